This is an optimization exercise on Yosys and OpenROAD, whose aim is small area, not a production implementation.
Where RTL was checked, it was by simulation tests only, not by an equivalence proof against the original.
Order is by start time. A run may have started before the one above it ended, and the first run may already hold edits.
The series may have gaps, and a smaller design here may also do less where the tests do not look.
No functional check of the RTL was part of run 2.
Power and IR drop assume default switching activity.

**design/flow/run.sh**
```bash
#!/bin/bash
# synth_recipe.tcl (not shown) runs the flow's synth.tcl, then flattens the netlist and writes it again
# the make line also repeats each setting of config.mk as NAME=value (left out here)
make -C /OpenROAD-flow-scripts/flow DESIGN_CONFIG=/design/flow/config.mk WORK_HOME=/design/flow/orfs CLKGATE_MAP_FILE= SYNTH_SCRIPT=/design/flow/synth_recipe.tcl finish
```
**design/flow/config.mk**
```make
export PLATFORM = sky130hd
export DESIGN_NAME = adc_dc_remover
export DESIGN_NICKNAME = adc_dc_remover
export VERILOG_FILES = /design/flow/design.v
export SDC_FILE = /design/flow/constraint.sdc
export NUM_CORES = 4
export LEC_CHECK = 0
export CAP_MARGIN = 20
export CORE_MARGIN = 2
export CORE_UTILIZATION = 40
export SLEW_MARGIN = 20
```
**design/flow/constraint.sdc**
```tcl
create_clock -name core_clock -period 10.0 [get_ports {CLK_20M}]
set_input_delay 2.0000 -clock core_clock [delete_from_list [all_inputs] [get_ports {CLK_20M}]]
set_output_delay 2.0000 -clock core_clock [all_outputs]
set_load 0.01 [all_outputs]
```
**design/flow/design.v**
```verilog
package adc_dc_pkg;
  localparam int unsigned DefW       = 16;
  localparam int unsigned DefAvgLog2 = 10;
endpackage
import adc_dc_pkg::*;
module adc_dc_chan
#(
  parameter int unsigned W        = DefW,
  parameter int unsigned AVG_LOG2 = DefAvgLog2
) (
  input  logic                clk,
  input  logic                rst_n,
  input  logic                din_valid,
  input  logic                s1_valid,
  input  logic                win_last,
  input  logic                mean_hold,
  input  logic                bypass,
  input  logic signed [W-1:0] din,
  output logic signed [W-1:0] dout,
  output logic signed [W-1:0] mean
);
  function automatic integer acc_width(input integer w, input integer avg_log2);
    acc_width = w + avg_log2;
  endfunction
  localparam int unsigned AccW = acc_width(W, AVG_LOG2);
  localparam int unsigned DiffW = W + 1;
  function automatic logic signed [31:0] sat_w(input logic signed [31:0] d, input integer w);
    logic signed [31:0] hi;
    logic signed [31:0] lo;
    hi = (32'sd1 <<< (w - 1)) - 32'sd1;
    lo = -hi - 32'sd1;
    if (d > hi) begin
      sat_w = hi;
    end else if (d < lo) begin
      sat_w = lo;
    end else begin
      sat_w = d;
    end
  endfunction
  logic signed [AccW-1:0]  acc_q, acc_d, sum;
  logic signed [W-1:0]     mean_q, mean_d;
  logic signed [W-1:0]     s1_data_q, s1_mean_q;
  logic                    s1_byp_q;
  logic signed [W-1:0]     dout_q, dout_d;
  logic signed [DiffW-1:0] diff;
  always_comb begin
    sum    = acc_q + AccW'(din);
    acc_d  = acc_q;
    mean_d = mean_q;
    if (din_valid) begin
      if (win_last) begin
        acc_d = '0;
        if (!mean_hold) begin
          mean_d = W'(sum >>> AVG_LOG2);
        end
      end else begin
        acc_d = sum;
      end
    end
  end
  always_comb begin
    diff   = DiffW'(s1_data_q) - DiffW'(s1_mean_q);
    dout_d = s1_byp_q ? s1_data_q : W'(sat_w(32'(diff), W));
  end
  always_ff @(posedge clk or negedge rst_n) begin
    if (!rst_n) begin
      acc_q     <= '0;
      mean_q    <= '0;
      s1_data_q <= '0;
      s1_mean_q <= '0;
      s1_byp_q  <= 1'b0;
      dout_q    <= '0;
    end else begin
      acc_q  <= acc_d;
      mean_q <= mean_d;
      if (din_valid) begin
        s1_data_q <= din;
        s1_mean_q <= mean_q;
        s1_byp_q  <= bypass;
      end
      if (s1_valid) begin
        dout_q <= dout_d;
      end
    end
  end
  assign dout = dout_q;
  assign mean = mean_q;
endmodule
import adc_dc_pkg::*;
module adc_dc_remover
#(
  parameter int unsigned NCH      = 16,
  parameter int unsigned W        = DefW,
  parameter int unsigned AVG_LOG2 = DefAvgLog2
) (
  input  logic              CLK_20M,
  input  logic              RESET_n,
  input  logic              DIN_VALID,
  input  logic [NCH*W-1:0]  DIN,
  input  logic [NCH-1:0]    BYPASS,
  input  logic              MEAN_HOLD,
  output logic              DOUT_VALID,
  output logic [NCH*W-1:0]  DOUT,
  output logic [NCH*W-1:0]  MEAN_OUT,
  output logic              MEAN_UPDATE
);
  logic [AVG_LOG2-1:0] cnt_q, cnt_d;
  logic                win_last;
  logic                s1_valid_q;
  logic                dout_valid_q;
  logic                mean_update_q, mean_update_d;
  logic [NCH*W-1:0]    dout_all;
  logic [NCH*W-1:0]    mean_all;
  always_comb begin
    win_last      = &cnt_q;
    cnt_d         = DIN_VALID ? cnt_q + AVG_LOG2'(1) : cnt_q;
    mean_update_d = DIN_VALID & win_last & ~MEAN_HOLD;
  end
  always_ff @(posedge CLK_20M or negedge RESET_n) begin
    if (!RESET_n) begin
      cnt_q         <= '0;
      s1_valid_q    <= 1'b0;
      dout_valid_q  <= 1'b0;
      mean_update_q <= 1'b0;
    end else begin
      cnt_q         <= cnt_d;
      s1_valid_q    <= DIN_VALID;
      dout_valid_q  <= s1_valid_q;
      mean_update_q <= mean_update_d;
    end
  end
  for (genvar k = 0; k < NCH; k++) begin : g_chan
    adc_dc_chan #(
      .W        (W),
      .AVG_LOG2 (AVG_LOG2)
    ) u_chan (
      .clk       (CLK_20M),
      .rst_n     (RESET_n),
      .din_valid (DIN_VALID),
      .s1_valid  (s1_valid_q),
      .win_last  (win_last),
      .mean_hold (MEAN_HOLD),
      .bypass    (BYPASS[k]),
      .din       (DIN[k*W +: W]),
      .dout      (dout_all[k*W +: W]),
      .mean      (mean_all[k*W +: W])
    );
  end
  assign DOUT        = dout_all;
  assign MEAN_OUT    = mean_all;
  assign DOUT_VALID  = dout_valid_q;
  assign MEAN_UPDATE = mean_update_q;
endmodule
```
==> results.py, run 1 <==
metrics = {
    "synthesis": {
        "ys_seq_elements": 1469,
        "synth_area_leader_cell": "dfrtp_1",
        "syn_avg_cell_area_um2": 9.54,
        "syn_nets": 10100,
        "syn_inst": 9109,
        "ys.flop_type": "dfrtp_1",
        "ys_seq_area_frac": 0.423,
        "ys_types": 102,
        "synth-edff-count": 0,
        "synth_warnings": 2,
        "synth_area_leaders": "dfrtp_1 42%, ha_1 9.5%, o21ai_0 5.8%",
        "yosys.area.top_type_share": 0.423,
        "synth_area_um2": 86900,
        "async_flop_share": 1.00,
    },
    "final_layout": {
        "layout_common_cells": "1468 x dfrtp_1, 1010 x o21ai_0, 942 x nand2_1",
        "nFillCells": 20300,
        "syn_to_final_growth_pct": 19.1,
        "final_cell_area_um2": 104000,
        "multi_input_area_um2": 47000,
        "final_util": 0.478,
        "seq_area_um2": 36800,
        "stdcell_count": 12800,
        "drive_gt1_frac": 0.0772,
        "final_common_cell": "dfrtp_1",
        "finalNetCount": 10700,
    },
    "pwr": {
        "power_frac_clock": 0.251,
        "comb_power_share": 0.434,
        "intPower_mw": 16.2,
        "totalPowerFinal_mw": 26.1,
        "swShare": 0.377,
        "power_leakage_nw": 45.0,
        "p_sw_mw": 9.82,
        "seqPwrFrac": 0.315,
        "powerDensity_nw_per_um2": 252,
        "vdd_drop_max_v": 0.000172,
    },
    "critical_path": {
        "endpoint_kind": "flop",
        "arrival_ns": 5.38,
        "path_max_fanout": 12,
        "cp.depth": 11,
        "r2r_start": "g_chan[6].u_chan.s1_data_q[0]",
        "endpoint": "g_chan[8].u_chan.acc_q[25]",
        "r2r_cells": 12,
        "slowest_stage": "clkdlybuf4s50_1",
        "slowest_delay_ns": 0.84,
        "path_cells": "clkdlybuf4s50_1 -> ha_1 -> and4_1 -> and2_1 -> a221oi_1 -> o221ai_1 -> a31o_2 -> a21oi_1 -> xnor2_1 -> o21ai_0 -> a21bo_2",
        "reg2reg_to": "g_chan[6].u_chan.dout_q[12]",
        "cp-start-kind": "input port",
        "critPathBufInv": 1,
        "critPathLaunch": "DIN[143]",
        "crit_family": "compound AO/OA/AOI/OAI gates",
        "critPathKind": "input port to flop",
        "worstPathRequired_ns": 10.70,
        "r2r_slack_ns": 6.31,
    },
    "clocking": {
        "ctsHoldBuffers": 0,
        "clockBufferDepth": 3,
        "cts.clk_slew.worst_paths_ns": 0.06,
        "postCtsSetupBuffers": 0,
        "clk_latency_ns": 0.83,
        "cts_resized": 0,
        "cts_root_buffer": "clkbuf_16",
        "htreeDepth": 4,
        "clock_sinks": 1469,
        "numCtsBuffers": 174,
        "tritoncts": "built",
    },
    "timing": {
        "fin_crit_ns": 4.68,
        "rsz0062_at_grt": "no",
        "max-slew-margin-rel": 0.297,
        "tightest_slew_ns": 1.05,
        "period_share": 0.468,
        "drv_slew": 0,
        "hold_viol": 0,
        "fin_ws_ns": 5.32,
        "finClkSkew_ns": 0.0301,
        "setup-violations-final": 0,
        "fin_tns_setup_ns": 0,
        "fmax_mhz": 214,
        "hold-worst-slack_ns": 0.479,
    },
    "global_route": {
        "grt_pass1_vias": 70200,
        "grt.overflow.total": 0,
        "grt_use_total": 0.243,
        "antenna_found_initial": 29,
        "grt_first_pass_wirelength_um": 424000,
        "grt_max_degree": 171,
    },
    "route": {
        "wl_per_cell_um": 21.5,
        "dr.pass1.iters": 6,
        "ant_nets": 0,
        "avgViaCountPerCell": 5.61,
        "drc_errors": 0,
        "routed_wl_um": 274000,
        "vias": 71600,
        "drt_iter0_drc": 5047,
    },
    "floorplanning": {
        "initial_utilization": 0.402,
        "rows": 171,
        "die_h_um": 470,
        "die_x_um": 470,
        "pin_count": 790,
        "die_area_um2": 221000,
        "core_area_um2": 217000,
    },
    "place": {
        "placed_area_um2": 97700,
        "dp.cells": 12500,
        "place_ws_ns": 4.52,
        "place_congestion": 0.904,
        "dp_hpwl_um": 201000,
        "io_buffers": 789,
    },
    "min_path": {
        "hp-class": "flop to flop",
    },
    "run": {
        "max_cap_viol_count": 0,
    },
    "outcome": {
        "status": "complete, no violations",
    },
}
[logic make-up after synthesis]
family          after synthesis  share of synthesized area
simple gates               2290                      0.126
xor+xnor                    522                     0.0529
flops                      1469                      0.423
fa+ha+maj                   689                      0.102
buf+inv                     855                     0.0373
compound gates             2991                      0.221
mux                         293                     0.0378
[cell type report]
| type | instances | area share |
|---|---|---|
| Multi-Input combinational cell | 6785 | 0.453 |
| Inverter | 484 | 0.0177 |
| Antenna cell | 7 | 0.000169 |
| Tap cell | 2854 | 0.0345 |
| Clock inverter | 62 | 0.00689 |
| Sequential cell | 1469 | 0.355 |
| Clock buffer | 248 | 0.0494 |
| Timing Repair Buffer | 863 | 0.0830 |
[synthesized netlist by cell type, types with 216 or more instances]
cell	count
a21oi_1	642
xnor2_1	328
dfrtp_1	1469
nor2_1	380
ha_1	657
nand2_1	943
o2bb2ai_1	265
a21o_1	216
clkbuf_1	333
mux2_2	283
inv_1	483
o21ai_0	1010
[layer usage]
metal / share of wire / vias to the layer above / track usage
li1: - / 34200 / -
met3: 0.052 / 429 / 0.0395
met4: 0.043 / 22 / 0.102
met5: 0.00044 / - / 0
met1: 0.45 / 35100 / 0.331
met2: 0.45 / 1849 / 0.383
[worst min-delay path by stage]
stage                                      startpoint                     endpoint  slack [ns]  cells past startpoint
after floorplan                            s1_valid_q                 dout_valid_q        0.35                      0
after global placement                       cnt_q[9]                     cnt_q[9]        0.46                      1
after detailed placement  g_chan[3].u_chan.dout_q[10]  g_chan[3].u_chan.dout_q[10]        0.47                      2
after CTS                 g_chan[3].u_chan.dout_q[10]  g_chan[3].u_chan.dout_q[10]        0.48                      2
after global routing       g_chan[8].u_chan.acc_q[18]   g_chan[8].u_chan.acc_q[18]        0.50                      2
final                                        cnt_q[9]                     cnt_q[9]        0.48                      1
[worst reg2reg max path, cell delays in order, from the launching register on]
cell and delay, ns:
dfrtp_1 0.36, inv_1 0.10, ha_1 0.21, fa_1 0.22, nor2b_1 0.06, o21a_1 0.17
o21ai_0 0.42, a211oi_1 0.24, o31ai_1 0.36, o22ai_1 0.14, a31o_2 0.29, nor2_1 0.78
a21oi_1 0.16
[flip-flops by register name (all words and copies together) (netlist names)]
signal,count
g_chan.u_chan.acc_q,416
cnt_q,10
dout_valid_q,1
g_chan.u_chan.s1_mean_q,256
g_chan.u_chan.mean_q,256
g_chan.u_chan.dout_q,256
g_chan.u_chan.s1_byp_q,16
g_chan.u_chan.s1_data_q,256
s1_valid_q,1
mean_update_q,1
[power by group through the flow]
stage / sequential (mW) / combinational [mW] / clock [mW]
after floorplan: 8.11 / 8.20 / 0
after global placement: 8.26 / 11.0 / 0
after detailed placement: 8.27 / 11.2 / 0
after CTS: 8.20 / 11.3 / 6.71
after global routing: 8.36 / 12.6 / 6.95
final: 8.20 / 11.3 / 6.54
==> inputs of run 2 (changes only) <==
==> design/flow/design.v (replaced) <==
package adc_dc_pkg;
  localparam int unsigned DefW       = 16;
  localparam int unsigned DefAvgLog2 = 10;
endpackage
import adc_dc_pkg::*;
module adc_dc_chan
#(
  parameter int unsigned W        = DefW,
  parameter int unsigned AVG_LOG2 = DefAvgLog2
) (
  input  logic                clk,
  input  logic                rst_n,
  input  logic                din_valid,
  input  logic                win_first,
  input  logic                mean_ld,
  input  logic                bypass,
  input  logic signed [W-1:0] din,
  output logic signed [W-1:0] dout,
  output logic signed [W-1:0] mean
);
  localparam int unsigned AccW = W + AVG_LOG2;
  logic [AccW-1:0] acc_q, acc_a, acc_b, acc_d;
  logic [AccW:0]   acc_c;
  logic [W-1:0]    mean_q;
  logic [W-1:0]    s1_q, dout_q;
  logic [W-1:0]    sub_b, sub_s, sub_r;
  logic [W:0]      sub_c;
  logic            ovf;
  always_comb begin
    acc_a = win_first ? '0 : acc_q;
    acc_b = '0;
    acc_b[W-1:0] = din_valid ? {~din[W-1], din[W-2:0]} : '0;
    acc_c[0] = 1'b0;
    for (int i = 0; i < AccW; i++) begin
      acc_d[i]   = acc_a[i] ^ acc_b[i] ^ acc_c[i];
      acc_c[i+1] = (acc_a[i] & acc_b[i]) | (acc_c[i] & (acc_a[i] ^ acc_b[i]));
    end
  end
  always_comb begin
    sub_b    = ~(mean_q & {W{~bypass}});
    sub_c[0] = 1'b1;
    for (int i = 0; i < W; i++) begin
      sub_s[i]   = din[i] ^ sub_b[i] ^ sub_c[i];
      sub_c[i+1] = (din[i] & sub_b[i]) | (sub_c[i] & (din[i] ^ sub_b[i]));
    end
    ovf   = (din[W-1] == sub_b[W-1]) && (sub_s[W-1] != din[W-1]);
    sub_r = ovf ? {din[W-1], {(W-1){~din[W-1]}}} : sub_s;
  end
  always_ff @(posedge clk) begin
    acc_q  <= acc_d;
    s1_q   <= sub_r;
    dout_q <= s1_q;
  end
  always_ff @(posedge clk or negedge rst_n) begin
    if (!rst_n) begin
      mean_q <= '0;
    end else if (mean_ld) begin
      mean_q <= {~acc_d[AccW-1], acc_d[AccW-2:AVG_LOG2]};
    end
  end
  assign dout = dout_q;
  assign mean = mean_q;
endmodule
import adc_dc_pkg::*;
module adc_dc_remover
#(
  parameter int unsigned NCH      = 16,
  parameter int unsigned W        = DefW,
  parameter int unsigned AVG_LOG2 = DefAvgLog2
) (
  input  logic              CLK_20M,
  input  logic              RESET_n,
  input  logic              DIN_VALID,
  input  logic [NCH*W-1:0]  DIN,
  input  logic [NCH-1:0]    BYPASS,
  input  logic              MEAN_HOLD,
  output logic              DOUT_VALID,
  output logic [NCH*W-1:0]  DOUT,
  output logic [NCH*W-1:0]  MEAN_OUT,
  output logic              MEAN_UPDATE
);
  logic [AVG_LOG2-1:0] cnt_q;
  logic                win_first, win_last, mean_ld;
  logic                s1_valid_q, dout_valid_q, mean_update_q;
  always_comb begin
    win_first = DIN_VALID & ~|cnt_q;
    win_last  = &cnt_q;
    mean_ld   = DIN_VALID & win_last & ~MEAN_HOLD;
  end
  always_ff @(posedge CLK_20M or negedge RESET_n) begin
    if (!RESET_n) begin
      cnt_q         <= '0;
      s1_valid_q    <= 1'b0;
      dout_valid_q  <= 1'b0;
      mean_update_q <= 1'b0;
    end else begin
      if (DIN_VALID) cnt_q <= cnt_q + AVG_LOG2'(1);
      s1_valid_q    <= DIN_VALID;
      dout_valid_q  <= s1_valid_q;
      mean_update_q <= mean_ld;
    end
  end
  for (genvar k = 0; k < NCH; k++) begin : g_chan
    adc_dc_chan #(
      .W        (W),
      .AVG_LOG2 (AVG_LOG2)
    ) u_chan (
      .clk       (CLK_20M),
      .rst_n     (RESET_n),
      .din_valid (DIN_VALID),
      .win_first (win_first),
      .mean_ld   (mean_ld),
      .bypass    (BYPASS[k]),
      .din       (DIN[k*W +: W]),
      .dout      (DOUT[k*W +: W]),
      .mean      (MEAN_OUT[k*W +: W])
    );
  end
  assign DOUT_VALID  = dout_valid_q;
  assign MEAN_UPDATE = mean_update_q;
endmodule
==> results.py, run 2 <==
metrics = {
    "outcome": {
        "status": "complete, no violations",
    },
    "final_layout": {
        "finalNetCount": 5629,
        "final_util": 0.530,
        "regMostFlops": "g_chan.u_chan.acc_q",
        "final_common_cell": "dfxtp_1",
        "layout_common_cells": "928 x dfxtp_1, 787 x clkdlybuf4s50_1, 539 x and2_1",
        "drive_gt1_frac": 0.119,
        "largest_reg_flops": 416,
        "syn_to_final_growth_pct": 31.3,
    },
    "synthesis": {
        "ys.flop_type": "dfxtp_1",
        "synth_area_leaders": "dfxtp_1 38%, fa_1 19%, dfrtp_1 14%",
        "syn_avg_cell_area_um2": 12.7,
        "ys_seq_elements": 1197,
        "ys_types": 32,
        "ys_seq_area_frac": 0.514,
        "async_flop_share": 0.225,
        "syn_inst": 3871,
        "syn_nets": 4789,
        "synth_area_leader_cell": "dfxtp_1",
        "synth-edff-count": 0,
        "yosysMostFrequentCell": "dfxtp_1",
        "yosys-top-cells-count": "928 x dfxtp_1, 544 x and2_1, 464 x fa_1, 355 x inv_1, 269 x dfrtp_1",
        "synth_warnings": 2,
        "synth_area_um2": 49200,
        "yosys.area.top_type_share": 0.377,
    },
    "route": {
        "drt_iter0_drc": 1305,
        "wl_met3_um": 8930,
        "routed.top_layer": "met5",
        "met2_length_um": 62000,
        "drc_errors": 0,
        "vias": 29600,
        "dr.pass1.iters": 5,
        "routed_wl_um": 128000,
        "wl_per_cell_um": 19.8,
        "ant_nets": 0,
        "drt-met1-wl_um": 53400,
        "avgViaCountPerCell": 4.59,
    },
    "clocking": {
        "cts.clk_slew.worst_paths_ns": 0.06,
        "clockBufferDepth": 3,
        "numCtsBuffers": 132,
        "clock_sinks": 1197,
        "clk_latency_ns": 0.75,
        "cts_root_buffer": "clkbuf_16",
        "ctsHoldBuffers": 0,
        "htreeDepth": 4,
        "cts_resized": 0,
        "tritoncts": "built",
        "postCtsSetupBuffers": 0,
    },
    "timing": {
        "drv_slew": 0,
        "max-slew-margin-rel": 0.301,
        "fmax_mhz": 104,
        "fin_tns_setup_ns": 0,
        "setup-violations-final": 0,
        "fin_crit_ns": 9.63,
        "hold_viol": 0,
        "finClkSkew_ns": 0.0199,
        "rsz0062_at_grt": "no",
        "period_share": 0.963,
        "tightest_slew_ns": 1.05,
    },
    "critical_path": {
        "arrival_ns": 10.25,
        "path_max_fanout": 18,
        "slowest_stage": "fa_1",
        "critPathKind": "input port to flop",
        "endpoint_kind": "flop",
        "slowest_delay_ns": 0.40,
        "worstPathRequired_ns": 10.62,
        "cp-start-kind": "input port",
    },
    "pwr": {
        "power_leakage_nw": 29.1,
        "vdd_drop_max_v": 0.000166,
        "p_sw_mw": 3.77,
        "totalPowerFinal_mw": 13.9,
        "swShare": 0.272,
        "powerDensity_nw_per_um2": 215,
        "seqPwrFrac": 0.427,
        "intPower_mw": 10.1,
        "comb_power_share": 0.222,
        "power_frac_clock": 0.351,
    },
    "floorplanning": {
        "rows": 128,
        "die_x_um": 355,
        "die_h_um": 355,
        "die_area_um2": 126000,
        "pin_count": 790,
        "initial_utilization": 0.403,
        "core_area_um2": 122000,
    },
    "run": {
        "max_cap_viol_count": 0,
    },
    "place": {
        "dp_hpwl_um": 98000,
        "place_congestion": 0.880,
        "io_buffers": 789,
    },
    "global_route": {
        "grt_use_total": 0.206,
        "grt.overflow.total": 0,
        "grt_first_pass_wirelength_um": 195000,
        "grt_max_degree": 138,
        "grt_pass1_vias": 31800,
        "antenna_found_initial": 22,
    },
    "min_path": {
        "hp-class": "flop to flop",
    },
}
-- run 2: cell types whose count changed after synthesis, moves of 216 or more --
cell and change:
dfrtp_1 -1200, dfxtp_1 +928, nand2_1 -836, o21ai_0 -773, a21oi_1 -634, and2_1 +514, ha_1 -479, fa_1 +432
nor2_1 -365, xnor2_1 -322, o2bb2ai_1 -265, mux2_2 -256, a21o_1 -216
-- run 2: worst max-delay path, delay by kind of cell --
kind / cells / cell delay, ns
simple gates: 3 / 0.62
buf+inv: 4 / 0.44
fa+ha+maj: 25 / 6.88
mux: 1 / 0.29
-- run 2: worst paths after layout --
kind | from | endpoint | slack, ns | cells past startpoint
setup / recovery | DIN_VALID | g_chan[9].u_chan.mean_q[14] | 0.37 | 33
hold / removal | g_chan[6].u_chan.s1_q[0] | g_chan[6].u_chan.dout_q[0] | 0.32 | 0
setup reg to reg | cnt_q[0] | g_chan[9].u_chan.mean_q[14] | 0.99 | 34
hold reg to reg | g_chan[6].u_chan.s1_q[0] | g_chan[6].u_chan.dout_q[0] | 0.32 | 0
max in group asynchronous | RESET_n | g_chan[9].u_chan.mean_q[14] | 7.27 | 2
min in group asynchronous | RESET_n | g_chan[10].u_chan.mean_q[1] | 1.25 | 1
-- run 2: layer usage --
layer / track usage / vias to the layer above
met5: 0 / -
met4: 0.0681 / 24
met3: 0.0615 / 201
met2: 0.343 / 779
met1: 0.256 / 14800
li1: - / 13800
-- run 2: power groups by stage --
stage | clock network, mW | registers [mW] | logic (mW)
2_1_floorplan | 0 | 5.99 | 2.05
3_3_place_gp | 0 | 6.00 | 3.05
3_5_place_dp | 0 | 6.01 | 3.14
4_1_cts | 5.00 | 5.93 | 3.18
5_1_grt | 5.19 | 6.00 | 3.60
6_report | 4.87 | 5.92 | 3.09
-- run 2: final cells by class --
type	count	area, µm²
clock inverter	54	490
tap	1625	2030
clock buffer	191	3920
antenna	5	12.5
multi-input combinational	2166	23000
sequential	1197	25300
inverter	355	1330
fill	10500	57400
timing repair buffer	859	8540
-- run 2: kinds of logic (layout without fill, tap and decap cells) --
kind of cell,after synthesis,count (layout),synth area share
xor gates and xnor gates,25,25,0.00445
adders and majority gates,654,654,0.236
AOI/OAI and AO/OA,261,261,0.0269
other,0,5,0
muxes,256,256,0.0581
and+or+nand+nor,970,970,0.117
DFF,1197,1197,0.514
buffers and inverters,508,1459,0.0426
-- run 2: per-stage QoR --
step                      hold slack, ns  cell area (µm²)  cells  setup WS (ns)
after global placement             0.310            60200   6202         -0.306
after CTS                          0.319            64600   6447          0.394
after global routing               0.324            64600   6452         0.0764
after detailed placement           0.312            60200   6202         -0.399
final                              0.321            64600   6452          0.375
after floorplan                    0.310            50500   3871        -0.0788
==> inputs of run 3 (changes only) <==
--- a/design/flow/design.v
+++ b/design/flow/design.v
@@ -84,5 +84,5 @@
   logic                s1_valid_q, dout_valid_q, mean_update_q;
   always_comb begin
-    win_first = DIN_VALID & ~|cnt_q;
+    win_first = ~|cnt_q;
     win_last  = &cnt_q;
     mean_ld   = DIN_VALID & win_last & ~MEAN_HOLD;
==> design/flow/flow/run.sh (new file) <==
#!/bin/bash
# Standard ORFS layout with two changes: the port buffers are the smallest buffer
# (buf_1), and the clock tree uses clkbuf_8 with sink clusters of 20 and no dummy loads.
set -euo pipefail
CTS="-sink_clustering_enable -repair_clock_nets -dont_use_dummy_load -buf_list sky130_fd_sc_hd__clkbuf_8 -sink_clustering_size 20 -sink_clustering_max_diameter 60"
bash standard.sh \
  "BUFFER_PORTS_ARGS=-buffer_cell sky130_fd_sc_hd__buf_1" \
  "CTS_ARGS=$CTS" \
  finish > run_standard.log 2>&1
==> design/flow/standard.sh (new file) <==
#!/bin/bash
# synth_recipe.tcl (not shown) runs the flow's synth.tcl, then flattens the netlist and writes it again
# the make line also repeats each setting of config.mk as NAME=value (left out here)
make -C /OpenROAD-flow-scripts/flow DESIGN_CONFIG=/design/flow/config.mk WORK_HOME=/design/flow/orfs CLKGATE_MAP_FILE= SYNTH_SCRIPT=/design/flow/synth_recipe.tcl "${@:-finish}"
removed: design/flow/run.sh
==> results.py, run 3 <==
metrics = {
    "clocking": {
        "cts.clk_slew.worst_paths_ns": 0.09,
        "clockBufferDepth": 3,
        "numCtsBuffers": 107,
        "tritoncts": "built",
        "clock_sinks": 1197,
        "ctsHoldBuffers": 0,
        "clk_latency_ns": 0.83,
        "htreeDepth": 3,
        "cts_root_buffer": "clkbuf_8",
        "postCtsSetupBuffers": 0,
        "cts_resized": 0,
    },
    "floorplanning": {
        "die_area_um2": 126000,
        "rows": 128,
        "die_h_um": 354,
        "pin_count": 790,
        "die_x_um": 354,
        "core_area_um2": 122000,
        "initial_utilization": 0.403,
    },
    "timing": {
        "fin_tns_setup_ns": 0,
        "finClkSkew_ns": 0.0913,
        "period_share": 0.963,
        "rsz0062_at_grt": "no",
        "fin_crit_ns": 9.63,
        "max-slew-margin-rel": 0.227,
        "fin_ws_ns": 0.372,
        "hold_viol": 0,
        "fmax_mhz": 104,
        "hold-worst-slack_ns": 0.282,
        "setup-violations-final": 0,
        "drv_slew": 0,
        "tightest_slew_ns": 1.16,
    },
    "critical_path": {
        "cp-start-kind": "input port",
        "r2r_start": "cnt_q[0]",
        "path_max_fanout": 17,
        "crit_top_cell": "fa_1",
        "endpoint_kind": "flop",
        "critPathLaunch": "DIN_VALID",
        "worstPathRequired_ns": 10.68,
        "critPathKind": "input port to flop",
        "r2r_cells": 33,
        "slowest_stage": "fa_1",
        "slowest_delay_ns": 0.42,
        "arrival_ns": 10.30,
    },
    "synthesis": {
        "synth_warnings": 2,
        "synth_area_leader_cell": "dfxtp_1",
        "syn_avg_cell_area_um2": 12.7,
        "ys.flop_type": "dfxtp_1",
        "ys_seq_elements": 1197,
        "syn_inst": 3874,
        "yosysMostFrequentCell": "dfxtp_1",
        "synth_area_um2": 49100,
        "yosys.area.top_type_share": 0.378,
        "synth_area_leaders": "dfxtp_1 38%, fa_1 19%, dfrtp_1 14%",
        "async_flop_share": 0.225,
        "ys_seq_area_frac": 0.515,
        "synth-edff-count": 0,
        "yosys-top-cells-count": "928 x dfxtp_1, 544 x and2_1, 464 x fa_1, 355 x inv_1, 269 x dfrtp_1",
        "ys_types": 31,
        "syn_nets": 4792,
    },
    "pwr": {
        "comb_power_share": 0.248,
        "p_sw_mw": 3.28,
        "power_frac_clock": 0.222,
        "powerDensity_nw_per_um2": 201,
        "intPower_mw": 7.88,
        "vdd_drop_max_v": 0.000150,
        "seqPwrFrac": 0.530,
        "power_leakage_nw": 25.9,
        "swShare": 0.294,
    },
    "place": {
        "placed_area_um2": 54100,
        "io_buffers": 789,
        "dp_hpwl_um": 96100,
        "place_ws_ns": -0.511,
        "place_congestion": 0.862,
    },
    "final_layout": {
        "syn_to_final_growth_pct": 13.2,
        "regMostFlops": "g_chan.u_chan.acc_q",
        "finalNetCount": 5598,
        "final_cell_area_um2": 55600,
        "drive_gt1_frac": 0.0460,
        "final_common_cell": "dfxtp_1",
        "nFillCells": 11500,
        "layout_common_cells": "928 x dfxtp_1, 787 x buf_1, 544 x and2_1",
        "largest_reg_flops": 416,
    },
    "global_route": {
        "grt.overflow.total": 0,
        "grt_use_total": 0.199,
        "grt_first_pass_wirelength_um": 189000,
        "grt_pass1_vias": 31200,
        "grt_max_degree": 138,
        "antenna_found_initial": 26,
    },
    "route": {
        "drt_iter0_drc": 1420,
        "ant_nets": 0,
        "routed.top_layer": "met5",
        "vias": 29200,
        "wl_per_cell_um": 19.6,
        "met2_length_um": 58200,
        "wl_met3_um": 9230,
        "routed_wl_um": 124000,
        "drt-met1-wl_um": 51700,
        "avgViaCountPerCell": 4.63,
        "drc_errors": 0,
        "dr.pass1.iters": 5,
    },
    "min_path": {
        "min_path_cells": 0,
        "holdCritStartpoint": "g_chan[1].u_chan.s1_q[5]",
        "hp-class": "flop to flop",
    },
    "outcome": {
        "status": "complete, no violations",
    },
    "run": {
        "max_cap_viol_count": 0,
    },
}
run 3: per-stage QoR:
| step | utilization | instances | total power, mW |
|---|---|---|---|
| 6_report | 0.456 | 6311 | 11.2 |
| 5_1_grt | 0.456 | 6308 | 12.0 |
| 4_1_cts | 0.456 | 6303 | 11.4 |
| 3_5_place_dp | 0.444 | 6196 | 8.83 |
| 3_3_place_gp | 0.444 | 6196 | 8.74 |
| 2_1_floorplan | - | 3874 | 7.85 |
run 3: cell type report:
type                            instances  area, µm²  share of cell area
Sequential cell                      1197      25300               0.455
Inverter                              355       1330              0.0240
Timing Repair Buffer                  849       3560              0.0640
Antenna cell                            8       20.0            0.000360
Clock buffer                          107       1470              0.0265
Multi-Input combinational cell       2170      21900               0.394
Tap cell                             1625       2030              0.0366
run 3: worst max-delay path, delay by kind of cell:
family | cells | cell delay [ns]
adder cells (fa/ha/maj) | 25 | 7.33
buffers and inverters | 4 | 0.51
multiplexers | 1 | 0.29
AND/OR/NAND/NOR | 1 | 0.15
run 3: cell families (layout without fill, tap and decap cells):
family / after synthesis / count (layout) / synth area share
other: 0 / 8 / 0
adders and majority gates: 652 / 652 / 0.236
buffers and inverters: 507 / 1311 / 0.0407
xor gates and xnor gates: 25 / 25 / 0.00446
and+or+nand+nor: 974 / 974 / 0.118
muxes: 256 / 256 / 0.0583
DFF: 1197 / 1197 / 0.515
AOI/OAI and AO/OA: 263 / 263 / 0.0272
run 3: layer usage:
metal	track usage	vias up
li1	-	13600
met1	0.250	14600
met2	0.323	811
met3	0.0635	247
met4	0.0666	24
met5	0	-
run 3: power by group through the flow:
stage	registers, mW	clock network, mW	logic, mW
4_1_cts	5.92	2.60	2.85
2_1_floorplan	5.98	0	1.86
6_report	5.91	2.48	2.77
5_1_grt	6.00	2.76	3.28
3_3_place_gp	6.00	0	2.74
3_5_place_dp	6.01	0	2.82
run 3: final timing paths:
check                                                   end  slack, ns
min in group asynchronous        g_chan[3].u_chan.mean_q[5]       1.29
max in group asynchronous       g_chan[11].u_chan.mean_q[8]       7.39
worst min-delay path             g_chan[1].u_chan.dout_q[5]       0.28
worst max-delay path            g_chan[8].u_chan.mean_q[14]       0.37
worst min register to register   g_chan[1].u_chan.dout_q[5]       0.28
worst max register to register  g_chan[8].u_chan.mean_q[14]       0.51
==> inputs of run 4 (changes only) <==
--- a/design/flow/design.v
+++ b/design/flow/design.v
@@ -38,6 +38,6 @@
   end
   always_comb begin
-    sub_b    = ~(mean_q & {W{~bypass}});
-    sub_c[0] = 1'b1;
+    sub_b    = ~(mean_q | {W{bypass}});
+    sub_c[0] = ~bypass;
     for (int i = 0; i < W; i++) begin
       sub_s[i]   = din[i] ^ sub_b[i] ^ sub_c[i];
==> design/flow/flow/run.sh (replaced) <==
#!/bin/bash
# Standard ORFS layout with these changes: the port buffers are the smallest buffer (buf_1);
# after floorplanning every cell is swapped to the smallest cell of its family (downsize.tcl),
# and the later repair steps upsize only what timing needs; the clock tree uses clkbuf_8 with
# sink clusters of 20 and no dummy loads. All tool output is in run_standard.log and orfs/logs.
set -euo pipefail
HERE=$(pwd)
CTS="-sink_clustering_enable -repair_clock_nets -dont_use_dummy_load -buf_list sky130_fd_sc_hd__clkbuf_8 -sink_clustering_size 20 -sink_clustering_max_diameter 60"
bash standard.sh \
  "BUFFER_PORTS_ARGS=-buffer_cell sky130_fd_sc_hd__buf_1" \
  "CTS_ARGS=$CTS" \
  "POST_FLOORPLAN_TCL=$HERE/flow/downsize.tcl" \
  finish > run_standard.log 2>&1
==> design/flow/flow/downsize.tcl (new file) <==
# Swap every standard cell for the smallest-area cell of the same function family
# (same name up to the drive-strength suffix); later repair steps upsize what timing needs.
set db [ord::get_db]
set small [dict create]
foreach lib [$db getLibs] {
  foreach m [$lib getMasters] {
    set n [$m getName]
    if {![regexp {^(sky130_fd_sc_hd__[a-z0-9]+)_([0-9]+)$} $n -> base drv]} continue
    if {[regexp {clkbuf|clkinv|clkdly|dlygate|dlymetal|probe|lpflow|tap|fill|decap|conb} $base]} continue
    set a [expr {[$m getWidth] * [$m getHeight]}]
    if {![dict exists $small $base] || $a < [lindex [dict get $small $base] 1]} {
      dict set small $base [list $n $a]
    }
  }
}
set cnt 0
foreach inst [[ord::get_db_block] getInsts] {
  set n [[$inst getMaster] getName]
  if {![regexp {^(sky130_fd_sc_hd__[a-z0-9]+)_([0-9]+)$} $n -> base drv]} continue
  if {![dict exists $small $base]} continue
  lassign [dict get $small $base] to a
  set cur [expr {[[$inst getMaster] getWidth] * [[$inst getMaster] getHeight]}]
  if {$a < $cur} {
    replace_cell [$inst getName] $to
    incr cnt
  }
}
puts "downsize: replaced $cnt instances"
--- a/design/flow/config.mk
+++ b/design/flow/config.mk
@@ -8,4 +8,4 @@
 export CAP_MARGIN = 20
 export CORE_MARGIN = 2
-export CORE_UTILIZATION = 40
+export CORE_UTILIZATION = 65
 export SLEW_MARGIN = 20
==> results.py, run 4 <==
metrics = {
    "critical_path": {
        "critPathKind": "input port to flop",
        "slowest_delay_ns": 0.42,
        "r2r_slack_ns": 0.41,
        "critPathBufInv": 4,
        "worstPathRequired_ns": 10.57,
        "crit_top_cell": "fa_1",
        "arrival_ns": 10.28,
        "endpoint_kind": "flop",
        "crit_family": "adder cells",
        "cp-start-kind": "input port",
        "path_max_fanout": 24,
        "slowest_stage": "fa_1",
        "r2r_cells": 35,
        "reg2reg_to": "g_chan[3].u_chan.mean_q[14]",
        "r2r_start": "cnt_q[0]",
    },
    "synthesis": {
        "yosys.area.top_type_share": 0.375,
        "syn_avg_cell_area_um2": 13.5,
        "synth_area_leaders": "dfxtp_1 37%, fa_1 19%, dfrtp_1 14%",
        "ys_types": 38,
        "yosysMostFrequentCell": "dfxtp_1",
        "synth-edff-count": 0,
        "ys_seq_area_frac": 0.511,
        "syn_nets": 4590,
        "syn_inst": 3672,
        "ys.flop_type": "dfxtp_1",
        "synth_warnings": 2,
        "async_flop_share": 0.225,
        "synth_area_leader_cell": "dfxtp_1",
        "synth_area_um2": 49600,
        "ys_seq_elements": 1197,
        "yosys-top-cells-count": "928 x dfxtp_1, 544 x and2_1, 480 x fa_1, 269 x dfrtp_1, 258 x nor2_1",
    },
    "route": {
        "routed_wl_um": 114000,
        "vias": 28500,
        "drt_iter0_drc": 1455,
        "dr.pass1.iters": 5,
        "wl_per_cell_um": 20.9,
        "drc_errors": 0,
        "avgViaCountPerCell": 5.22,
        "ant_nets": 0,
    },
    "timing": {
        "max-slew-margin-rel": 0.314,
        "fin_crit_ns": 9.71,
        "drv_slew": 0,
        "fmax_mhz": 103,
        "fin_tns_setup_ns": 0,
        "hold_viol": 0,
        "fin_ws_ns": 0.285,
        "tightest_slew_ns": 1.03,
        "finClkSkew_ns": 0.0689,
        "setup-violations-final": 0,
        "period_share": 0.971,
    },
    "clocking": {
        "numCtsBuffers": 82,
        "htreeDepth": 3,
        "cts.clk_slew.worst_paths_ns": 0.11,
        "clockBufferDepth": 3,
        "cts_root_buffer": "clkbuf_8",
        "clock_sinks": 1197,
        "ctsHoldBuffers": 0,
        "tritoncts": "built",
        "clk_latency_ns": 0.71,
    },
    "final_layout": {
        "drive_gt1_frac": 0.0517,
        "largest_reg_flops": 416,
        "multi_input_area_um2": 21900,
        "regMostFlops": "g_chan.u_chan.acc_q",
        "layout_common_cells": "928 x dfxtp_1, 787 x buf_1, 544 x and2_1",
        "nFillCells": 5587,
        "seq_area_um2": 25300,
        "final_common_cell": "dfxtp_1",
        "finalNetCount": 5392,
        "syn_to_final_growth_pct": 8.97,
    },
    "global_route": {
        "grt_first_pass_wirelength_um": 176000,
        "antenna_found_initial": 26,
        "grt_max_degree": 161,
        "grt_pass1_vias": 29600,
        "grt.overflow.total": 0,
        "grt_use_total": 0.299,
    },
    "min_path": {
        "min_path_cells": 0,
        "holdCritStartpoint": "g_chan[12].u_chan.s1_q[4]",
        "hp-class": "flop to flop",
        "min_delay_worst_endpoint": "g_chan[12].u_chan.dout_q[4]",
    },
    "place": {
        "dp_hpwl_um": 89100,
        "place_ws_ns": -0.507,
        "io_buffers": 789,
        "place_congestion": 0.903,
    },
    "floorplanning": {
        "initial_utilization": 0.655,
        "rows": 101,
        "pin_count": 790,
        "die_x_um": 280,
        "die_h_um": 280,
        "die_area_um2": 78500,
        "core_area_um2": 75700,
    },
    "outcome": {
        "status": "complete, no violations",
    },
    "pwr": {
        "power_leakage_nw": 24.4,
        "vdd_drop_max_v": 0.000136,
        "powerDensity_nw_per_um2": 218,
    },
    "run": {
        "max_cap_viol_count": 0,
    },
}
-- run 4: cell type report --
cell class                 instances  area share
clock buffer                      82      0.0209
sequential                      1197       0.469
inverter                         142     0.00987
multi-input combinational       2162       0.406
antenna                           19    0.000880
timing repair buffer             889      0.0707
tap                              978      0.0227
-- run 4: worst max path at each step --
stage	from	cells after the start	end	slack, ns
4_1_cts	cnt_q[0]	34	g_chan[13].u_chan.mean_q[14]	0.20
3_5_place_dp	DIN_VALID	31	g_chan[13].u_chan.mean_q[14]	-0.51
3_3_place_gp	DIN_VALID	32	g_chan[15].u_chan.mean_q[14]	-0.32
5_1_grt	cnt_q[0]	35	g_chan[3].u_chan.mean_q[14]	-0.003
6_report	DIN_VALID	31	g_chan[3].u_chan.mean_q[14]	0.29
2_1_floorplan	DIN_VALID	32	g_chan[15].u_chan.mean_q[14]	-0.04
-- run 4: cell families after synthesis --
logic type	after synthesis	synth area share
compound gates	265	0.0395
xor+xnor	25	0.00442
fa+ha+maj	654	0.237
buf+inv	313	0.0320
flops	1197	0.511
mux	256	0.0729
simple gates	962	0.103
-- run 4: timing repair --
item / CTS / global route
endpoints found under the setup margin: 0 / 37
setup buffers: 0 / 2
resized for setup: 0 / 2
-- run 4: stage by stage --
stage | std cells | instance area (µm²) | util | power [mW] | hold slack (ns)
after floorplan | 3672 | 49700 | - | 8.62 | 0.310
after global placement | 5366 | 52800 | 0.697 | 9.58 | 0.310
after detailed placement | 5366 | 52800 | 0.697 | 9.73 | 0.312
after CTS | 5448 | 53900 | 0.712 | 11.9 | 0.279
after global routing | 5465 | 54000 | 0.713 | 12.7 | 0.285
final | 5469 | 54000 | 0.714 | 11.8 | 0.273
-- run 4: power breakdown --
part	internal, mW	leakage (nW)	switching (mW)
Sequential	5.93	11.4	0.261
Combinational	1.53	12.3	1.90
Clock	0.740	0.590	1.44
-- run 4: metal layers --
| metal | GRT usage | vias up | part of all wire |
|---|---|---|---|
| met2 | 0.487 | 816 | 0.48 |
| met4 | 0.110 | 16 | 0.038 |
| met5 | 0 | - | 0.00092 |
| met3 | 0.0731 | 218 | 0.069 |
| li1 | - | 13200 | - |
| met1 | 0.390 | 14300 | 0.41 |
==> inputs of run 5 (changes only) <==
==> design/flow/flow/run.sh (replaced) <==
#!/bin/bash
# Standard ORFS layout with these changes: the port buffers are the smallest buffer (buf_1);
# after floorplanning every cell is swapped to the smallest cell of its family (downsize.tcl),
# and the later repair steps upsize only what timing needs; the clock tree uses clkbuf_8 with
# sink clusters of 18 and no dummy loads. All tool output is in run_standard.log and orfs/logs.
set -euo pipefail
HERE=$(pwd)
CTS="-sink_clustering_enable -repair_clock_nets -dont_use_dummy_load -buf_list sky130_fd_sc_hd__clkbuf_8 -sink_clustering_size 18 -sink_clustering_max_diameter 60"
bash standard.sh \
  "BUFFER_PORTS_ARGS=-buffer_cell sky130_fd_sc_hd__buf_1" \
  "CTS_ARGS=$CTS" \
  "POST_FLOORPLAN_TCL=$HERE/flow/downsize.tcl" \
  finish > run_standard.log 2>&1
--- a/design/flow/config.mk
+++ b/design/flow/config.mk
@@ -8,4 +8,4 @@
 export CAP_MARGIN = 20
 export CORE_MARGIN = 2
-export CORE_UTILIZATION = 65
+export CORE_UTILIZATION = 75
 export SLEW_MARGIN = 20
==> results.py, run 5 <==
metrics = {
    "outcome": {
        "status": "complete, no violations",
    },
    "synthesis": {
        "synth_warnings": 2,
        "ys_types": 38,
        "yosysMostFrequentCell": "dfxtp_1",
        "ys_seq_area_frac": 0.511,
        "ys_seq_elements": 1197,
        "async_flop_share": 0.225,
        "synth_area_um2": 49600,
        "synth_area_leaders": "dfxtp_1 37%, fa_1 19%, dfrtp_1 14%",
        "synth_area_leader_cell": "dfxtp_1",
        "syn_avg_cell_area_um2": 13.5,
        "syn_inst": 3672,
        "synth-edff-count": 0,
        "yosys-top-cells-count": "928 x dfxtp_1, 544 x and2_1, 480 x fa_1, 269 x dfrtp_1, 258 x nor2_1",
        "yosys.area.top_type_share": 0.375,
        "ys.flop_type": "dfxtp_1",
        "syn_nets": 4590,
    },
    "timing": {
        "setup-violations-final": 0,
        "finClkSkew_ns": 0.0451,
        "fmax_mhz": 103,
        "max-slew-margin-rel": 0.261,
        "fin_tns_setup_ns": 0,
        "period_share": 0.974,
        "hold_viol": 0,
        "tightest_slew_ns": 1.11,
        "drv_slew": 0,
        "fin_crit_ns": 9.74,
        "hold-worst-slack_ns": 0.298,
    },
    "final_layout": {
        "regMostFlops": "g_chan.u_chan.acc_q",
        "final_cell_area_um2": 53600,
        "finalNetCount": 5362,
        "multi_input_area_um2": 21900,
        "seq_area_um2": 25300,
        "final_common_cell": "dfxtp_1",
        "layout_common_cells": "928 x dfxtp_1, 787 x buf_1, 544 x and2_1",
        "drive_gt1_frac": 0.0450,
        "stdcell_count": 5331,
        "nFillCells": 3922,
        "largest_reg_flops": 416,
        "syn_to_final_growth_pct": 8.19,
    },
    "clocking": {
        "clk_latency_ns": 0.70,
        "clockBufferDepth": 3,
        "cts.clk_slew.worst_paths_ns": 0.11,
        "htreeDepth": 3,
        "clock_sinks": 1197,
        "ctsHoldBuffers": 0,
        "cts_root_buffer": "clkbuf_8",
        "tritoncts": "built",
        "numCtsBuffers": 78,
    },
    "floorplanning": {
        "core_area_um2": 65600,
        "die_h_um": 261,
        "die_area_um2": 68200,
        "rows": 94,
        "die_x_um": 261,
        "pin_count": 790,
        "initial_utilization": 0.755,
    },
    "global_route": {
        "grt_first_pass_wirelength_um": 173000,
        "grt_max_degree": 179,
        "grt.overflow.total": 0,
        "antenna_found_initial": 33,
        "grt_pass1_vias": 30200,
        "grt_use_total": 0.338,
    },
    "route": {
        "ant_nets": 0,
        "vias": 28900,
        "wl_per_cell_um": 21.2,
        "drt_iter0_drc": 1750,
        "drc_errors": 0,
        "dr.pass1.iters": 5,
        "wl_met3_um": 7850,
        "routed_wl_um": 113000,
        "met2_length_um": 54500,
        "routed.top_layer": "met5",
        "avgViaCountPerCell": 5.43,
        "drt-met1-wl_um": 43800,
    },
    "pwr": {
        "comb_power_share": 0.293,
        "intPower_mw": 8.16,
        "p_sw_mw": 3.60,
        "powerDensity_nw_per_um2": 219,
        "power_leakage_nw": 24.2,
        "power_frac_clock": 0.181,
        "swShare": 0.306,
        "vdd_drop_max_v": 0.000187,
        "seqPwrFrac": 0.527,
    },
    "critical_path": {
        "slowest_delay_ns": 0.41,
        "path_max_fanout": 47,
        "critPathKind": "input port to flop",
        "slowest_stage": "fa_1",
        "endpoint_kind": "flop",
        "crit_top_cell": "fa_1",
        "cp-start-kind": "input port",
        "arrival_ns": 10.33,
        "worstPathRequired_ns": 10.59,
    },
    "place": {
        "placed_area_um2": 52500,
        "dp_hpwl_um": 87500,
        "place_congestion": 0.929,
        "io_buffers": 789,
        "dp.cells": 5228,
    },
    "min_path": {
        "hp-class": "flop to flop",
    },
    "run": {
        "max_cap_viol_count": 0,
    },
}
run 5: cell counts after synthesis:
No cell type changed its count.
run 5: power by group through the flow:
stage	Sequential, mW	Clock, mW	Combinational (mW)
2_1_floorplan	6.31	0	2.32
3_3_place_gp	6.25	0	3.26
3_5_place_dp	6.30	0	3.43
4_1_cts	6.19	2.16	3.48
5_1_grt	6.29	2.31	3.99
6_report	6.19	2.12	3.44
run 5: timing repair:
action	in CTS	in global routing
gates resized for setup	0	1
setup endpoints to repair	0	1
setup buffers	0	0
run 5: critical path, delay by kind of cell:
family	cells	cell delay, ns
adder cells (fa/ha/maj)	25	7.34
buffers and inverters	4	0.46
multiplexers	1	0.30
AND/OR/NAND/NOR	1	0.17
run 5: kinds of logic (layout without fill, tap and decap cells):
logic type | after synthesis | after routing | share of synthesized area
adders and majority gates | 654 | 654 | 0.237
buffers and inverters | 313 | 1083 | 0.0320
DFF | 1197 | 1197 | 0.511
muxes | 256 | 256 | 0.0729
AOI/OAI and AO/OA | 265 | 265 | 0.0395
xor gates and xnor gates | 25 | 25 | 0.00442
and+or+nand+nor | 962 | 962 | 0.103
other | 0 | 25 | 0
run 5: per-layer routing:
layer,global-route usage,vias up
met5,0,-
li1,-,13100
met4,0.179,16
met1,0.437,14500
met3,0.0777,316
met2,0.541,1021
run 5: stage by stage:
step	power, mW	setup slack (ns)	util
finish	11.8	0.256	0.817
floorplan	8.62	-0.0380	-
global route	12.6	-0.00916	0.817
detailed placement	9.72	-0.444	0.800
CTS	11.8	0.329	0.816
global placement	9.51	-0.207	0.800
run 5: final cells by class:
type / count / area share
clock buffers: 78 / 0.0200
diodes: 25 / 0.00117
flip-flops and latches: 1197 / 0.472
multi-input cells: 2162 / 0.409
repair buffers: 863 / 0.0676
inverters: 142 / 0.00994
well taps: 864 / 0.0202
run 5: final timing paths:
kind / depth (start not counted) / from / end / slack [ns]
worst max-delay path: 31 / DIN_VALID / g_chan[0].u_chan.mean_q[14] / 0.26
worst min-delay path: 0 / g_chan[1].u_chan.s1_q[13] / g_chan[1].u_chan.dout_q[13] / 0.30
worst max register to register: 34 / cnt_q[0] / g_chan[0].u_chan.mean_q[14] / 0.45
worst min register to register: 0 / g_chan[1].u_chan.s1_q[13] / g_chan[1].u_chan.dout_q[13] / 0.30
max in group asynchronous: 3 / RESET_n / mean_update_q / 6.68
min in group asynchronous: 1 / RESET_n / g_chan[5].u_chan.mean_q[7] / 1.26
==> inputs of run 6 (changes only) <==
--- a/design/flow/flow/run.sh
+++ b/design/flow/flow/run.sh
@@ -3,5 +3,6 @@
 # after floorplanning every cell is swapped to the smallest cell of its family (downsize.tcl),
 # and the later repair steps upsize only what timing needs; the clock tree uses clkbuf_8 with
-# sink clusters of 18 and no dummy loads. All tool output is in run_standard.log and orfs/logs.
+# sink clusters of 18 and no dummy loads; after global routing, cells off the critical
+# paths are sized down again (RECOVER_POWER). All tool output is in run_standard.log and orfs/logs.
 set -euo pipefail
 HERE=$(pwd)
@@ -11,3 +12,4 @@
   "CTS_ARGS=$CTS" \
   "POST_FLOORPLAN_TCL=$HERE/flow/downsize.tcl" \
+  RECOVER_POWER=100 \
   finish > run_standard.log 2>&1
==> results.py, run 6 <==
metrics = {
    "clocking": {
        "numCtsBuffers": 78,
        "ctsHoldBuffers": 0,
        "cts.clk_slew.worst_paths_ns": 0.11,
        "tritoncts": "built",
        "postCtsSetupBuffers": 0,
        "cts_root_buffer": "clkbuf_8",
        "htreeDepth": 3,
        "clk_latency_ns": 0.70,
        "clockBufferDepth": 3,
        "clock_sinks": 1197,
    },
    "floorplanning": {
        "die_h_um": 261,
        "initial_utilization": 0.755,
        "die_area_um2": 68200,
        "die_x_um": 261,
        "core_area_um2": 65600,
        "rows": 94,
        "pin_count": 790,
    },
    "place": {
        "place_congestion": 0.929,
        "io_buffers": 789,
        "dp_hpwl_um": 87500,
        "placed_area_um2": 52500,
    },
    "pwr": {
        "intPower_mw": 8.15,
        "power_frac_clock": 0.181,
        "seqPwrFrac": 0.527,
        "p_sw_mw": 3.60,
        "power_leakage_nw": 24.1,
        "vdd_drop_max_v": 0.000187,
        "swShare": 0.306,
        "comb_power_share": 0.292,
        "powerDensity_nw_per_um2": 219,
    },
    "global_route": {
        "grt_max_degree": 179,
        "grt_pass1_vias": 30200,
        "grt_first_pass_wirelength_um": 173000,
        "antenna_found_initial": 33,
        "grt_use_total": 0.338,
        "grt.overflow.total": 0,
    },
    "synthesis": {
        "ys_types": 38,
        "synth_area_leader_cell": "dfxtp_1",
        "ys.flop_type": "dfxtp_1",
        "ys_seq_elements": 1197,
        "async_flop_share": 0.225,
        "ys_seq_area_frac": 0.511,
        "synth_area_um2": 49600,
        "synth_warnings": 2,
        "yosys-top-cells-count": "928 x dfxtp_1, 544 x and2_1, 480 x fa_1, 269 x dfrtp_1, 258 x nor2_1",
        "synth_area_leaders": "dfxtp_1 37%, fa_1 19%, dfrtp_1 14%",
        "yosysMostFrequentCell": "dfxtp_1",
        "syn_nets": 4590,
        "yosys.area.top_type_share": 0.375,
        "syn_inst": 3672,
        "syn_avg_cell_area_um2": 13.5,
        "synth-edff-count": 0,
    },
    "route": {
        "vias": 28900,
        "dr.pass1.iters": 5,
        "wl_per_cell_um": 21.2,
        "routed_wl_um": 113000,
        "drt_iter0_drc": 1893,
        "drc_errors": 0,
        "ant_nets": 0,
        "avgViaCountPerCell": 5.41,
    },
    "timing": {
        "max-slew-margin-rel": -1.63,
        "fmax_mhz": 103,
        "finClkSkew_ns": 0.0443,
        "period_share": 0.974,
        "drv_slew": 278,
        "setup-violations-final": 0,
        "hold_viol": 0,
        "fin_crit_ns": 9.74,
        "tightest_slew_ns": 3.94,
    },
    "final_layout": {
        "final_common_cell": "dfxtp_1",
        "drive_gt1_frac": 0.0414,
        "layout_common_cells": "928 x dfxtp_1, 746 x buf_1, 534 x and2_1",
        "largest_reg_flops": 416,
        "final_cell_area_um2": 53600,
        "final_util": 0.816,
        "syn_to_final_growth_pct": 8.05,
        "nFillCells": 3946,
        "regMostFlops": "g_chan.u_chan.acc_q",
        "finalNetCount": 5362,
    },
    "critical_path": {
        "endpoint_kind": "flop",
        "critPathKind": "input port to flop",
        "cp-start-kind": "input port",
        "slowest_stage": "fa_1",
        "crit_top_cell": "fa_1",
        "arrival_ns": 10.33,
        "path_max_fanout": 47,
        "worstPathRequired_ns": 10.59,
        "r2r_slack_ns": 0.44,
        "slowest_delay_ns": 0.41,
    },
    "run": {
        "max_cap_viol_count": 5,
    },
    "outcome": {
        "status": "complete, but fails checks",
        "violations": "max-capacitance violations, max-slew violations",
    },
    "min_path": {
        "hp-class": "flop to flop",
    },
}
-- run 6: cell types whose count changed in the layout (fill, tap and decap cells not counted), sizes merged --
cell    previous run  this run
buf              861       804
diode             25        26
clkbuf            80       137
-- run 6: through the flow --
| step | hold slack, ns | total power [mW] | cells | TNS [ns] | setup WS, ns |
|---|---|---|---|---|---|
| floorplan | 0.310 | 8.62 | 3672 | -0.0380 | -0.0380 |
| global placement | 0.310 | 9.51 | 5228 | -4.05 | -0.207 |
| detailed placement | 0.312 | 9.72 | 5228 | -14.18 | -0.444 |
| CTS | 0.302 | 11.8 | 5306 | 0 | 0.329 |
| global route | 0.300 | 12.6 | 5329 | -0.00958 | -0.00958 |
| finish | 0.296 | 11.8 | 5332 | 0 | 0.264 |
-- run 6: layout make-up --
class | count | area [µm²] | share of cell area
timing repair buffer | 863 | 3550 | 0.0664
sequential | 1197 | 25300 | 0.473
clock buffer | 78 | 1070 | 0.0200
inverter | 142 | 533 | 0.00995
multi-input combinational | 2162 | 21900 | 0.410
tap | 864 | 1080 | 0.0202
antenna | 26 | 65.1 | 0.00121
-- run 6: worst paths after layout --
| kind | startpoint | endpoint | depth (start not counted) |
|---|---|---|---|
| setup / recovery | DIN_VALID | g_chan[0].u_chan.mean_q[14] | 31 |
| hold reg to reg | g_chan[1].u_chan.s1_q[13] | g_chan[1].u_chan.dout_q[13] | 0 |
| max in group asynchronous | RESET_n | g_chan[15].u_chan.mean_q[11] | 3 |
| min in group asynchronous | RESET_n | g_chan[5].u_chan.mean_q[7] | 1 |
| hold / removal | g_chan[1].u_chan.s1_q[13] | g_chan[1].u_chan.dout_q[13] | 0 |
| setup reg to reg | cnt_q[0] | g_chan[3].u_chan.mean_q[14] | 34 |
-- run 6: power groups by stage --
stage | combinational, mW | sequential (mW) | clock (mW)
after floorplan | 2.32 | 6.31 | 0
after global placement | 3.26 | 6.25 | 0
after detailed placement | 3.43 | 6.30 | 0
after CTS | 3.48 | 6.19 | 2.16
after global routing | 3.98 | 6.29 | 2.31
final | 3.44 | 6.19 | 2.12
-- run 6: critical path: cells and delay by family --
family | cells | cell delay (ns)
and+or+nand+nor | 1 | 0.18
muxes | 1 | 0.29
adders and majority gates | 25 | 7.34
buffers and inverters | 4 | 0.46
-- run 6: what timing repair did --
action	in CTS	in global routing
resized for setup	0	1
hold endpoints to repair	0	0
endpoints found under the setup margin	0	1
-- run 6: per-layer routing --
layer	wire (µm)	part of all wire	track usage	up-vias
met1	43600	0.39	0.437	14300
met4	6720	0.059	0.179	16
li1	-	-	-	13100
met5	107	0.00095	0	-
met3	8250	0.073	0.0777	315
met2	54300	0.48	0.541	1051
-- run 6: logic make-up (layout without fill, tap and decap cells) --
family	Yosys count	after routing	synth area share
mux	256	256	0.0729
buf+inv	313	1083	0.0320
compound gates	265	265	0.0395
other cells	0	26	0
flops	1197	1197	0.511
simple gates	962	962	0.103
fa+ha+maj	654	654	0.237
xor+xnor	25	25	0.00442
==> inputs of run 7 (changes only) <==
==> design/flow/run.sh (new file) <==
#!/bin/bash
# synth_recipe.tcl (not shown) runs the flow's synth.tcl, then flattens the netlist and writes it again
# the make line also repeats each setting of config.mk as NAME=value (left out here)
make -C /OpenROAD-flow-scripts/flow DESIGN_CONFIG=/design/flow/config.mk WORK_HOME=/design/flow/orfs CLKGATE_MAP_FILE= SYNTH_SCRIPT=/design/flow/synth_recipe.tcl finish
--- a/design/flow/config.mk
+++ b/design/flow/config.mk
@@ -9,3 +9,6 @@
 export CORE_MARGIN = 2
 export CORE_UTILIZATION = 75
+export CTS_BUF_LIST = sky130_fd_sc_hd__clkbuf_8
+export CTS_CLUSTER_DIAMETER = 40
+export CTS_CLUSTER_SIZE = 12
 export SLEW_MARGIN = 20
removed: design/flow/flow/run.sh
removed: design/flow/flow/downsize.tcl
removed: design/flow/standard.sh
==> results.py, run 7 <==
metrics = {
    "synthesis": {
        "synthMuxAreaShare": 0.0729,
        "synth_comb_area_leader": "adder cells",
        "yosysMostFrequentCell": "dfxtp_1",
        "syn_nets": 4590,
        "synth_area_um2": 49600,
        "synth_area_leaders": "dfxtp_1 37%, fa_1 19%, dfrtp_1 14%",
        "yosys.area.top_type_share": 0.375,
        "synth_area_leader_cell": "dfxtp_1",
        "yosys.area_share.xor_xnor": 0.00442,
        "async_flop_share": 0.225,
        "yosys-top-cells-count": "928 x dfxtp_1, 544 x and2_1, 480 x fa_1, 269 x dfrtp_1, 258 x nor2_1",
        "syn_inst": 3672,
        "ys_seq_elements": 1197,
        "synthSimpleGateAreaFrac": 0.103,
        "synth_warnings": 2,
        "synth-edff-count": 0,
        "ys_types": 38,
        "syn_avg_cell_area_um2": 13.5,
        "ys.flop_type": "dfxtp_1",
        "ys_seq_area_frac": 0.511,
        "synth_fa_ha_area_frac": 0.237,
        "synth-compound-area-share": 0.0395,
    },
    "run": {
        "max_cap_viol_count": 0,
    },
    "pwr": {
        "intPower_mw": 9.90,
        "power_frac_clock": 0.249,
        "p_sw_mw": 5.43,
        "comb_power_share": 0.333,
        "powerDensity_nw_per_um2": 247,
        "power_leakage_nw": 27.6,
        "swShare": 0.354,
        "seqPwrFrac": 0.418,
        "vdd_drop_max_v": 0.000213,
    },
    "place": {
        "dp_hpwl_um": 100000,
        "dp.cells": 5260,
        "placed_area_um2": 58400,
        "place_congestion": 0.944,
        "io_buffers": 789,
    },
    "floorplanning": {
        "die_h_um": 261,
        "die_x_um": 261,
        "pin_count": 790,
        "core_area_um2": 65600,
        "rows": 94,
        "die_area_um2": 68200,
        "initial_utilization": 0.755,
    },
    "min_path": {
        "hp-class": "flop to flop",
        "holdCritStartpoint": "g_chan[0].u_chan.s1_q[12]",
        "min_path_cells": 0,
        "min_delay_worst_endpoint": "g_chan[0].u_chan.dout_q[12]",
    },
    "clocking": {
        "cts_root_buffer": "clkbuf_8",
        "clockBufferDepth": 3,
        "tritoncts": "built",
        "clock_sinks": 1197,
        "ctsHoldBuffers": 0,
        "htreeDepth": 4,
        "cts.clk_slew.worst_paths_ns": 0.09,
        "clk_latency_ns": 0.90,
        "numCtsBuffers": 142,
    },
    "timing": {
        "fmax_mhz": 95.6,
        "drv_slew": 0,
        "max-slew-margin-rel": 0.0864,
        "finClkSkew_ns": 0.0440,
        "hold_viol": 0,
        "fin_ws_ns": -0.460,
        "tightest_slew_ns": 1.37,
        "fin_crit_ns": 10.46,
        "setup-violations-final": 45,
        "period_share": 1.05,
    },
    "critical_path": {
        "endpoint_kind": "flop",
        "reg2reg_to": "g_chan[10].u_chan.mean_q[15]",
        "arrival_ns": 11.17,
        "path_max_fanout": 8,
        "slowest_delay_ns": 0.47,
        "crit_top_cell": "fa_1",
        "slowest_stage": "dfrtp_2",
        "critPathKind": "flop to flop",
        "r2r_slack_ns": -0.46,
        "cp-start-kind": "flop",
        "worstPathRequired_ns": 10.71,
        "r2r_start": "cnt_q[0]",
        "r2r_cells": 36,
    },
    "final_layout": {
        "stdcell_count": 5590,
        "final_common_cell": "dfxtp_1",
        "finalNetCount": 5479,
        "drive_gt1_frac": 0.145,
        "regMostFlops": "g_chan.u_chan.acc_q",
        "largest_reg_flops": 416,
        "layout_common_cells": "928 x dfxtp_1, 784 x clkdlybuf4s50_1, 544 x and2_1",
        "final_cell_area_um2": 62100,
        "syn_to_final_growth_pct": 25.2,
    },
    "route": {
        "wl_per_cell_um": 36.7,
        "avgViaCountPerCell": 6.91,
        "vias": 38600,
        "drt_iter0_drc": 6860,
        "dr.pass1.iters": 8,
        "drc_errors": 0,
        "ant_nets": 0,
        "routed_wl_um": 205000,
    },
    "global_route": {
        "grt_first_pass_wirelength_um": 249000,
        "grt_pass1_vias": 38900,
        "grt_max_degree": 185,
        "grt.overflow.total": 0,
        "grt_use_total": 0.508,
        "antenna_found_initial": 52,
    },
    "outcome": {
        "status": "complete, but fails checks",
        "violations": "negative setup slack",
    },
}
## run 7: cell families (layout without fill, tap and decap cells)
kind of cell / count (synthesis) / in the layout
flops: 1197 / 1197
simple gates: 962 / 962
fa+ha+maj: 654 / 654
buf+inv: 313 / 1316
compound gates: 265 / 265
mux: 256 / 256
xor+xnor: 25 / 25
other cells: 0 / 51
## run 7: how the worst max path moves through the flow
stage	startpoint	end	slack, ns	cells after the start
5_1_grt	cnt_q[0]	g_chan[10].u_chan.mean_q[15]	-0.64	36
6_report	cnt_q[0]	g_chan[10].u_chan.mean_q[15]	-0.46	36
2_1_floorplan	DIN_VALID	g_chan[15].u_chan.mean_q[14]	-0.04	32
4_1_cts	DIN[0]	g_chan[0].u_chan.mean_q[15]	0.002	31
3_5_place_dp	DIN[144]	g_chan[9].u_chan.mean_q[15]	-0.68	31
3_3_place_gp	DIN_VALID	g_chan[6].u_chan.mean_q[14]	-0.30	31
## run 7: final cells by class
class / instances / area (µm²)
diodes: 51 / 128
clock buffers: 168 / 2310
clock inverters: 90 / 692
fillers: 1663 / 3570
inverters: 142 / 533
multi-input cells: 2162 / 22900
flip-flops and latches: 1197 / 25300
well taps: 864 / 1080
repair buffers: 916 / 9080
## run 7: worst max-delay path: cells and delay by family (launching register included)
kind | cells | cell delay (ns)
adder cells (fa/ha/maj) | 26 | 7.94
AND/OR/NAND/NOR | 3 | 0.75
buffers and inverters | 5 | 0.70
flip-flops | 1 | 0.47
XOR/XNOR | 1 | 0.25
multiplexers | 1 | 0.12
## run 7: power groups by stage
| stage | Sequential [mW] | Clock (mW) | Combinational (mW) |
|---|---|---|---|
| floorplan | 6.31 | 0 | 2.32 |
| global placement | 6.26 | 0 | 3.58 |
| detailed placement | 6.33 | 0 | 3.91 |
| CTS | 6.29 | 3.63 | 4.29 |
| global route | 6.43 | 3.91 | 5.34 |
| finish | 6.40 | 3.81 | 5.11 |
## run 7: per-layer routing
| layer | global-route usage | wire length (µm) |
|---|---|---|
| met5 | 0.0125 | 979 |
| met2 | 0.807 | 87900 |
| met4 | 0.453 | 28100 |
| met1 | 0.534 | 57500 |
| met3 | 0.182 | 30800 |
## run 7: what timing repair did
action	CTS	global route
gates cloned	0	7
setup buffers	0	13
setup endpoints to repair	4	52
pin swaps	0	6
resized for setup	5	61
## run 7: per-stage QoR
stage	util	hold slack, ns	total power [mW]	TNS, ns	worst slack (ns)
5_1_grt	0.945	0.321	15.7	-14.85	-0.642
6_report	0.946	0.313	15.3	-9.09	-0.460
3_3_place_gp	0.890	0.310	9.83	-8.71	-0.299
4_1_cts	0.936	0.317	14.2	0	0.00194
2_1_floorplan	-	0.310	8.62	-0.0380	-0.0380
3_5_place_dp	0.890	0.312	10.2	-30.20	-0.680
==> inputs of run 8 (changes only) <==
--- a/design/flow/config.mk
+++ b/design/flow/config.mk
@@ -8,5 +8,5 @@
 export CAP_MARGIN = 20
 export CORE_MARGIN = 2
-export CORE_UTILIZATION = 75
+export CORE_UTILIZATION = 40
 export CTS_BUF_LIST = sky130_fd_sc_hd__clkbuf_8
 export CTS_CLUSTER_DIAMETER = 40
==> results.py, run 8 <==
metrics = {
    "timing": {
        "fin_tns_setup_ns": 0,
        "period_share": 0.962,
        "rsz0062_at_grt": "no",
        "tightest_slew_ns": 1.13,
        "fmax_mhz": 104,
        "finClkSkew_ns": 0.0516,
        "fin_ws_ns": 0.383,
        "drv_slew": 0,
        "hold_viol": 0,
        "fin_crit_ns": 9.62,
        "max-slew-margin-rel": 0.240,
        "setup-violations-final": 0,
    },
    "global_route": {
        "grt_max_degree": 128,
        "antenna_found_initial": 15,
        "grt_pass1_vias": 31700,
        "grt.overflow.total": 0,
        "grt_use_met1": 0.265,
        "grt_use_total": 0.207,
        "grt_first_pass_wirelength_um": 197000,
        "top_usage_layer": "met2",
        "grt_use_met2": 0.340,
        "grt_use_met3": 0.0557,
    },
    "clocking": {
        "cts_resized": 0,
        "tritoncts": "built",
        "clockBufferDepth": 3,
        "clk_latency_ns": 0.89,
        "ctsHoldBuffers": 0,
        "htreeDepth": 4,
        "cts.clk_slew.worst_paths_ns": 0.07,
        "clock_sinks": 1197,
        "postCtsSetupBuffers": 0,
        "numCtsBuffers": 174,
        "cts_root_buffer": "clkbuf_8",
    },
    "critical_path": {
        "slowest_delay_ns": 0.47,
        "r2r_start": "cnt_q[0]",
        "cp-start-kind": "input port",
        "arrival_ns": 10.38,
        "endpoint_kind": "flop",
        "r2r_cells": 35,
        "path_max_fanout": 2,
        "r2r_slack_ns": 0.54,
        "crit_top_cell": "fa_1",
        "slowest_stage": "clkdlybuf4s50_1",
        "reg2reg_to": "g_chan[7].u_chan.mean_q[14]",
        "critPathKind": "input port to flop",
        "worstPathRequired_ns": 10.77,
    },
    "synthesis": {
        "synth_area_um2": 49600,
        "synth_area_leader_cell": "dfxtp_1",
        "synth_comb_area_leader": "adder cells",
        "synth_fa_ha_area_frac": 0.237,
        "yosys-top-cells-count": "928 x dfxtp_1, 544 x and2_1, 480 x fa_1, 269 x dfrtp_1, 258 x nor2_1",
        "synth_warnings": 2,
        "ys.flop_type": "dfxtp_1",
        "yosysMostFrequentCell": "dfxtp_1",
        "yosys.area.top_type_share": 0.375,
        "synthMuxAreaShare": 0.0729,
        "synth_area_leaders": "dfxtp_1 37%, fa_1 19%, dfrtp_1 14%",
        "synth-edff-count": 0,
        "ys_types": 38,
        "async_flop_share": 0.225,
        "ys_seq_elements": 1197,
        "synth-compound-area-share": 0.0395,
        "synthSimpleGateAreaFrac": 0.103,
        "yosys.area_share.xor_xnor": 0.00442,
        "syn_nets": 4590,
        "syn_avg_cell_area_um2": 13.5,
        "syn_inst": 3672,
        "ys_seq_area_frac": 0.511,
    },
    "route": {
        "wl_per_cell_um": 20.1,
        "dr.pass1.iters": 5,
        "vias": 29200,
        "drc_errors": 0,
        "avgViaCountPerCell": 4.58,
        "routed_wl_um": 128000,
        "ant_nets": 0,
        "drt_iter0_drc": 1249,
    },
    "min_path": {
        "holdCritStartpoint": "g_chan[3].u_chan.s1_q[0]",
        "min_path_cells": 0,
        "min_delay_worst_endpoint": "g_chan[3].u_chan.dout_q[0]",
        "hp-class": "flop to flop",
    },
    "floorplanning": {
        "initial_utilization": 0.402,
        "die_x_um": 356,
        "rows": 129,
        "die_area_um2": 127000,
        "pin_count": 790,
        "die_h_um": 356,
        "core_area_um2": 123000,
    },
    "place": {
        "place_ws_ns": -0.477,
        "dp_hpwl_um": 96700,
        "place_congestion": 0.848,
        "io_buffers": 789,
    },
    "final_layout": {
        "regMostFlops": "g_chan.u_chan.acc_q",
        "layout_common_cells": "928 x dfxtp_1, 787 x clkdlybuf4s50_1, 544 x and2_1",
        "finalNetCount": 5500,
        "largest_reg_flops": 416,
        "drive_gt1_frac": 0.147,
        "syn_to_final_growth_pct": 28.8,
        "final_common_cell": "dfxtp_1",
    },
    "pwr": {
        "vdd_drop_max_v": 0.000134,
        "powerDensity_nw_per_um2": 230,
        "power_leakage_nw": 28.0,
    },
    "run": {
        "max_cap_viol_count": 0,
    },
    "outcome": {
        "status": "complete, no violations",
    },
}
[run 8: cell counts after synthesis]
Identical to the previous run, type by type.
[run 8: how the worst max path moves through the flow]
stage,endpoint,slack [ns],cells after the start,from
final,g_chan[7].u_chan.mean_q[14],0.38,30,DIN[112]
after global routing,g_chan[7].u_chan.mean_q[14],0.03,35,cnt_q[0]
after CTS,g_chan[6].u_chan.mean_q[14],0.48,35,cnt_q[0]
after detailed placement,g_chan[11].u_chan.mean_q[14],-0.48,30,DIN[176]
after global placement,g_chan[7].u_chan.mean_q[14],-0.38,30,DIN[112]
after floorplan,g_chan[15].u_chan.mean_q[14],-0.04,32,DIN_VALID
[run 8: final cells by class]
class / instances / area (µm²)
fillers: 10700 / 59500
flip-flops and latches: 1197 / 25300
multi-input cells: 2162 / 22800
repair buffers: 905 / 8940
clock buffers: 191 / 2630
well taps: 1637 / 2050
clock inverters: 132 / 1590
inverters: 142 / 533
diodes: 8 / 20.0
[run 8: kinds of logic after synthesis]
group | Yosys count
buffers and inverters | 313
xor gates and xnor gates | 25
DFF | 1197
muxes | 256
and+or+nand+nor | 962
adders and majority gates | 654
AOI/OAI and AO/OA | 265
[run 8: where the power goes]
part           total [mW]  switching [mW]  internal, mW
Clock                4.67            2.11          2.56
Sequential           6.19           0.253          5.94
Combinational        3.81            1.94          1.87
Total                14.7            4.31          10.4
[run 8: metrics by stage]
step                power [mW]  hold slack, ns  instance area (µm²)  std cells   util
floorplan                 8.62           0.310                49700       3672      -
global placement          10.0           0.310                59600       6043  0.483
detailed placement        10.2           0.312                59600       6043  0.483
CTS                       14.9           0.290                63800       6366  0.518
global route              15.7           0.307                63800       6372  0.518
finish                    14.7           0.286                63900       6374  0.518
[run 8: layer usage]
metal  wire [µm]  vias to the layer above
met5          32                        -
met4        3030                        6
met3        8270                      193
met2       62200                      758
met1       54500                    14600
li1            -                    13600
[run 8: worst max-delay path: cells and delay by family]
family / cells / cell delay [ns]
adder cells (fa/ha/maj): 25 / 7.35
AND/OR/NAND/NOR: 1 / 0.19
multiplexers: 1 / 0.26
buffers and inverters: 3 / 0.58

## separate check: timing with driven ports
Ports are ideal in the flow. The routed layouts listed here were re-timed in OpenROAD. Step 1 (the two cells are an assumption about what drives the block):
set clk [get_ports {CLK_20M}]
set_driving_cell -lib_cell sky130_fd_sc_hd__clkbuf_16 $clk
set_driving_cell -lib_cell sky130_fd_sc_hd__buf_2 [delete_from_list [all_inputs] $clk]
Step 2, shift: input delay + t, output delay - t, t = (earliest + latest rising clock arrival at the registers) / 2. This alone moves slack from input paths to output paths. Slacks: ideal / step 1 / step 2; pairs: ideal / step 1.
run	shift t [ns]	setup WS [ns]	clock arrival spread, ns	cell pins on the clock port's net
run 1	0.903	5.324 / 5.376 / 4.473	0.035 / 0.036	1
run 2	0.814	0.375 / 0.411 / -0.403	0.026 / 0.026	1
run 3	0.859	0.372 / 0.422 / -0.437	0.106 / 0.105	1
run 4	0.753	0.285 / 0.316 / -0.437	0.091 / 0.092	1
run 5	0.741	0.256 / 0.277 / -0.464	0.050 / 0.050	1
run 6	0.743	0.264 / 0.286 / -0.457	0.050 / 0.050	1
run 7	0.941	-0.460 / -0.490 / -1.430	0.057 / 0.057	1
run 8	0.938	0.383 / 0.436 / -0.502	0.053 / 0.053	1
For run 7, which loses most, drivers alone change the setup slack by -0.030 ns; drivers and shift together by -0.970 ns.
